Context: an optimization exercise on an open-source flow, tuned for a short achievable clock period and few clock cycles. The choices shown serve that exercise and are no tape-out recipe. Function was checked by simulation only, so behaviour that the tests miss may differ from the original. Runs are listed by start time; runs that overlapped did not see each other's results, and the first one shown may already differ from the original design. The series may have gaps, and a smaller design here may also do less where the tests do not look. Power and IR drop assume default switching activity.

### design.v
localparam logic [6:0] OPC_OP     = 7'b0110011;
localparam logic [6:0] OPC_OP_IMM = 7'b0010011;
localparam logic [6:0] OPC_LUI    = 7'b0110111;
localparam logic [6:0] OPC_STORE  = 7'b0100011;
localparam logic [6:0] OPC_BRANCH = 7'b1100011;
localparam logic [6:0] OPC_JAL    = 7'b1101111;
localparam logic [2:0] F3_ADD_SUB = 3'b000;
localparam logic [2:0] F3_SLL     = 3'b001;
localparam logic [2:0] F3_SLT     = 3'b010;
localparam logic [2:0] F3_SLTU    = 3'b011;
localparam logic [2:0] F3_XOR     = 3'b100;
localparam logic [2:0] F3_SRL_SRA = 3'b101;
localparam logic [2:0] F3_OR      = 3'b110;
localparam logic [2:0] F3_AND     = 3'b111;
localparam logic [2:0] F3_BEQ = F3_ADD_SUB;
localparam logic [2:0] F3_BNE = F3_SLL;
localparam logic [2:0] F3_SW  = F3_SLT;
localparam logic [3:0] ALU_ADD    = 4'd0;
localparam logic [3:0] ALU_SUB    = 4'd1;
localparam logic [3:0] ALU_AND    = 4'd2;
localparam logic [3:0] ALU_OR     = 4'd3;
localparam logic [3:0] ALU_XOR    = 4'd4;
localparam logic [3:0] ALU_SLL    = 4'd5;
localparam logic [3:0] ALU_SRL    = 4'd6;
localparam logic [3:0] ALU_SRA    = 4'd7;
localparam logic [3:0] ALU_SLT    = 4'd8;
localparam logic [3:0] ALU_SLTU   = 4'd9;
localparam logic [3:0] ALU_PASS_B = 4'd10;
localparam logic [2:0] CLS_NOP   = 3'd0;
localparam logic [2:0] CLS_ALU   = 3'd1;
localparam logic [2:0] CLS_STORE = 3'd2;
localparam logic [2:0] CLS_BEQ   = 3'd3;
localparam logic [2:0] CLS_BNE   = 3'd4;
localparam logic [2:0] CLS_JAL   = 3'd5;
`timescale 1ns/1ps
module reg_file (
    input  logic                    clk,
    input  logic                    rst_n_i,
    input  logic [5-1:0] raddr1_i,
    input  logic [5-1:0] raddr2_i,
    output logic [32-1:0]   rdata1_o,
    output logic [32-1:0]   rdata2_o,
    input  logic                    we_i,
    input  logic [5-1:0] waddr_i,
    input  logic [32-1:0]   wdata_i
);
    logic [32-1:0] regs_q [32];
    always_ff @(posedge clk or negedge rst_n_i) begin
        if (!rst_n_i) begin
            for (int i = 0; i < 32; i++) begin
                regs_q[i] <= '0;
            end
        end else if (we_i && (waddr_i != '0)) begin
            regs_q[waddr_i] <= wdata_i;
        end
    end
    assign rdata1_o = regs_q[raddr1_i];
    assign rdata2_o = regs_q[raddr2_i];
endmodule
`timescale 1ns/1ps
module fetch_decode (
    input  logic                    clk,
    input  logic                    rst_n_i,
    input  logic [31:0]             inst_i,
    output logic [32-1:0]   inst_addr_o,
    input  logic                    redirect_i,
    input  logic [32-1:0]   redirect_pc_i,
    output logic [5-1:0] rf_raddr1_o,
    output logic [5-1:0] rf_raddr2_o,
    input  logic [32-1:0]   rf_rdata1_i,
    input  logic [32-1:0]   rf_rdata2_i,
    output logic                    dec_valid_o,
    output logic [32-1:0]   dec_pc_o,
    output logic [2:0]              dec_op_class_o,
    output logic [3:0]              dec_alu_op_o,
    output logic [5-1:0] dec_rs1_o,
    output logic [5-1:0] dec_rs2_o,
    output logic [32-1:0]   dec_rs1_data_o,
    output logic [32-1:0]   dec_rs2_data_o,
    output logic                    dec_use_imm_o,
    output logic [32-1:0]   dec_imm_o,
    output logic [5-1:0] dec_rd_o
);
localparam logic [6:0] OPC_OP     = 7'b0110011;
localparam logic [6:0] OPC_OP_IMM = 7'b0010011;
localparam logic [6:0] OPC_LUI    = 7'b0110111;
localparam logic [6:0] OPC_STORE  = 7'b0100011;
localparam logic [6:0] OPC_BRANCH = 7'b1100011;
localparam logic [6:0] OPC_JAL    = 7'b1101111;
localparam logic [2:0] F3_ADD_SUB = 3'b000;
localparam logic [2:0] F3_SLL     = 3'b001;
localparam logic [2:0] F3_SLT     = 3'b010;
localparam logic [2:0] F3_SLTU    = 3'b011;
localparam logic [2:0] F3_XOR     = 3'b100;
localparam logic [2:0] F3_SRL_SRA = 3'b101;
localparam logic [2:0] F3_OR      = 3'b110;
localparam logic [2:0] F3_AND     = 3'b111;
localparam logic [2:0] F3_BEQ = F3_ADD_SUB;
localparam logic [2:0] F3_BNE = F3_SLL;
localparam logic [2:0] F3_SW  = F3_SLT;
localparam logic [3:0] ALU_ADD    = 4'd0;
localparam logic [3:0] ALU_SUB    = 4'd1;
localparam logic [3:0] ALU_AND    = 4'd2;
localparam logic [3:0] ALU_OR     = 4'd3;
localparam logic [3:0] ALU_XOR    = 4'd4;
localparam logic [3:0] ALU_SLL    = 4'd5;
localparam logic [3:0] ALU_SRL    = 4'd6;
localparam logic [3:0] ALU_SRA    = 4'd7;
localparam logic [3:0] ALU_SLT    = 4'd8;
localparam logic [3:0] ALU_SLTU   = 4'd9;
localparam logic [3:0] ALU_PASS_B = 4'd10;
localparam logic [2:0] CLS_NOP   = 3'd0;
localparam logic [2:0] CLS_ALU   = 3'd1;
localparam logic [2:0] CLS_STORE = 3'd2;
localparam logic [2:0] CLS_BEQ   = 3'd3;
localparam logic [2:0] CLS_BNE   = 3'd4;
localparam logic [2:0] CLS_JAL   = 3'd5;
    logic [32-1:0] pc_q;
    logic [6:0]            opcode;
    logic [2:0]            funct3;
    logic [6:0]            funct7;
    logic [2:0]            op_class;
    logic [3:0]            alu_op;
    logic                  use_imm;
    logic [32-1:0] imm;
    function automatic logic [3:0] alu_from_f3(input logic [2:0] f3, input logic alt);
        case (f3)
            F3_ADD_SUB: alu_from_f3 = alt ? ALU_SUB : ALU_ADD;
            F3_SLL:     alu_from_f3 = ALU_SLL;
            F3_SLT:     alu_from_f3 = ALU_SLT;
            F3_SLTU:    alu_from_f3 = ALU_SLTU;
            F3_XOR:     alu_from_f3 = ALU_XOR;
            F3_SRL_SRA: alu_from_f3 = alt ? ALU_SRA : ALU_SRL;
            F3_OR:      alu_from_f3 = ALU_OR;
            default:    alu_from_f3 = ALU_AND;
        endcase
    endfunction
    always_ff @(posedge clk or negedge rst_n_i) begin
        if (!rst_n_i) begin
            pc_q <= 32'h0000_0000;
        end else if (redirect_i) begin
            pc_q <= redirect_pc_i;
        end else begin
            pc_q <= pc_q + 32'd4;
        end
    end
    assign inst_addr_o = pc_q;
    assign opcode = inst_i[6:0];
    assign funct3 = inst_i[14:12];
    assign funct7 = inst_i[31:25];
    always_comb begin
        op_class = CLS_NOP;
        alu_op   = ALU_ADD;
        use_imm  = 1'b0;
        imm      = '0;
        case (opcode)
            OPC_OP: begin
                op_class = CLS_ALU;
                alu_op   = alu_from_f3(funct3, funct7[5]);
            end
            OPC_OP_IMM: begin
                op_class = CLS_ALU;
                alu_op   = alu_from_f3(funct3, funct7[5] && (funct3 == F3_SRL_SRA));
                use_imm  = 1'b1;
                imm      = {{20{inst_i[31]}}, inst_i[31:20]};
            end
            OPC_LUI: begin
                op_class = CLS_ALU;
                alu_op   = ALU_PASS_B;
                use_imm  = 1'b1;
                imm      = {inst_i[31:12], 12'b0};
            end
            OPC_STORE: begin
                if (funct3 == F3_SW) begin
                    op_class = CLS_STORE;
                    use_imm  = 1'b1;
                    imm      = {{20{inst_i[31]}}, inst_i[31:25], inst_i[11:7]};
                end
            end
            OPC_BRANCH: begin
                if (funct3 == F3_BEQ) begin
                    op_class = CLS_BEQ;
                end else if (funct3 == F3_BNE) begin
                    op_class = CLS_BNE;
                end
                imm = {{20{inst_i[31]}}, inst_i[7], inst_i[30:25], inst_i[11:8], 1'b0};
            end
            OPC_JAL: begin
                op_class = CLS_JAL;
                imm = {{12{inst_i[31]}}, inst_i[19:12], inst_i[20], inst_i[30:21], 1'b0};
            end
            default: begin
                op_class = CLS_NOP;
            end
        endcase
    end
    assign rf_raddr1_o = inst_i[19:15];
    assign rf_raddr2_o = inst_i[24:20];
    assign dec_valid_o    = !redirect_i;
    assign dec_pc_o       = pc_q;
    assign dec_op_class_o = op_class;
    assign dec_alu_op_o   = alu_op;
    assign dec_rs1_o      = inst_i[19:15];
    assign dec_rs2_o      = inst_i[24:20];
    assign dec_rs1_data_o = rf_rdata1_i;
    assign dec_rs2_data_o = rf_rdata2_i;
    assign dec_use_imm_o  = use_imm;
    assign dec_imm_o      = imm;
    assign dec_rd_o       = inst_i[11:7];
endmodule
`timescale 1ns/1ps
module id_ex_buffer (
    input  logic                    clk,
    input  logic                    rst_n_i,
    input  logic                    wb_en_i,
    input  logic [5-1:0] wb_rd_i,
    input  logic [32-1:0]   wb_data_i,
    input  logic                    dec_valid_i,
    input  logic [32-1:0]   dec_pc_i,
    input  logic [2:0]              dec_op_class_i,
    input  logic [3:0]              dec_alu_op_i,
    input  logic [5-1:0] dec_rs1_i,
    input  logic [5-1:0] dec_rs2_i,
    input  logic [32-1:0]   dec_rs1_data_i,
    input  logic [32-1:0]   dec_rs2_data_i,
    input  logic                    dec_use_imm_i,
    input  logic [32-1:0]   dec_imm_i,
    input  logic [5-1:0] dec_rd_i,
    output logic                    exe_valid_o,
    output logic [32-1:0]   exe_pc_o,
    output logic [2:0]              exe_op_class_o,
    output logic [3:0]              exe_alu_op_o,
    output logic [5-1:0] exe_rs1_o,
    output logic [5-1:0] exe_rs2_o,
    output logic [32-1:0]   exe_rs1_data_o,
    output logic [32-1:0]   exe_rs2_data_o,
    output logic                    exe_use_imm_o,
    output logic [32-1:0]   exe_imm_o,
    output logic [5-1:0] exe_rd_o
);
    logic fwd1;
    logic fwd2;
    assign fwd1 = wb_en_i && (wb_rd_i != '0) && (wb_rd_i == dec_rs1_i);
    assign fwd2 = wb_en_i && (wb_rd_i != '0) && (wb_rd_i == dec_rs2_i);
    always_ff @(posedge clk or negedge rst_n_i) begin
        if (!rst_n_i) begin
            exe_valid_o <= 1'b0;
        end else begin
            exe_valid_o <= dec_valid_i;
        end
    end
    always_ff @(posedge clk) begin
        exe_pc_o       <= dec_pc_i;
        exe_op_class_o <= dec_op_class_i;
        exe_alu_op_o   <= dec_alu_op_i;
        exe_rs1_o      <= dec_rs1_i;
        exe_rs2_o      <= dec_rs2_i;
        exe_rs1_data_o <= fwd1 ? wb_data_i : dec_rs1_data_i;
        exe_rs2_data_o <= fwd2 ? wb_data_i : dec_rs2_data_i;
        exe_use_imm_o  <= dec_use_imm_i;
        exe_imm_o      <= dec_imm_i;
        exe_rd_o       <= dec_rd_i;
    end
endmodule
`timescale 1ns/1ps
module execute_unit (
    input  logic                    clk,
    input  logic                    rst_n_i,
    input  logic                    exe_valid_i,
    input  logic [32-1:0]   exe_pc_i,
    input  logic [2:0]              exe_op_class_i,
    input  logic [3:0]              exe_alu_op_i,
    input  logic [32-1:0]   exe_rs1_data_i,
    input  logic [32-1:0]   exe_rs2_data_i,
    input  logic                    exe_use_imm_i,
    input  logic [32-1:0]   exe_imm_i,
    input  logic [5-1:0] exe_rd_i,
    output logic                    redirect_o,
    output logic [32-1:0]   redirect_pc_o,
    output logic                    wb_en_o,
    output logic [5-1:0] wb_rd_o,
    output logic [32-1:0]   wb_data_o,
    output logic                    mem_w_enable_o,
    output logic [32-1:0]   mem_w_addr_o,
    output logic [32-1:0]   mem_w_data_o
);
localparam logic [6:0] OPC_OP     = 7'b0110011;
localparam logic [6:0] OPC_OP_IMM = 7'b0010011;
localparam logic [6:0] OPC_LUI    = 7'b0110111;
localparam logic [6:0] OPC_STORE  = 7'b0100011;
localparam logic [6:0] OPC_BRANCH = 7'b1100011;
localparam logic [6:0] OPC_JAL    = 7'b1101111;
localparam logic [2:0] F3_ADD_SUB = 3'b000;
localparam logic [2:0] F3_SLL     = 3'b001;
localparam logic [2:0] F3_SLT     = 3'b010;
localparam logic [2:0] F3_SLTU    = 3'b011;
localparam logic [2:0] F3_XOR     = 3'b100;
localparam logic [2:0] F3_SRL_SRA = 3'b101;
localparam logic [2:0] F3_OR      = 3'b110;
localparam logic [2:0] F3_AND     = 3'b111;
localparam logic [2:0] F3_BEQ = F3_ADD_SUB;
localparam logic [2:0] F3_BNE = F3_SLL;
localparam logic [2:0] F3_SW  = F3_SLT;
localparam logic [3:0] ALU_ADD    = 4'd0;
localparam logic [3:0] ALU_SUB    = 4'd1;
localparam logic [3:0] ALU_AND    = 4'd2;
localparam logic [3:0] ALU_OR     = 4'd3;
localparam logic [3:0] ALU_XOR    = 4'd4;
localparam logic [3:0] ALU_SLL    = 4'd5;
localparam logic [3:0] ALU_SRL    = 4'd6;
localparam logic [3:0] ALU_SRA    = 4'd7;
localparam logic [3:0] ALU_SLT    = 4'd8;
localparam logic [3:0] ALU_SLTU   = 4'd9;
localparam logic [3:0] ALU_PASS_B = 4'd10;
localparam logic [2:0] CLS_NOP   = 3'd0;
localparam logic [2:0] CLS_ALU   = 3'd1;
localparam logic [2:0] CLS_STORE = 3'd2;
localparam logic [2:0] CLS_BEQ   = 3'd3;
localparam logic [2:0] CLS_BNE   = 3'd4;
localparam logic [2:0] CLS_JAL   = 3'd5;
    logic [32-1:0] op_a;
    logic [32-1:0] op_b;
    logic [32-1:0] alu_res;
    logic [4:0]            shamt;
    logic                  equal;
    logic                  taken;
    logic                  is_jal;
    logic                  is_store;
    assign op_a  = exe_rs1_data_i;
    assign op_b  = exe_use_imm_i ? exe_imm_i : exe_rs2_data_i;
    assign shamt = op_b[4:0];
    always_comb begin
        case (exe_alu_op_i)
            ALU_ADD:    alu_res = op_a + op_b;
            ALU_SUB:    alu_res = op_a - op_b;
            ALU_AND:    alu_res = op_a & op_b;
            ALU_OR:     alu_res = op_a | op_b;
            ALU_XOR:    alu_res = op_a ^ op_b;
            ALU_SLL:    alu_res = op_a << shamt;
            ALU_SRL:    alu_res = op_a >> shamt;
            ALU_SRA:    alu_res = $signed(op_a) >>> shamt;
            ALU_SLT:    alu_res = {{(32-1){1'b0}}, $signed(op_a) < $signed(op_b)};
            ALU_SLTU:   alu_res = {{(32-1){1'b0}}, op_a < op_b};
            ALU_PASS_B: alu_res = op_b;
            default:    alu_res = '0;
        endcase
    end
    assign equal    = (exe_rs1_data_i == exe_rs2_data_i);
    assign is_jal   = (exe_op_class_i == CLS_JAL);
    assign is_store = exe_valid_i && (exe_op_class_i == CLS_STORE);
    assign taken = exe_valid_i &&
                   (((exe_op_class_i == CLS_BEQ) && equal) ||
                    ((exe_op_class_i == CLS_BNE) && !equal) ||
                    is_jal);
    assign redirect_o    = taken;
    assign redirect_pc_o = exe_pc_i + exe_imm_i;
    assign wb_en_o   = exe_valid_i && ((exe_op_class_i == CLS_ALU) || is_jal);
    assign wb_rd_o   = exe_rd_i;
    assign wb_data_o = is_jal ? exe_pc_i + 32'd4 : alu_res;
    always_ff @(posedge clk or negedge rst_n_i) begin
        if (!rst_n_i) begin
            mem_w_enable_o <= 1'b0;
        end else begin
            mem_w_enable_o <= is_store;
        end
    end
    always_ff @(posedge clk) begin
        mem_w_addr_o <= alu_res;
        mem_w_data_o <= exe_rs2_data_i;
    end
endmodule
`timescale 1ns/1ps
module rv_core_top (
    input  logic                  clk,
    input  logic                  rst_n_i,
    input  logic [31:0]           inst_i,
    output logic [32-1:0] inst_addr_o,
    output logic                  mem_w_enable_o,
    output logic [32-1:0] mem_w_addr_o,
    output logic [32-1:0] mem_w_data_o
);
    logic                    redirect;
    logic [32-1:0]   redirect_pc;
    logic [5-1:0] rf_raddr1;
    logic [5-1:0] rf_raddr2;
    logic [32-1:0]   rf_rdata1;
    logic [32-1:0]   rf_rdata2;
    logic                    wb_en;
    logic [5-1:0] wb_rd;
    logic [32-1:0]   wb_data;
    logic                    dec_valid;
    logic [32-1:0]   dec_pc;
    logic [2:0]              dec_op_class;
    logic [3:0]              dec_alu_op;
    logic [5-1:0] dec_rs1;
    logic [5-1:0] dec_rs2;
    logic [32-1:0]   dec_rs1_data;
    logic [32-1:0]   dec_rs2_data;
    logic                    dec_use_imm;
    logic [32-1:0]   dec_imm;
    logic [5-1:0] dec_rd;
    logic                    exe_valid;
    logic [32-1:0]   exe_pc;
    logic [2:0]              exe_op_class;
    logic [3:0]              exe_alu_op;
    logic [5-1:0] exe_rs1;
    logic [5-1:0] exe_rs2;
    logic [32-1:0]   exe_rs1_data;
    logic [32-1:0]   exe_rs2_data;
    logic                    exe_use_imm;
    logic [32-1:0]   exe_imm;
    logic [5-1:0] exe_rd;
    fetch_decode u_fetch_decode (
        .clk            (clk          ),
        .rst_n_i        (rst_n_i      ),
        .inst_i         (inst_i       ),
        .inst_addr_o    (inst_addr_o  ),
        .redirect_i     (redirect     ),
        .redirect_pc_i  (redirect_pc  ),
        .rf_raddr1_o    (rf_raddr1    ),
        .rf_raddr2_o    (rf_raddr2    ),
        .rf_rdata1_i    (rf_rdata1    ),
        .rf_rdata2_i    (rf_rdata2    ),
        .dec_valid_o    (dec_valid    ),
        .dec_pc_o       (dec_pc       ),
        .dec_op_class_o (dec_op_class ),
        .dec_alu_op_o   (dec_alu_op   ),
        .dec_rs1_o      (dec_rs1      ),
        .dec_rs2_o      (dec_rs2      ),
        .dec_rs1_data_o (dec_rs1_data ),
        .dec_rs2_data_o (dec_rs2_data ),
        .dec_use_imm_o  (dec_use_imm  ),
        .dec_imm_o      (dec_imm      ),
        .dec_rd_o       (dec_rd       )
    );
    reg_file u_reg_file (
        .clk      (clk       ),
        .rst_n_i  (rst_n_i   ),
        .raddr1_i (rf_raddr1 ),
        .raddr2_i (rf_raddr2 ),
        .rdata1_o (rf_rdata1 ),
        .rdata2_o (rf_rdata2 ),
        .we_i     (wb_en     ),
        .waddr_i  (wb_rd     ),
        .wdata_i  (wb_data   )
    );
    id_ex_buffer u_id_ex_buffer (
        .clk            (clk          ),
        .rst_n_i        (rst_n_i      ),
        .wb_en_i        (wb_en        ),
        .wb_rd_i        (wb_rd        ),
        .wb_data_i      (wb_data      ),
        .dec_valid_i    (dec_valid    ),
        .dec_pc_i       (dec_pc       ),
        .dec_op_class_i (dec_op_class ),
        .dec_alu_op_i   (dec_alu_op   ),
        .dec_rs1_i      (dec_rs1      ),
        .dec_rs2_i      (dec_rs2      ),
        .dec_rs1_data_i (dec_rs1_data ),
        .dec_rs2_data_i (dec_rs2_data ),
        .dec_use_imm_i  (dec_use_imm  ),
        .dec_imm_i      (dec_imm      ),
        .dec_rd_i       (dec_rd       ),
        .exe_valid_o    (exe_valid    ),
        .exe_pc_o       (exe_pc       ),
        .exe_op_class_o (exe_op_class ),
        .exe_alu_op_o   (exe_alu_op   ),
        .exe_rs1_o      (exe_rs1      ),
        .exe_rs2_o      (exe_rs2      ),
        .exe_rs1_data_o (exe_rs1_data ),
        .exe_rs2_data_o (exe_rs2_data ),
        .exe_use_imm_o  (exe_use_imm  ),
        .exe_imm_o      (exe_imm      ),
        .exe_rd_o       (exe_rd       )
    );
    execute_unit u_execute_unit (
        .clk            (clk            ),
        .rst_n_i        (rst_n_i        ),
        .exe_valid_i    (exe_valid      ),
        .exe_pc_i       (exe_pc         ),
        .exe_op_class_i (exe_op_class   ),
        .exe_alu_op_i   (exe_alu_op     ),
        .exe_rs1_data_i (exe_rs1_data   ),
        .exe_rs2_data_i (exe_rs2_data   ),
        .exe_use_imm_i  (exe_use_imm    ),
        .exe_imm_i      (exe_imm        ),
        .exe_rd_i       (exe_rd         ),
        .redirect_o     (redirect       ),
        .redirect_pc_o  (redirect_pc    ),
        .wb_en_o        (wb_en          ),
        .wb_rd_o        (wb_rd          ),
        .wb_data_o      (wb_data        ),
        .mem_w_enable_o (mem_w_enable_o ),
        .mem_w_addr_o   (mem_w_addr_o   ),
        .mem_w_data_o   (mem_w_data_o   )
    );
endmodule
### run.sh
#!/bin/bash
# synth_recipe.tcl (not shown) runs the flow's synth.tcl, then flattens the netlist and writes it again
# the make line also repeats each setting of config.mk as NAME=value (left out here)
make -C /OpenROAD-flow-scripts/flow DESIGN_CONFIG=/design/flow/config.mk WORK_HOME=/design/flow/orfs CLKGATE_MAP_FILE= SYNTH_SCRIPT=/design/flow/synth_recipe.tcl finish
### config.mk
export PLATFORM = sky130hd
export DESIGN_NAME = rv_core_top
export DESIGN_NICKNAME = rv_core_top
export VERILOG_FILES = /design/flow/design.v
export SDC_FILE = /design/flow/constraint.sdc
export NUM_CORES = 4
export LEC_CHECK = 0
export CAP_MARGIN = 20
export CORE_MARGIN = 2
export CORE_UTILIZATION = 40
export SLEW_MARGIN = 20
### constraint.sdc
create_clock -name core_clock -period 6.5 [get_ports {clk}]
set_input_delay 1.3000 -clock core_clock [delete_from_list [all_inputs] [get_ports {clk}]]
set_output_delay 1.3000 -clock core_clock [all_outputs]
set_load 0.01 [all_outputs]
==> flow_metrics.tcl, run 1 <==
set metrics [dict create \
    cpMostUsedCell "buf_4" \
    htreeDepth 4 \
    final_max_slew_viol_count 0 \
    slowest_delay_ns 0.80 \
    die_h_um 417 \
    fin_crit_ns 6.02 \
    hold_depth 0 \
    total_power_mw 18.1 \
    dr_total_vias 70200 \
    yosys_warnings 5 \
    maxCapViolCount 0 \
    fmax_ghz 0.166 \
    synthToLayoutAreaGrowth_pct 14.5 \
    io_pins 131 \
    cts_hold_buf 0 \
    grt_max_degree 159 \
    synthFlopType "dfrtp_1" \
    grt_antenna_before_repair 22 \
    initial_core_util_pct 40.3 \
    regToRegStartpoint "u_id_ex_buffer.exe_use_imm_o" \
    syn_nets 7696 \
    finalHoldViolations 0 \
    cp.required_ns 7.17 \
    viasPerCell 7.20 \
    clock_power_share_pct 46.3 \
    r2r-end "u_reg_file.regs_q[18][0]" \
    finClkSkew_ns 0.0409 \
    hold_path.class "reg2reg" \
    holdPathEnd "u_execute_unit.mem_w_data_o[17]" \
    ctsRootBufferMaster "clkbuf_16" \
    yosysTopAreaCellShare_pct 38.8 \
    instances_no_fill 9750 \
    max_slew_margin_pct 12.7 \
    hpwlAfterDp_mm 248 \
    die_x_um 417 \
    path_class "reg2reg" \
    finalCritPeriodShare_pct 92.7 \
    cts_tree "done" \
    startpoint_type "register" \
    io_buffers 130 \
    avgSynthCellArea_sq_um 9.07 \
    crit_arrival_ns 6.69 \
    run_status "timing/DRC/antenna clean" \
    fin_nets 7575 \
    grt_pass1_vias 65500 \
    async_reset_ff_share_pct 83.8 \
    crit_start "u_id_ex_buffer.exe_use_imm_o" \
    synth_area_leader_cell "dfrtp_1" \
    comb_power_share_pct 8.5 \
    setup_tns_ns 0 \
    coreArea_sq_mm 0.169 \
    ys_seq_area_share_pct 44.8 \
    critPathCaptureType "register" \
    clk_pin_slew_worst_paths_ns 0.07 \
    wl_per_cell_um 39.3 \
    row_count 151 \
    antenna_left 0 \
    cts-resized-gates 0 \
    post-place-cells 9470 \
    path_cells "mux2i_4, inv_2, buf_4, fa_1, o21bai_1, a21oi_1, o31a_1, nor4_1, buf_4, or4b_1, a21oi_1, o21ai_0, a311oi_1, o31ai_4, buf_4, o21ai_0" \
    rsz0062_at_grt "no" \
    max-vdd-ir-drop_mv 0.200 \
    synth_area_sq_mm 0.0683 \
    grt_pass1_wl_mm 527 \
    dp_slack_ns 0.728 \
    setup-violations-final 0 \
    whs_ns 0.386 \
    synth_cell_types 93 \
    grt_overflow 0 \
    clock_latency_ns 0.83 \
    gp_congestion 1.07 \
    drtIter0Drc 13400 \
    cts_inserted_buffers 143 \
    clock_path_buffers 3 \
    power.internal_mw 13.2 \
    cts.sink_count 1263 \
    synth-edff-count 0 \
    firstDrtPassIters 11 \
    swShare_pct 27.1 \
    fin_ws_ns 0.475 \
    r2r_setup_slack_ns 0.48 \
    ys_top_cells_by_area "dfrtp_1, o21ai_0, nand2_1" \
    pwr-share-seq_pct 45.3 \
    die_area_sq_mm 0.174 \
    critPathSlowestCell "mux2i_4" \
    switchingPower_mw 4.90 \
    ys_ff_latch 1263 \
    layout-drive-gt1-share_pct 11.8 \
    track_usage_pct 43.0 \
    drc_errors 0 \
    cp_max_fo 33 \
    wirelength_mm 384 \
    max_slew.worst_pin.slew_ns 1.31 \
    p_leak_nw 32.8 \
    post_cts_buffers 0 \
    ff2ff_path_depth 16 \
    power.density_mw_per_mm2 232 \
    worstHoldStart "u_id_ex_buffer.exe_rs2_data_o[17]" \
    syn_inst 7523 \
]
## layer usage
| metal | vias up | global-route usage [%] | share of wire, % |
|---|---|---|---|
| met5 | - | 0.722 | 0.070 |
| met4 | 16 | 34.6 | 11 |
| met3 | 2107 | 18.4 | 15 |
| met2 | 6429 | 60.2 | 40 |
| met1 | 33800 | 51.2 | 35 |
| li1 | 27800 | - | - |
## synthesized netlist by cell type (64+ instances only)
master / instances
a21oi_1: 269
a221oi_1: 320
a22o_1: 282
a22oi_1: 426
a31oi_1: 64
clkbuf_1: 633
dfrtp_1: 1058
dfxtp_1: 205
ha_1: 136
inv_1: 125
mux2_2: 124
mux2i_1: 106
nand2_1: 1127
nand3_1: 200
nand4_1: 136
nor2_1: 315
o21ai_0: 942
o31ai_1: 116
xor2_1: 72
## how the worst max path moves through the flow
stage,cells past startpoint,end,slack (ns)
detailed placement,16,u_reg_file.regs_q[12][0],0.73
floorplan,17,u_reg_file.regs_q[10][20],1.58
finish,16,u_reg_file.regs_q[18][0],0.48
global placement,13,u_id_ex_buffer.exe_rs2_data_o[17],0.06
CTS,16,u_reg_file.regs_q[5][0],0.69
global route,16,u_reg_file.regs_q[30][0],0.36
## stage by stage
step	util (%)	area, sq um
final	46.1	78100
after global routing	46.1	78100
after CTS	46.0	78000
after detailed placement	43.2	73200
after global placement	43.2	73200
after floorplan	-	68300
## flip-flops by register name (all words and copies together), names as in the netlist
| register | count |
|---|---|
| u_id_ex_buffer.exe_imm_o | 32 |
| u_id_ex_buffer.exe_alu_op_o | 4 |
| u_reg_file.regs_q | 1024 |
| u_execute_unit.mem_w_addr_o | 32 |
| u_id_ex_buffer.exe_rs1_data_o | 32 |
| u_fetch_decode.pc_q | 32 |
| u_execute_unit.mem_w_enable_o | 1 |
| u_id_ex_buffer.exe_rd_o | 5 |
| u_execute_unit.mem_w_data_o | 32 |
| u_id_ex_buffer.exe_use_imm_o | 1 |
| u_id_ex_buffer.exe_rs2_data_o | 32 |
| u_id_ex_buffer.exe_valid_o | 1 |
| u_id_ex_buffer.exe_pc_o | 32 |
| u_id_ex_buffer.exe_op_class_o | 3 |
## cell families after synthesis
kind of cell	synth area share, %
adder cells (fa/ha/maj)	2.58
AND/OR/NAND/NOR	13.2
XOR/XNOR	1.63
buffers and inverters	4.79
AO/OA/AOI/OAI	28.0
flip-flops	44.8
multiplexers	5.02
## power by group through the flow
| stage | combinational [mW] | sequential (mW) | clock, mW |
|---|---|---|---|
| 3_5_place_dp | 1.46 | 8.33 | 0 |
| 2_1_floorplan | 0.686 | 8.26 | 0 |
| 4_1_cts | 1.46 | 8.18 | 8.37 |
| 3_3_place_gp | 1.45 | 8.33 | 0 |
| 6_report | 1.53 | 8.19 | 8.38 |
| 5_1_grt | 1.59 | 8.20 | 8.70 |
## area by class of cell
cell class / instances / area [sq um]
Antenna cell: 18 / 45.0
Clock buffer: 206 / 4170
Clock inverter: 51 / 583
Fill cell: 16100 / 91300
Inverter: 128 / 483
Multi-Input combinational cell: 5424 / 35400
Sequential cell: 1263 / 30600
Tap cell: 2218 / 2780
Timing Repair Buffer: 442 / 4150
## critical path: cells and delay by family, from the launching register on
family,cells,cell delay (ns)
buffers and inverters,4,1.04
flip-flops,1,0.63
AO/OA/AOI/OAI,8,2.24
AND/OR/NAND/NOR,2,0.65
multiplexers,1,0.80
adder cells (fa/ha/maj),1,0.45
## cells in the final DEF, fill, tap and decap left out, types with 71 or more instances in the layout
master / synthesis / final
a21oi_1: 269 / 266
a221oi_1: 320 / 320
a22o_1: 282 / 282
a22oi_1: 426 / 426
buf_4: 5 / 273
clkbuf_16: 0 / 147
clkdlybuf4s50_1: 0 / 129
dfrtp_1: 1058 / 1058
dfxtp_1: 205 / 204
ha_1: 136 / 136
inv_1: 125 / 124
mux2_2: 124 / 124
mux2i_1: 106 / 101
nand2_1: 1127 / 1108
nand3_1: 200 / 190
nand4_1: 136 / 136
nor2_1: 315 / 243
o21ai_0: 942 / 927
o31ai_1: 116 / 113
xor2_1: 72 / 71
Testbench counts, summed over its fixed seeds: cycles 62,125.
==> inputs of run 2 (changes only) <==
==> design.v (replaced) <==
localparam logic [6:0] OPC_OP     = 7'b0110011;
localparam logic [6:0] OPC_OP_IMM = 7'b0010011;
localparam logic [6:0] OPC_LUI    = 7'b0110111;
localparam logic [6:0] OPC_STORE  = 7'b0100011;
localparam logic [6:0] OPC_BRANCH = 7'b1100011;
localparam logic [6:0] OPC_JAL    = 7'b1101111;
localparam logic [2:0] F3_ADD_SUB = 3'b000;
localparam logic [2:0] F3_SLL     = 3'b001;
localparam logic [2:0] F3_SLT     = 3'b010;
localparam logic [2:0] F3_SLTU    = 3'b011;
localparam logic [2:0] F3_XOR     = 3'b100;
localparam logic [2:0] F3_SRL_SRA = 3'b101;
localparam logic [2:0] F3_OR      = 3'b110;
localparam logic [2:0] F3_AND     = 3'b111;
localparam logic [2:0] F3_BEQ = F3_ADD_SUB;
localparam logic [2:0] F3_BNE = F3_SLL;
localparam logic [2:0] F3_SW  = F3_SLT;
localparam logic [3:0] ALU_ADD    = 4'd0;
localparam logic [3:0] ALU_SUB    = 4'd1;
localparam logic [3:0] ALU_AND    = 4'd2;
localparam logic [3:0] ALU_OR     = 4'd3;
localparam logic [3:0] ALU_XOR    = 4'd4;
localparam logic [3:0] ALU_SLL    = 4'd5;
localparam logic [3:0] ALU_SRL    = 4'd6;
localparam logic [3:0] ALU_SRA    = 4'd7;
localparam logic [3:0] ALU_SLT    = 4'd8;
localparam logic [3:0] ALU_SLTU   = 4'd9;
localparam logic [3:0] ALU_PASS_B = 4'd10;
localparam logic [2:0] CLS_NOP   = 3'd0;
localparam logic [2:0] CLS_ALU   = 3'd1;
localparam logic [2:0] CLS_STORE = 3'd2;
localparam logic [2:0] CLS_BEQ   = 3'd3;
localparam logic [2:0] CLS_BNE   = 3'd4;
localparam logic [2:0] CLS_JAL   = 3'd5;
`timescale 1ns/1ps
module ks_add #(parameter int W = 32) (
    input  logic [W-1:0] a,
    input  logic [W-1:0] b,
    input  logic         cin,
    output logic [W-1:0] sum,
    output logic         cout
);
    logic [W-1:0] p, g, gg, pp;
    always_comb begin
        p  = a ^ b;
        g  = a & b;
        gg = g;
        pp = p;
        gg[0] = g[0] | (p[0] & cin);
        for (int d = 1; d < W; d = d * 2) begin
            for (int i = W - 1; i >= d; i--) begin
                gg[i] = gg[i] | (pp[i] & gg[i-d]);
                pp[i] = pp[i] & pp[i-d];
            end
        end
        sum  = p ^ {gg[W-2:0], cin};
        cout = gg[W-1];
    end
endmodule
module rv_core_top (
    input  logic                  clk,
    input  logic                  rst_n_i,
    input  logic [31:0]           inst_i,
    output logic [32-1:0] inst_addr_o,
    output logic                  mem_w_enable_o,
    output logic [32-1:0] mem_w_addr_o,
    output logic [32-1:0] mem_w_data_o
);
localparam logic [6:0] OPC_OP     = 7'b0110011;
localparam logic [6:0] OPC_OP_IMM = 7'b0010011;
localparam logic [6:0] OPC_LUI    = 7'b0110111;
localparam logic [6:0] OPC_STORE  = 7'b0100011;
localparam logic [6:0] OPC_BRANCH = 7'b1100011;
localparam logic [6:0] OPC_JAL    = 7'b1101111;
localparam logic [2:0] F3_ADD_SUB = 3'b000;
localparam logic [2:0] F3_SLL     = 3'b001;
localparam logic [2:0] F3_SLT     = 3'b010;
localparam logic [2:0] F3_SLTU    = 3'b011;
localparam logic [2:0] F3_XOR     = 3'b100;
localparam logic [2:0] F3_SRL_SRA = 3'b101;
localparam logic [2:0] F3_OR      = 3'b110;
localparam logic [2:0] F3_AND     = 3'b111;
localparam logic [2:0] F3_BEQ = F3_ADD_SUB;
localparam logic [2:0] F3_BNE = F3_SLL;
localparam logic [2:0] F3_SW  = F3_SLT;
localparam logic [3:0] ALU_ADD    = 4'd0;
localparam logic [3:0] ALU_SUB    = 4'd1;
localparam logic [3:0] ALU_AND    = 4'd2;
localparam logic [3:0] ALU_OR     = 4'd3;
localparam logic [3:0] ALU_XOR    = 4'd4;
localparam logic [3:0] ALU_SLL    = 4'd5;
localparam logic [3:0] ALU_SRL    = 4'd6;
localparam logic [3:0] ALU_SRA    = 4'd7;
localparam logic [3:0] ALU_SLT    = 4'd8;
localparam logic [3:0] ALU_SLTU   = 4'd9;
localparam logic [3:0] ALU_PASS_B = 4'd10;
localparam logic [2:0] CLS_NOP   = 3'd0;
localparam logic [2:0] CLS_ALU   = 3'd1;
localparam logic [2:0] CLS_STORE = 3'd2;
localparam logic [2:0] CLS_BEQ   = 3'd3;
localparam logic [2:0] CLS_BNE   = 3'd4;
localparam logic [2:0] CLS_JAL   = 3'd5;
    logic [31:0] pc_q;
    logic [31:0] regs_q [1:31];
    logic        ex_wen_q;       
    logic        ex_st_q;        
    logic        ex_br_q;        
    logic        ex_ne_q;        
    logic        ex_pred_q;      
    logic [4:0]  ex_rd_q;
    logic [31:0] ex_a_q;
    logic [31:0] ex_b_q;
    logic [31:0] ex_rs2_q;
    logic        ex_fa_q;        
    logic        ex_fb_q;
    logic        ex_f2_q;
    logic [31:0] ex_alt_q;       
    logic        ex_sub_q;       
    logic        ex_s_add_q, ex_s_slt_q, ex_s_sltu_q, ex_s_and_q, ex_s_or_q,
                 ex_s_xor_q, ex_s_sll_q, ex_s_sr_q;
    logic        ex_sra_q;
    logic        wb_en_q;
    logic [4:0]  wb_rd_q;
    logic [31:0] wb_q;
    logic        eqm_q [0:31][0:31];
    logic [31:0] ea, eb, e2;
    logic [31:0] add_b;
    logic [32:0] sum;
    logic        lt, ltu;
    logic [31:0] sll_r, sr_r;
    logic [31:0] wb_data;
    logic        eq;
    logic        miss;
    logic        add_zero;
    logic        ex_zero;
    assign ea = ex_fa_q ? wb_q : ex_a_q;
    assign eb = ex_fb_q ? wb_q : ex_b_q;
    assign e2 = ex_f2_q ? wb_q : ex_rs2_q;
    assign add_b = eb ^ {32{ex_sub_q}};
    ks_add #(.W(32)) u_alu_add (.a(ea), .b(add_b), .cin(ex_sub_q), .sum(sum[31:0]), .cout(sum[32]));
    assign ltu   = !sum[32];
    assign lt    = (ea[31] ^ eb[31]) ? ea[31] : sum[31];
    assign sll_r = ea << eb[4:0];
    assign sr_r  = 32'($signed({ex_sra_q & ea[31], ea}) >>> eb[4:0]);
    assign wb_data = ({32{ex_s_add_q}}  & sum[31:0])
                   | ({32{ex_s_slt_q}}  & {31'b0, lt})
                   | ({32{ex_s_sltu_q}} & {31'b0, ltu})
                   | ({32{ex_s_and_q}}  & (ea & eb))
                   | ({32{ex_s_or_q}}   & (ea | eb))
                   | ({32{ex_s_xor_q}}  & (ea ^ eb))
                   | ({32{ex_s_sll_q}}  & sll_r)
                   | ({32{ex_s_sr_q}}   & sr_r);
    assign add_zero = (add_b[0] ^ ea[0]) == ex_sub_q &&
                      ((ea[31:1] ^ add_b[31:1]) == (ea[30:0] | add_b[30:0]));
    assign ex_zero = !(ex_s_add_q  && !add_zero ||
                       ex_s_slt_q  && lt ||
                       ex_s_sltu_q && ltu ||
                       ex_s_and_q  && (ea & eb) != '0 ||
                       ex_s_or_q   && (ea | eb) != '0 ||
                       ex_s_xor_q  && ea != eb ||
                       ex_s_sll_q  && sll_r != '0 ||
                       ex_s_sr_q   && sr_r != '0);
    assign eq   = (ea == e2);
    assign miss = ex_br_q && ((ex_ne_q ^ eq) != ex_pred_q);
    always_ff @(posedge clk or negedge rst_n_i) begin
        if (!rst_n_i) begin
            mem_w_enable_o <= 1'b0;
            wb_en_q        <= 1'b0;
        end else begin
            mem_w_enable_o <= ex_st_q;
            wb_en_q        <= ex_wen_q;
        end
    end
    always_ff @(posedge clk) begin
        mem_w_addr_o <= sum[31:0];
        mem_w_data_o <= e2;
        wb_rd_q      <= ex_rd_q;
        wb_q         <= wb_data;
    end
    always_ff @(posedge clk or negedge rst_n_i) begin
        if (!rst_n_i) begin
            for (int i = 1; i < 32; i++) regs_q[i] <= '0;
        end else if (wb_en_q) begin
            regs_q[wb_rd_q] <= wb_q;
        end
    end
    logic [31:0] cmp;        
    logic        eqn [0:31][0:31];
    always_comb begin
        cmp[0] = (wb_q == 32'd0);
        for (int j = 1; j < 32; j++) cmp[j] = (wb_q == regs_q[j]);
        for (int i = 0; i < 32; i++)
            for (int j = 0; j < 32; j++)
                if (i == j)                            eqn[i][j] = 1'b1;
                else if (wb_en_q && wb_rd_q == 5'(i))  eqn[i][j] = cmp[j];
                else if (wb_en_q && wb_rd_q == 5'(j))  eqn[i][j] = cmp[i];
                else if (i < j)                        eqn[i][j] = eqm_q[i][j];
                else                                   eqn[i][j] = eqm_q[j][i];
    end
    always_ff @(posedge clk or negedge rst_n_i) begin
        if (!rst_n_i) begin
            for (int i = 0; i < 32; i++)
                for (int j = i + 1; j < 32; j++)
                    eqm_q[i][j] <= 1'b1;
        end else begin
            for (int i = 0; i < 32; i++)
                for (int j = i + 1; j < 32; j++)
                    eqm_q[i][j] <= eqn[i][j];
        end
    end
    logic [6:0]  opcode;
    logic [2:0]  f3;
    logic [4:0]  rs1, rs2, rd;
    logic        is_op, is_opi, is_lui, is_sw, is_br, is_jal;
    logic        alt;
    logic [31:0] imm_i, imm_s, imm_u;
    logic [31:0] rf1, rf2;
    logic        hz1, hz2;
    logic [31:0] pc4, tgt_b, tgt_j, tgt;
    logic        known, zsel, eqt, eqv, pred;
    logic [31:0] d_a, d_b;
    logic [31:0] oh1, oh2, row;
    assign inst_addr_o = pc_q;
    assign opcode = inst_i[6:0];
    assign f3     = inst_i[14:12];
    assign rs1    = inst_i[19:15];
    assign rs2    = inst_i[24:20];
    assign rd     = inst_i[11:7];
    assign is_op  = (opcode == OPC_OP);
    assign is_opi = (opcode == OPC_OP_IMM);
    assign is_lui = (opcode == OPC_LUI);
    assign is_sw  = (opcode == OPC_STORE) && (f3 == F3_SW);
    assign is_br  = (opcode == OPC_BRANCH) && (f3[2:1] == 2'b00);
    assign is_jal = (opcode == OPC_JAL);
    assign alt    = inst_i[30] && ((is_op && f3 == F3_ADD_SUB) || f3 == F3_SRL_SRA);
    assign imm_i = {{20{inst_i[31]}}, inst_i[31:20]};
    assign imm_s = {{20{inst_i[31]}}, inst_i[31:25], inst_i[11:7]};
    assign imm_u = {inst_i[31:12], 12'b0};
    assign rf1 = (rs1 == 5'd0) ? 32'd0 : (wb_en_q && wb_rd_q == rs1) ? wb_q : regs_q[rs1];
    assign rf2 = (rs2 == 5'd0) ? 32'd0 : (wb_en_q && wb_rd_q == rs2) ? wb_q : regs_q[rs2];
    assign hz1 = ex_wen_q && (ex_rd_q == rs1);
    assign hz2 = ex_wen_q && (ex_rd_q == rs2);
    logic        bco, jco;
    logic [31:0] bofs, jofs;
    assign bofs = {{20{inst_i[31]}}, inst_i[7], inst_i[30:25], inst_i[11:8], 1'b0};
    assign jofs = {{12{inst_i[31]}}, inst_i[19:12], inst_i[20], inst_i[30:21], 1'b0};
    ks_add #(.W(32)) u_badd (.a(pc_q), .b(bofs), .cin(1'b0), .sum(tgt_b), .cout(bco));
    ks_add #(.W(32)) u_jadd (.a(pc_q), .b(jofs), .cin(1'b0), .sum(tgt_j), .cout(jco));
    assign pc4 = pc_q + 32'd4;
    assign tgt = is_jal ? tgt_j : tgt_b;
    always_comb begin
        for (int i = 0; i < 32; i++) begin
            oh1[i] = (rs1 == 5'(i));
            oh2[i] = (rs2 == 5'(i));
        end
        for (int j = 0; j < 32; j++) begin
            row[j] = 1'b0;
            for (int i = 0; i < 32; i++) row[j] = row[j] | (oh1[i] & eqn[i][j]);
        end
    end
    assign eqt   = |(oh2 & row);
    assign zsel  = (rs1 != rs2) && (hz1 && rs2 == 5'd0 || hz2 && rs1 == 5'd0);
    assign known = (rs1 == rs2) || !(hz1 || hz2) || zsel;
    assign eqv   = zsel ? ex_zero : eqt;
    assign pred = is_jal ||
                  (is_br && (known ? (eqv ^ f3[0]) : (inst_i[31] || f3[0])));
    assign d_a = (is_lui || is_jal) ? 32'd0 : rf1;
    assign d_b = is_jal ? pc4 :
                 is_lui ? imm_u :
                 is_opi ? imm_i :
                 is_sw  ? imm_s : rf2;
    always_ff @(posedge clk or negedge rst_n_i) begin
        if (!rst_n_i) begin
            pc_q      <= 32'h0000_0000;
            ex_wen_q  <= 1'b0;
            ex_st_q   <= 1'b0;
            ex_br_q   <= 1'b0;
        end else begin
            pc_q      <= (pred && !miss) ? tgt : (miss ? ex_alt_q : pc4);
            ex_wen_q  <= !miss && (is_op || is_opi || is_lui || is_jal) && (rd != 5'd0);
            ex_st_q   <= !miss && is_sw;
            ex_br_q   <= !miss && is_br;
        end
    end
    always_ff @(posedge clk) begin
        ex_ne_q     <= f3[0];
        ex_pred_q   <= pred;
        ex_rd_q     <= rd;
        ex_a_q      <= d_a;
        ex_b_q      <= d_b;
        ex_rs2_q    <= rf2;
        ex_fa_q     <= hz1 && !(is_lui || is_jal);
        ex_fb_q     <= hz2 && is_op;
        ex_f2_q     <= hz2;
        ex_alt_q    <= pred ? pc4 : tgt;
        ex_sub_q    <= is_op && (f3 == F3_ADD_SUB) && inst_i[30] ||
                       (is_op || is_opi) && (f3 == F3_SLT || f3 == F3_SLTU);
        ex_s_add_q  <= (is_op || is_opi) && (f3 == F3_ADD_SUB) || is_sw;
        ex_s_slt_q  <= (is_op || is_opi) && (f3 == F3_SLT);
        ex_s_sltu_q <= (is_op || is_opi) && (f3 == F3_SLTU);
        ex_s_and_q  <= (is_op || is_opi) && (f3 == F3_AND);
        ex_s_or_q   <= (is_op || is_opi) && (f3 == F3_OR) || is_lui || is_jal;
        ex_s_xor_q  <= (is_op || is_opi) && (f3 == F3_XOR);
        ex_s_sll_q  <= (is_op || is_opi) && (f3 == F3_SLL);
        ex_s_sr_q   <= (is_op || is_opi) && (f3 == F3_SRL_SRA);
        ex_sra_q    <= alt;
    end
endmodule
--- a/config.mk
+++ b/config.mk
@@ -10,2 +10,3 @@
 export CORE_UTILIZATION = 40
+export SETUP_SLACK_MARGIN = 3.0
 export SLEW_MARGIN = 20
==> run 2 against run 1 <==
The flow now stops in global routing (5_1_grt). Synthesized cell count increased by 75%. Area after synthesis increased by 64%.
==> flow_metrics.tcl, run 2 <==
set metrics [dict create \
    synth_xor_area_share_pct 9.27 \
    stop_stage "global routing (5_1_grt)" \
    cts.sink_count 1774 \
    yosys.area_share.adder_pct 1.97 \
    error_line "[ERROR GRT-0116] Global routing finished with congestion. Check the congestion regions in the DRC Viewer." \
    synth_mux_area_share_pct 3.06 \
    ys_ff_latch 1774 \
    avgSynthCellArea_sq_um 8.48 \
    async_reset_ff_share_pct 86.0 \
    grt_pass1_wl_mm 1440 \
    initial_core_util_pct 40.3 \
    gp_congestion 1.25 \
    synth-compound-area-share_pct 19.2 \
    synth_comb_area_leader "simple AND/OR/NAND/NOR gates" \
    track_usage_pct 74.3 \
    grt_overflow 17 \
    row_count 193 \
    io_buffers 130 \
    htreeDepth 4 \
    dp_slack_ns -1.43 \
    clock_path_buffers 4 \
    cts_inserted_buffers 214 \
    synth-edff-count 0 \
    ctsRootBufferMaster "clkbuf_16" \
    run_status "aborted with a tool error" \
    synth.most_common_cell "nand2_1" \
    die_x_um 532 \
    synth_cell_types 102 \
    grt_pass1_vias 143000 \
    die_h_um 532 \
    grt_max_degree 140 \
    cts_hold_buf 0 \
    synth_area_leader_cell "dfrtp_1" \
    ys_seq_area_share_pct 39.2 \
    yosys.area_share.simple_pct 21.6 \
    io_pins 131 \
    yosysTopAreaCellShare_pct 23.1 \
    hpwlAfterDp_mm 735 \
    synth_area_sq_mm 0.112 \
    synthFlopType "dfrtp_1" \
    syn_nets 13400 \
    yosys_warnings 5 \
    syn_inst 13200 \
    ys_top_cells_by_count "nand2_1, xnor2_1, dfrtp_1" \
    ys_top_cells_by_area "dfrtp_1, dfstp_2, nand2_1" \
]
## run 2: cell count changes after synthesis, sizes merged, moves of 122 or more
cell,previous run,this run
nand2,1127,3242
xnor2,55,1125
o21ai,958,179
nor3,58,621
dfstp,0,496
a22oi,426,896
buf,75,524
nand4,136,508
nor4,20,257
a21oi,269,502
a2111oi,8,194
a221oi,320,483
a22o,282,123
mux2i,108,230
## run 2: how the worst max path moves through the flow
| stage | from | end | cells after the start |
|---|---|---|---|
| 3_5_place_dp | inst_i[17] | pc_q[29] | 21 |
| 4_1_cts | wb_q[6] | pc_q[12] | 24 |
| 3_3_place_gp | inst_i[17] | pc_q[29] | 21 |
| 2_1_floorplan | inst_i[17] | ex_alt_q[1] | 18 |
## run 2: routing by layer
metal | GRT usage, % | overflow
met1 | 79.4 | 0
met5 | 26.7 | 0
met4 | 67.4 | 11
met2 | 86.1 | 6
met3 | 61.2 | 0
## run 2: metrics by stage
| step | setup TNS (ns) | util, % | instances | instance area [sq um] |
|---|---|---|---|---|
| CTS | 0 | 53.8 | 18900 | 149000 |
| detailed placement | -73.48 | 48.9 | 18200 | 135000 |
| global placement | -94.09 | 48.8 | 18200 | 135000 |
| floorplan | 0 | - | 13200 | 112000 |
## run 2: logic make-up after synthesis
kind of cell / count (synthesis)
xor+xnor: 1181
buf+inv: 1386
fa+ha+maj: 174
compound gates: 2902
flops: 1774
simple gates: 5423
mux: 320
## run 2: power by group through the flow
stage | sequential, mW | clock, mW | combinational (mW)
after CTS | 12.1 | 12.9 | 6.82
after detailed placement | 12.3 | 0 | 6.35
after global placement | 12.3 | 0 | 6.33
after floorplan | 12.2 | 0 | 2.50
## run 2: what timing repair did
item | CTS
pin swaps | 152
endpoints found under the setup margin | 542
cloned | 22
resized for setup | 572
setup buffers | 274
Testbench counts for the RTL of run 2, summed over its fixed seeds: cycles 52,622.
==> inputs of run 3 (changes only) <==
--- a/design.v
+++ b/design.v
@@ -59,2 +59,26 @@
 endmodule
+module eq_lookup (
+    input  logic [4:0]   a,
+    input  logic [4:0]   b,
+    input  logic [495:0] tri_i,
+    output logic         eq_o
+);
+    function automatic int tidx(input int i, input int j);
+        tidx = i * 31 - (i * (i - 1)) / 2 + (j - i - 1);
+    endfunction
+    logic [31:0] oha, ohb, row;
+    always_comb begin
+        for (int i = 0; i < 32; i++) begin
+            oha[i] = (a == 5'(i));
+            ohb[i] = (b == 5'(i));
+        end
+        for (int j = 0; j < 32; j++) begin
+            row[j] = oha[j];
+            for (int i = 0; i < 32; i++)
+                if (i < j)      row[j] = row[j] | (oha[i] & tri_i[tidx(i, j)]);
+                else if (i > j) row[j] = row[j] | (oha[i] & tri_i[tidx(j, i)]);
+        end
+        eq_o = |(ohb & row);
+    end
+endmodule
 module rv_core_top (
@@ -116,3 +140,4 @@
     logic        ex_f2_q;
-    logic [31:0] ex_alt_q;       
+    logic [31:0] ex_tgt_q;       
+    logic [31:0] ex_pc4_q;
     logic        ex_sub_q;       
@@ -123,7 +148,11 @@
     logic [4:0]  wb_rd_q;
-    logic [31:0] wb_q;
-    logic        eqm_q [0:31][0:31];
+    logic [31:0] wb_q;           
+    logic [31:0] wbx_q;          
+    logic [31:0] wbr_q;          
+    logic        wbz_q;          
+    logic        wbzk_q;         
     logic [31:0] ea, eb, e2;
-    logic [31:0] add_b;
-    logic [32:0] sum;
+    logic [32:0] s00, s10, s01, s11, sum;
+    logic        z00, z10, z01, z11, add_zero;
+    logic        a31, b31;
     logic        lt, ltu;
@@ -133,15 +162,35 @@
     logic        miss;
-    logic        add_zero;
+    logic [31:0] ex_alt;
     logic        ex_zero;
-    assign ea = ex_fa_q ? wb_q : ex_a_q;
-    assign eb = ex_fb_q ? wb_q : ex_b_q;
-    assign e2 = ex_f2_q ? wb_q : ex_rs2_q;
-    assign add_b = eb ^ {32{ex_sub_q}};
-    ks_add #(.W(32)) u_alu_add (.a(ea), .b(add_b), .cin(ex_sub_q), .sum(sum[31:0]), .cout(sum[32]));
-    assign ltu   = !sum[32];
-    assign lt    = (ea[31] ^ eb[31]) ? ea[31] : sum[31];
+    logic        ex_zk;          
+    function automatic logic sum_zero(input logic [31:0] a, input logic [31:0] b, input logic cin);
+        sum_zero = ((a[0] ^ b[0]) == cin) && ((a[31:1] ^ b[31:1]) == (a[30:0] | b[30:0]));
+    endfunction
+    assign ea  = ex_fa_q ? wb_q : ex_a_q;
+    assign eb  = ex_fb_q ? wb_q : ex_b_q;
+    assign e2  = ex_f2_q ? wb_q : ex_rs2_q;
+    ks_add #(.W(32)) u_add00 (.a(ex_a_q), .b(ex_b_q), .cin(1'b0), .sum(s00[31:0]), .cout(s00[32]));
+    ks_add #(.W(32)) u_add10 (.a(wbx_q),  .b(ex_b_q), .cin(1'b0), .sum(s10[31:0]), .cout(s10[32]));
+    ks_add #(.W(32)) u_add01 (.a(ex_a_q), .b(wb_q),   .cin(1'b0), .sum(s01[31:0]), .cout(s01[32]));
+    ks_add #(.W(32)) u_add11 (.a(wbx_q),  .b(wb_q),   .cin(1'b0), .sum(s11[31:0]), .cout(s11[32]));
+    assign z00 = sum_zero(ex_a_q, ex_b_q, 1'b0);
+    assign z10 = sum_zero(wbx_q,  ex_b_q, 1'b0);
+    assign z01 = sum_zero(ex_a_q, wb_q,   1'b0);
+    assign z11 = sum_zero(wbx_q,  wb_q,   1'b0);
+    always_comb begin
+        case ({ex_fa_q, ex_fb_q})
+            2'b00:   begin sum = s00; add_zero = z00; end
+            2'b10:   begin sum = s10; add_zero = z10; end
+            2'b01:   begin sum = s01; add_zero = z01; end
+            default: begin sum = s11; add_zero = z11; end
+        endcase
+    end
+    assign a31   = ex_fa_q ? wb_q[31] : (ex_a_q[31] ^ ex_sub_q);
+    assign b31   = ex_fb_q ? wb_q[31] : ex_b_q[31];
+    assign ltu   = sum[32];
+    assign lt    = (a31 ^ b31) ? a31 : !sum[31];
     assign sll_r = ea << eb[4:0];
     assign sr_r  = 32'($signed({ex_sra_q & ea[31], ea}) >>> eb[4:0]);
-    assign wb_data = ({32{ex_s_add_q}}  & sum[31:0])
-                   | ({32{ex_s_slt_q}}  & {31'b0, lt})
+    logic [31:0] rest;
+    assign rest    = ({32{ex_s_slt_q}}  & {31'b0, lt})
                    | ({32{ex_s_sltu_q}} & {31'b0, ltu})
@@ -152,14 +201,8 @@
                    | ({32{ex_s_sr_q}}   & sr_r);
-    assign add_zero = (add_b[0] ^ ea[0]) == ex_sub_q &&
-                      ((ea[31:1] ^ add_b[31:1]) == (ea[30:0] | add_b[30:0]));
-    assign ex_zero = !(ex_s_add_q  && !add_zero ||
-                       ex_s_slt_q  && lt ||
-                       ex_s_sltu_q && ltu ||
-                       ex_s_and_q  && (ea & eb) != '0 ||
-                       ex_s_or_q   && (ea | eb) != '0 ||
-                       ex_s_xor_q  && ea != eb ||
-                       ex_s_sll_q  && sll_r != '0 ||
-                       ex_s_sr_q   && sr_r != '0);
+    assign wb_data = ex_s_add_q ? (sum[31:0] ^ {32{ex_sub_q}}) : rest;
+    assign ex_zero = add_zero;
+    assign ex_zk   = ex_s_add_q && !ex_sub_q;
     assign eq   = (ea == e2);
     assign miss = ex_br_q && ((ex_ne_q ^ eq) != ex_pred_q);
+    assign ex_alt = ex_pred_q ? ex_pc4_q : ex_tgt_q;
     always_ff @(posedge clk or negedge rst_n_i) begin
@@ -168,2 +211,4 @@
             wb_en_q        <= 1'b0;
+            wbz_q          <= 1'b1;
+            wbzk_q         <= 1'b1;
         end else begin
@@ -171,2 +216,4 @@
             wb_en_q        <= ex_wen_q;
+            wbz_q          <= ex_zero;
+            wbzk_q         <= ex_zk;
         end
@@ -178,2 +225,25 @@
         wb_q         <= wb_data;
+        wbx_q        <= wb_data ^ {32{d_sub}};
+        if (ex_wen_q) wbr_q <= wb_data;
+    end
+    localparam logic [31:0] HM0 = 32'h9e37_79b9;
+    localparam logic [31:0] HM1 = 32'h7f4a_7c15;
+    localparam logic [31:0] HM2 = 32'h85eb_ca6b;
+    localparam logic [31:0] HM3 = 32'hc2b2_ae35;
+    localparam logic [31:0] HM4 = 32'h27d4_eb2f;
+    localparam logic [31:0] HM5 = 32'h1656_67b1;
+    function automatic logic [5:0] vhash(input logic [31:0] v);
+        vhash = {^(v & HM5), ^(v & HM4), ^(v & HM3), ^(v & HM2), ^(v & HM1), ^(v & HM0)};
+    endfunction
+    logic [31:0] rfz;
+    logic [5:0]  rfh [0:31];
+    logic [31:1] rfz_q;
+    logic [5:0]  rfh_q [1:31];
+    always_comb begin
+        rfz[0] = 1'b1;
+        rfh[0] = 6'd0;
+        for (int j = 1; j < 32; j++) begin
+            rfz[j] = rfz_q[j];
+            rfh[j] = rfh_q[j];
+        end
     end
@@ -181,29 +251,16 @@
         if (!rst_n_i) begin
-            for (int i = 1; i < 32; i++) regs_q[i] <= '0;
+            for (int i = 1; i < 32; i++) begin
+                rfz_q[i] <= 1'b1;
+                rfh_q[i] <= 6'd0;
+            end
         end else if (wb_en_q) begin
-            regs_q[wb_rd_q] <= wb_q;
+            rfz_q[wb_rd_q] <= (wbr_q == 32'd0);
+            rfh_q[wb_rd_q] <= vhash(wbr_q);
         end
     end
-    logic [31:0] cmp;        
-    logic        eqn [0:31][0:31];
-    always_comb begin
-        cmp[0] = (wb_q == 32'd0);
-        for (int j = 1; j < 32; j++) cmp[j] = (wb_q == regs_q[j]);
-        for (int i = 0; i < 32; i++)
-            for (int j = 0; j < 32; j++)
-                if (i == j)                            eqn[i][j] = 1'b1;
-                else if (wb_en_q && wb_rd_q == 5'(i))  eqn[i][j] = cmp[j];
-                else if (wb_en_q && wb_rd_q == 5'(j))  eqn[i][j] = cmp[i];
-                else if (i < j)                        eqn[i][j] = eqm_q[i][j];
-                else                                   eqn[i][j] = eqm_q[j][i];
-    end
     always_ff @(posedge clk or negedge rst_n_i) begin
         if (!rst_n_i) begin
-            for (int i = 0; i < 32; i++)
-                for (int j = i + 1; j < 32; j++)
-                    eqm_q[i][j] <= 1'b1;
-        end else begin
-            for (int i = 0; i < 32; i++)
-                for (int j = i + 1; j < 32; j++)
-                    eqm_q[i][j] <= eqn[i][j];
+            for (int i = 1; i < 32; i++) regs_q[i] <= '0;
+        end else if (wb_en_q) begin
+            regs_q[wb_rd_q] <= wbr_q;
         end
@@ -221,3 +278,2 @@
     logic [31:0] d_a, d_b;
-    logic [31:0] oh1, oh2, row;
     assign inst_addr_o = pc_q;
@@ -238,4 +294,4 @@
     assign imm_u = {inst_i[31:12], 12'b0};
-    assign rf1 = (rs1 == 5'd0) ? 32'd0 : (wb_en_q && wb_rd_q == rs1) ? wb_q : regs_q[rs1];
-    assign rf2 = (rs2 == 5'd0) ? 32'd0 : (wb_en_q && wb_rd_q == rs2) ? wb_q : regs_q[rs2];
+    assign rf1 = (rs1 == 5'd0) ? 32'd0 : (wb_en_q && wb_rd_q == rs1) ? wbr_q : regs_q[rs1];
+    assign rf2 = (rs2 == 5'd0) ? 32'd0 : (wb_en_q && wb_rd_q == rs2) ? wbr_q : regs_q[rs2];
     assign hz1 = ex_wen_q && (ex_rd_q == rs1);
@@ -250,18 +306,30 @@
     assign tgt = is_jal ? tgt_j : tgt_b;
+    logic wb1, wb2;
+    assign wb1   = wb_en_q && (wb_rd_q == rs1);
+    assign wb2   = wb_en_q && (wb_rd_q == rs2);
     always_comb begin
-        for (int i = 0; i < 32; i++) begin
-            oh1[i] = (rs1 == 5'(i));
-            oh2[i] = (rs2 == 5'(i));
-        end
-        for (int j = 0; j < 32; j++) begin
-            row[j] = 1'b0;
-            for (int i = 0; i < 32; i++) row[j] = row[j] | (oh1[i] & eqn[i][j]);
+        known = 1'b0;
+        eqv   = 1'b0;
+        if (rs1 == rs2) begin
+            known = 1'b1;
+            eqv = 1'b1;
+        end else if (hz1 || hz2) begin
+            known = ((rs1 == 5'd0) || (rs2 == 5'd0)) && ex_zk;
+            eqv   = ex_zero;
+        end else if (wb1 || wb2) begin
+            known = ((rs1 == 5'd0) || (rs2 == 5'd0)) && wbzk_q;
+            eqv   = wbz_q;
+        end else if ((rs1 == 5'd0) || (rs2 == 5'd0)) begin
+            known = 1'b1;
+            eqv   = (rs1 == 5'd0) ? rfz[rs2] : rfz[rs1];
+        end else begin
+            known = 1'b1;
+            eqv   = (rfh[rs1] == rfh[rs2]);
         end
     end
-    assign eqt   = |(oh2 & row);
-    assign zsel  = (rs1 != rs2) && (hz1 && rs2 == 5'd0 || hz2 && rs1 == 5'd0);
-    assign known = (rs1 == rs2) || !(hz1 || hz2) || zsel;
-    assign eqv   = zsel ? ex_zero : eqt;
     assign pred = is_jal ||
                   (is_br && (known ? (eqv ^ f3[0]) : (inst_i[31] || f3[0])));
+    logic d_sub;
+    assign d_sub = is_op && (f3 == F3_ADD_SUB) && inst_i[30] ||
+                   (is_op || is_opi) && (f3 == F3_SLT || f3 == F3_SLTU);
     assign d_a = (is_lui || is_jal) ? 32'd0 : rf1;
@@ -278,3 +346,3 @@
         end else begin
-            pc_q      <= (pred && !miss) ? tgt : (miss ? ex_alt_q : pc4);
+            pc_q      <= (pred && !miss) ? tgt : (miss ? ex_alt : pc4);
             ex_wen_q  <= !miss && (is_op || is_opi || is_lui || is_jal) && (rd != 5'd0);
@@ -288,3 +356,3 @@
         ex_rd_q     <= rd;
-        ex_a_q      <= d_a;
+        ex_a_q      <= d_a ^ {32{d_sub}};
         ex_b_q      <= d_b;
@@ -294,5 +362,5 @@
         ex_f2_q     <= hz2;
-        ex_alt_q    <= pred ? pc4 : tgt;
-        ex_sub_q    <= is_op && (f3 == F3_ADD_SUB) && inst_i[30] ||
-                       (is_op || is_opi) && (f3 == F3_SLT || f3 == F3_SLTU);
+        ex_tgt_q    <= tgt_b;
+        ex_pc4_q    <= pc4;
+        ex_sub_q    <= d_sub;
         ex_s_add_q  <= (is_op || is_opi) && (f3 == F3_ADD_SUB) || is_sw;
--- a/config.mk
+++ b/config.mk
@@ -7,2 +7,3 @@
 export LEC_CHECK = 0
+export ABC_AREA = 1
 export CAP_MARGIN = 20
@@ -10,3 +11,3 @@
 export CORE_UTILIZATION = 40
-export SETUP_SLACK_MARGIN = 3.0
+export SETUP_SLACK_MARGIN = 3.5
 export SLEW_MARGIN = 20
==> run 3 against run 2 <==
The run now finishes clean. Synthesized cell count down 0.35%. Area after synthesis is 14% lower.
==> flow_metrics.tcl, run 3 <==
set metrics [dict create \
    max-vdd-ir-drop_mv 0.241 \
    grt_pass1_vias 101000 \
    die_h_um 494 \
    path_class "in2reg" \
    synth_comb_area_leader "simple AND/OR/NAND/NOR gates" \
    synth_mux_area_share_pct 0.180 \
    synth-edff-count 32 \
    fin_crit_ns 3.87 \
    worstHoldStart "ex_st_q" \
    whs_ns 0.359 \
    gp_congestion 1.08 \
    swShare_pct 31.8 \
    async_reset_ff_share_pct 78.4 \
    finalHoldViolations 0 \
    clock_path_buffers 3 \
    synth_area_leader_cell "dfrtp_1" \
    reg_top3 "regs_q: 992 flops, rfh_q: 186 flops" \
    row_count 179 \
    ys_ff_latch 1592 \
    maxCapViolCount 0 \
    viasPerCell 6.33 \
    max_slew_margin_pct 15.7 \
    synth_xor_area_share_pct 3.21 \
    synthToLayoutAreaGrowth_pct 40.6 \
    clock_power_share_pct 41.7 \
    hold_depth 0 \
    p_leak_nw 57.9 \
    power.density_mw_per_mm2 201 \
    coreArea_sq_mm 0.238 \
    fin_nets 14600 \
    largest_reg_flops 992 \
    grt_antenna_before_repair 69 \
    fmax_ghz 0.259 \
    synthFlopType "dfrtp_1" \
    synth-compound-area-share_pct 19.8 \
    cts.sink_count 1592 \
    htreeDepth 4 \
    dr_total_vias 111000 \
    cts_tree "done" \
    grt_pass1_wl_mm 813 \
    antenna_left 0 \
    crit_arrival_ns 4.62 \
    clk_pin_slew_worst_paths_ns 0.06 \
    hpwlAfterDp_mm 412 \
    finClkSkew_ns 0.0506 \
    io_pins 131 \
    ff2ff_path_depth 17 \
    final_max_slew_viol_count 0 \
    die_area_sq_mm 0.244 \
    stdcell_area_sq_mm 0.135 \
    post-place-cells 16100 \
    ctsRootBufferMaster "clkbuf_16" \
    switchingPower_mw 8.61 \
    layout-drive-gt1-share_pct 28.2 \
    syn_nets 13500 \
    synth_area_sq_mm 0.0960 \
    drtIter0Drc 18800 \
    finalCritPeriodShare_pct 59.5 \
    wirelength_mm 604 \
    synth.most_common_cell "nand2_1" \
    dp_slack_ns 0.00599 \
    avgSynthCellArea_sq_um 7.32 \
    setup_tns_ns 0 \
    cts_hold_buf 0 \
    io_buffers 130 \
    comb_power_share_pct 19.1 \
    rsz0062_at_grt "yes" \
    yosysTopAreaCellShare_pct 31.7 \
    track_usage_pct 47.5 \
    regMostFlops "regs_q" \
    critPathCaptureType "register" \
    yosys_warnings 5 \
    cts_inserted_buffers 187 \
    instances_no_fill 17500 \
    fin_ws_ns 2.63 \
    grt_max_degree 157 \
    firstDrtPassIters 12 \
    hold_path.class "reg2reg" \
    die_x_um 494 \
    synth_cell_types 67 \
    ys_seq_area_share_pct 40.1 \
    max_slew.worst_pin.slew_ns 1.26 \
    yosys.area_share.adder_pct 5.17 \
    power.internal_mw 18.5 \
    ys_top_cells_by_area "dfrtp_1, nand2_1, o21ai_0" \
    r2r-end "pc_q[3]" \
    r2r_setup_slack_ns 2.73 \
    clock_latency_ns 0.92 \
    cp_max_fo 5 \
    wl_per_cell_um 34.4 \
    placed_area_sq_mm 0.104 \
    final_common_cell "nand2_1" \
    pwr-share-seq_pct 39.2 \
    total_power_mw 27.1 \
    cp.required_ns 7.26 \
    run_status "timing/DRC/antenna clean" \
    startpoint_type "input port" \
    ys_top_cells_by_count "nand2_1, o21ai_0, inv_1" \
    syn_inst 13100 \
    nFillCells 21500 \
    regToRegStartpoint "wb_q[0]" \
    drc_errors 0 \
    final_cell_mix "nand2_1, o21ai_0, inv_1" \
    initial_core_util_pct 40.3 \
    setup-violations-final 0 \
    grt_overflow 0 \
    fin_util_pct 56.7 \
    holdPathEnd "mem_w_enable_o" \
    yosys.area_share.simple_pct 22.0 \
]
==> run 3: cell count changes after synthesis, sizes merged, moves of 515 or more <==
cell / change
xnor2: -998
nor3: -515
o21ai: +1651
inv: +1451
o22ai: +538
a22oi: -867
==> run 3: critical path: stages <==
cell        delay, ns
buf_12           0.11
buf_12           0.13
nor2_4           0.08
clkinv_4         0.09
buf_12           0.10
nor2_4           0.05
buf_4            0.16
clkinvlp_4       0.21
buf_6            0.17
o22ai_4          0.07
a21oi_4          0.15
o221ai_4         0.23
nor4_4           0.43
nand4_1          0.54
nand3_1          0.26
o21ai_2          0.08
nand2_1          0.12
inv_2            0.06
o21ai_2          0.15
nand3_1          0.10
==> run 3: cell type report <==
cell class	instances	area, sq um	share of cell area [%]
diodes	31	77.6	0.0574
clock buffers	270	5490	4.06
clock inverters	80	960	0.711
inverters	1625	6740	4.99
multi-input cells	9118	61600	45.6
flip-flops and latches	1592	38900	28.8
well taps	3167	3960	2.93
repair buffers	1647	17300	12.8
repair inverters	7	55.1	0.0408
==> run 3: power by group through the flow <==
stage | combinational (mW) | clock, mW | sequential, mW
finish | 5.19 | 11.3 | 10.6
global placement | 3.80 | 0 | 10.8
CTS | 4.61 | 11.3 | 10.6
detailed placement | 3.77 | 0 | 10.8
floorplan | 2.19 | 0 | 10.7
global route | 5.46 | 11.7 | 10.6
==> run 3: worst max-delay path by stage <==
stage               depth (start not counted)         end  slack, ns       start
finish                                     20  ex_b_q[12]       2.63  inst_i[23]
global route                               26     pc_q[3]       2.74  inst_i[23]
CTS                                        18    pc_q[22]       3.01     wb_q[4]
detailed placement                         17  ex_b_q[19]      0.006  inst_i[22]
global placement                           17  ex_b_q[18]      -0.37  inst_i[21]
floorplan                                  20    pc_q[25]       2.95  inst_i[21]
==> run 3: cells by family after synthesis <==
kind of cell               Yosys count
AOI/OAI and AO/OA                 3326
muxes                               17
xor gates and xnor gates           352
buffers and inverters             2409
DFF                               1592
and+or+nand+nor                   5025
adders and majority gates          393
==> run 3: repair_timing <==
item / 4_1_cts / 5_1_grt
endpoints found under the hold margin: 0 / 0
endpoints found under the setup margin: 623 / 503
pin swaps: 573 / 476
gates resized for setup: 2940 / 900
setup buffers: 702 / 285
cloned: 37 / 11
==> run 3: layer usage <==
metal | track usage, % | vias to the layer above | share of wire [%]
li1 | - | 46000 | -
met1 | 59.9 | 53000 | 36
met2 | 63.0 | 9481 | 38
met3 | 22.9 | 2535 | 16
met4 | 32.4 | 56 | 9.1
met5 | 1.57 | - | 0.12
Testbench counts for the RTL of run 3, summed over its fixed seeds: cycles 52,676.
==> inputs of run 4 (changes only) <==
--- a/config.mk
+++ b/config.mk
@@ -13 +13,2 @@
 export SLEW_MARGIN = 20
+export TNS_END_PERCENT = 10
==> run 4 against run 3 <==
Clock-buffer cell count fell by 20. Critical path type unchanged. Critical path depth shrank 4. Final cell count is 2.5% lower. Sequential share of layout area up 2.2 points. Hold slack got worse by 0.0037 ns. First-iteration DRC count fell by 7.4%. Routed wire length decreased by 2.4%. Clock power about the same. Sequential power barely moved. Register-to-register slack improved by 0.11 ns. Clock skew grew 0.035 ns.
==> flow_metrics.tcl, run 4 <==
set metrics [dict create \
    critPathSlowestCell "nor4_1" \
    cp_max_fo 6 \
    drtIter0Drc 17400 \
    antenna_left 0 \
    switchingPower_mw 8.43 \
    cts.sink_count 1592 \
    comb_power_share_pct 17.7 \
    ys_seq_area_share_pct 40.1 \
    regMostFlops "regs_q" \
    gr-usage-met3_pct 20.1 \
    grt_overflow 0 \
    ctsRootBufferMaster "clkbuf_16" \
    ys_top_cells_by_area "dfrtp_1, nand2_1, o21ai_0" \
    ys_ff_latch 1592 \
    synthToLayoutAreaGrowth_pct 30.2 \
    yosys.area_share.adder_pct 5.17 \
    max_slew_margin_pct 12.1 \
    async_reset_ff_share_pct 78.4 \
    final_cell_mix "nand2_1, o21ai_0, inv_1" \
    die_x_um 494 \
    grt.met1_usage_pct 58.7 \
    initial_core_util_pct 40.3 \
    synthFlopType "dfrtp_1" \
    path_cells "buf_8, buf_12, nor2_4, nand2_4, nor2_4, buf_4, buf_4, nand2_1, o2111ai_1, nor4_1, nand4_1, a21oi_1, a211oi_1, buf_4, o21ai_0, nand2_1" \
    synth-edff-count 32 \
    ys_top_cells_by_count "nand2_1, o21ai_0, inv_1" \
    fmax_ghz 0.257 \
    syn_nets 13500 \
    grt_antenna_before_repair 55 \
    final_max_slew_viol_count 0 \
    drc_errors 0 \
    met2_usage_pct 63.5 \
    path_class "in2reg" \
    reg_top3 "regs_q: 992 flops, rfh_q: 186 flops" \
    wirelength_mm 589 \
    finalCritPeriodShare_pct 59.8 \
    htreeDepth 4 \
    io_pins 131 \
    dr_total_vias 107000 \
    yosysTopAreaCellShare_pct 31.7 \
    grt_pass1_vias 96100 \
    setup-violations-final 0 \
    synth_xor_area_share_pct 3.21 \
    grt_max_degree 181 \
    cpMostUsedCell "buf_4" \
    wl_per_cell_um 34.5 \
    p_leak_nw 53.7 \
    cts_inserted_buffers 184 \
    layout-drive-gt1-share_pct 21.4 \
    cp.required_ns 7.22 \
    firstDrtPassIters 13 \
    io_buffers 130 \
    power.internal_mw 18.5 \
    setup_tns_ns 0 \
    finalHoldViolations 0 \
    hold_path.class "reg2reg" \
    row_count 179 \
    synth-compound-area-share_pct 19.8 \
    clk_pin_slew_worst_paths_ns 0.07 \
    pwr-share-seq_pct 39.8 \
    largest_reg_flops 992 \
    run_status "timing/DRC/antenna clean" \
    clock_power_share_pct 42.5 \
    rsz0062_at_grt "yes" \
    max_slew.worst_pin.slew_ns 1.31 \
    yosys.area_share.simple_pct 22.0 \
    hpwlAfterDp_mm 419 \
    yosys_warnings 5 \
    grt-busiest-layer "met2" \
    worst_path_dominant_cell_family "simple AND/OR/NAND/NOR gates" \
    max-vdd-ir-drop_mv 0.234 \
    synth_cell_types 67 \
    slowest_delay_ns 0.99 \
    die_h_um 494 \
    viasPerCell 6.27 \
    finClkSkew_ns 0.0859 \
    power.density_mw_per_mm2 215 \
    cts_tree "done" \
    coreArea_sq_mm 0.238 \
    grt_pass1_wl_mm 792 \
    maxCapViolCount 0 \
    critPathCaptureType "register" \
    total_power_mw 26.9 \
    avgSynthCellArea_sq_um 7.32 \
    clock_path_buffers 3 \
    synth_area_sq_mm 0.0960 \
    synth_mux_area_share_pct 0.180 \
    gp_congestion 1.08 \
    crit_arrival_ns 4.60 \
    fin_crit_ns 3.89 \
    synth.most_common_cell "nand2_1" \
    cts_hold_buf 0 \
    synth_comb_area_leader "simple AND/OR/NAND/NOR gates" \
    fin_nets 14200 \
    swShare_pct 31.4 \
    final_common_cell "nand2_1" \
    clock_latency_ns 0.94 \
    synth_area_leader_cell "dfrtp_1" \
    startpoint_type "input port" \
    die_area_sq_mm 0.244 \
    syn_inst 13100 \
    cp_num_buf_inv 5 \
    fin_util_pct 52.5 \
    track_usage_pct 46.4 \
]
-- run 4: final timing paths --
kind | startpoint | to | slack [ns] | cells past startpoint
max in group asynchronous | rst_n_i | regs_q[10][29] | 4.51 | 3
min in group asynchronous | rst_n_i | regs_q[30][21] | 0.39 | 1
worst max register to register | wbx_q[23] | pc_q[24] | 2.84 | 15
worst max-delay path | inst_i[21] | ex_b_q[17] | 2.61 | 16
worst min-delay path | ex_st_q | mem_w_enable_o | 0.36 | 0
worst min register to register | ex_st_q | mem_w_enable_o | 0.36 | 0
-- run 4: worst register-to-register path, delay by kind of cell, from the launching register on --
family / cells / cell delay, ns
DFF: 1 / 0.53
adders and majority gates: 1 / 0.40
xor gates and xnor gates: 1 / 0.52
AOI/OAI and AO/OA: 1 / 0.31
and+or+nand+nor: 10 / 1.46
buffers and inverters: 2 / 0.35
-- run 4: metal layers --
metal | up-vias | part of all wire [%]
li1 | 45200 | -
met1 | 51200 | 37
met2 | 8592 | 39
met3 | 2262 | 15
met4 | 32 | 8.8
met5 | - | 0.069
-- run 4: logic make-up after synthesis --
logic type / Yosys count
AOI/OAI and AO/OA: 3326
muxes: 17
buffers and inverters: 2409
DFF: 1592
and+or+nand+nor: 5025
xor gates and xnor gates: 352
adders and majority gates: 393
-- run 4: per-stage QoR --
stage | instances | instance area [sq um] | hold WS (ns) | worst slack, ns
2_1_floorplan | 13100 | 96500 | 0.331 | 2.95
3_3_place_gp | 16100 | 103000 | 0.337 | 0.376
3_5_place_dp | 16100 | 103000 | 0.342 | 0.352
4_1_cts | 16800 | 118000 | 0.358 | 2.95
5_1_grt | 17100 | 125000 | 0.365 | 2.74
6_report | 17100 | 125000 | 0.355 | 2.61
-- run 4: area by class of cell --
type	instances	area, sq um
fill	22700	113000
tap	3167	3960
clock buffer	250	5130
clock inverter	95	1440
antenna	34	85.1
inverter	1625	6530
multi-input combinational	9114	56500
timing repair inverter	4	31.3
sequential	1592	38800
timing repair buffer	1222	12600
-- run 4: timing repair --
| item | CTS | global route |
|---|---|---|
| gates resized for setup | 1350 | 1027 |
| setup endpoints to repair | 637 | 658 |
| cloned | 25 | 9 |
| pin swaps | 215 | 256 |
| setup buffers | 312 | 258 |
-- run 4: power by group through the flow --
stage	sequential, mW	clock [mW]	combinational [mW]
after floorplan	10.7	0	2.12
after global placement	10.9	0	3.78
after detailed placement	10.9	0	3.75
after CTS	10.7	11.4	4.21
after global routing	10.7	11.8	5.01
final	10.7	11.4	4.75
==> inputs of run 5 (changes only) <==
--- a/config.mk
+++ b/config.mk
@@ -10,3 +10,4 @@
 export CORE_MARGIN = 2
-export CORE_UTILIZATION = 40
+export CORE_UTILIZATION = 45
+export PLACE_DENSITY = 0.65
 export SETUP_SLACK_MARGIN = 3.5
==> run 5 against run 4 <==
Largest power group unchanged. Critical path type unchanged. Flip-flop and latch count unchanged. Final cell count down 2.6%. Critical endpoint is now ex_b_q[22]. Via count up 2.3%. Combinational power down 1%. Design area down 2.3%. Clock power about the same. Power down 0.13%. Still clean. Clock-buffer cell count up 10. Die area down 11%.
==> flow_metrics.tcl, run 5 <==
set metrics [dict create \
    critPathCaptureType "register" \
    fin_crit_ns 4.00 \
    synth_area_leader_cell "dfrtp_1" \
    p_leak_nw 53.0 \
    setup_tns_ns 0 \
    row_count 169 \
    yosysTopAreaCellShare_pct 31.7 \
    firstDrtPassIters 9 \
    wl_per_cell_um 34.9 \
    hpwlAfterDp_mm 408 \
    max_slew_margin_pct 17.3 \
    synthFlopType "dfrtp_1" \
    largest_reg_flops 992 \
    synth.most_common_cell "nand2_1" \
    fin_ws_ns 2.50 \
    dp_slack_ns 0.119 \
    drc_errors 0 \
    ys_top_cells_by_count "nand2_1, o21ai_0, inv_1" \
    final_common_cell "nand2_1" \
    startpoint_type "input port" \
    crit_start "inst_i[21]" \
    grt_overflow 0 \
    cts_hold_buf 0 \
    max-vdd-ir-drop_mv 0.299 \
    viasPerCell 6.59 \
    power.internal_mw 18.4 \
    clock_path_buffers 3 \
    crit_arrival_ns 4.75 \
    htreeDepth 4 \
    gp_congestion 1.11 \
    pwr-share-seq_pct 39.8 \
    regMostFlops "regs_q" \
    io_pins 131 \
    grt_max_degree 174 \
    antenna_left 0 \
    synth_cell_types 67 \
    run_status "timing/DRC/antenna clean" \
    track_usage_pct 51.2 \
    yosys_warnings 5 \
    critPathSlowestCell "nor4_4" \
    cp.required_ns 7.24 \
    finalCritPeriodShare_pct 61.6 \
    avgSynthCellArea_sq_um 7.32 \
    wirelength_mm 581 \
    drtIter0Drc 19500 \
    die_h_um 466 \
    path_class "in2reg" \
    rsz0062_at_grt "yes" \
    synthToLayoutAreaGrowth_pct 27.2 \
    comb_power_share_pct 17.4 \
    async_reset_ff_share_pct 78.4 \
    final_cell_mix "nand2_1, o21ai_0, inv_1" \
    die_area_sq_mm 0.217 \
    cts.sink_count 1592 \
    clock_latency_ns 0.93 \
    clock_power_share_pct 42.8 \
    coreArea_sq_mm 0.212 \
    fin_nets 14100 \
    grt_pass1_wl_mm 783 \
    initial_core_util_pct 45.3 \
    hold_path.class "in2async" \
    grt_pass1_vias 101000 \
    regToRegStartpoint "wb_q[31]" \
    fmax_ghz 0.250 \
    clk_pin_slew_worst_paths_ns 0.06 \
    synth-edff-count 32 \
    finalHoldViolations 0 \
    cts_tree "done" \
    maxCapViolCount 0 \
    cp_max_fo 14 \
    ys_seq_area_share_pct 40.1 \
    power.density_mw_per_mm2 220 \
    swShare_pct 31.3 \
    path_cells "buf_12, clkinvlp_4, nand3_4, nor2_4, buf_12, clkinvlp_4, buf_12, o22ai_2, nor4_4, nand4_1, nor2_2, nor2_4, o21ai_2, a21oi_4, o21ai_1, nand2_1" \
    ys_top_cells_by_area "dfrtp_1, nand2_1, o21ai_0" \
    slowest_delay_ns 0.71 \
    finClkSkew_ns 0.0972 \
    setup-violations-final 0 \
    ys_ff_latch 1592 \
    io_buffers 130 \
    syn_inst 13100 \
    max_slew.worst_pin.slew_ns 1.24 \
    cts_inserted_buffers 182 \
    die_x_um 466 \
    syn_nets 13500 \
    ctsRootBufferMaster "clkbuf_16" \
    dr_total_vias 110000 \
    synth_area_sq_mm 0.0960 \
    final_max_slew_viol_count 0 \
    grt_antenna_before_repair 58 \
    switchingPower_mw 8.41 \
    layout-drive-gt1-share_pct 19.2 \
    reg_top3 "regs_q: 992 flops, rfh_q: 186 flops" \
    cpMostUsedCell "buf_12" \
]
==> run 5: changes by cell type in the layout (fill, tap and decap cells not counted), sizes merged, moves of 2 or more <==
cell           delta
buf             -102
clkbuf            +8
dlygate4sd2       +5
inv               -3
bufinv            -2
clkdlybuf4s50     -4
diode             -4
clkinvlp          -9
bufbuf            +4
dlymetal6s2s      -2
==> run 5: area by class of cell <==
| type | instances | area [sq um] |
|---|---|---|
| repair buffers | 1121 | 11600 |
| multi-input cells | 9115 | 55100 |
| inverters | 1625 | 6460 |
| well taps | 2821 | 3530 |
| diodes | 30 | 75.1 |
| repair inverters | 5 | 36.3 |
| clock buffers | 260 | 5280 |
| fillers | 19300 | 89900 |
| flip-flops and latches | 1592 | 38800 |
| clock inverters | 81 | 1310 |
==> run 5: through the flow <==
step	hold WS (ns)	std cells	instance area, sq um	utilization, %	power [mW]
2_1_floorplan	0.331	13100	96500	-	12.8
3_3_place_gp	0.338	15800	102000	48.3	14.7
3_5_place_dp	0.340	15800	102000	48.3	14.7
4_1_cts	0.331	16400	118000	55.5	26.3
5_1_grt	0.345	16600	122000	57.6	27.4
6_report	0.275	16700	122000	57.6	26.9
==> run 5: power by group through the flow <==
stage | combinational (mW) | sequential [mW] | clock [mW]
floorplan | 2.12 | 10.7 | 0
CTS | 4.23 | 10.7 | 11.4
global route | 4.91 | 10.7 | 11.8
finish | 4.68 | 10.7 | 11.5
detailed placement | 3.79 | 10.9 | 0
global placement | 3.80 | 10.9 | 0
==> run 5: cells by family after synthesis <==
logic type | after synthesis | synth area share [%]
AOI/OAI and AO/OA | 3326 | 19.8
xor gates and xnor gates | 352 | 3.21
adders and majority gates | 393 | 5.17
buffers and inverters | 2409 | 9.59
DFF | 1592 | 40.1
muxes | 17 | 0.180
and+or+nand+nor | 5025 | 22.0
==> run 5: final timing paths <==
check / depth (start not counted) / slack [ns] / endpoint
worst min register to register: 0 / 0.36 / wb_rd_q[0]
min in group core_clock: 0 / 0.36 / wb_rd_q[0]
worst max register to register: 16 / 2.72 / pc_q[9]
max in group asynchronous: 3 / 4.49 / regs_q[20][0]
worst max-delay path: 16 / 2.50 / ex_b_q[22]
worst min-delay path: 1 / 0.27 / rfh_q[9][3]
==> run 5: timing repair <==
action	CTS	global route
setup endpoints to repair	652	643
gates resized for setup	1418	672
cloned	21	11
setup buffers	311	176
pin swaps	214	149
==> run 5: worst max-delay path, delay by kind of cell <==
family	cells	cell delay, ns
simple gates	7	2.11
buf+inv	5	0.77
compound gates	4	0.50
==> run 5: per-layer routing <==
layer / share of wire [%] / vias up / global-route usage [%]
li1: - / 44900 / -
met1: 36 / 52300 / 62.9
met2: 39 / 9794 / 70.3
met3: 16 / 2746 / 22.9
met4: 9.5 / 54 / 37.2
met5: 0.12 / - / 1.16

port drivers added, routing unchanged:
Ports are ideal in the flow. The routed layouts listed here were re-timed in OpenROAD. Step 1 assumes that a clkbuf_16 drives the clock port and a buf_2 every other input. Step 2, shift: input delay + t, output delay - t, t = (earliest + latest rising clock arrival at the registers) / 2. This alone moves slack from input paths to output paths. Slacks: ideal / step 1 / step 2; pairs: ideal / step 1.
run | t, ns | setup WS [ns] | clock arrival spread, ns
run 1 | 0.901 | 0.475 / 0.475 / 0.475 | 0.044 / 0.043
run 3 | 0.995 | 2.632 / 2.597 / 1.602 | 0.051 / 0.051
run 4 | 1.010 | 2.614 / 2.584 / 1.574 | 0.086 / 0.086
run 5 | 0.976 | 2.498 / 2.472 / 1.496 | 0.103 / 0.103
After both steps every run listed still meets setup and hold. The setup slack of run 4, which loses most, moves by -0.030 ns with the drivers and by -1.040 ns with both steps.
